This design comes from an exercise in tuning for small area, a short achievable clock period and few clock cycles on the open sky130 flow, not from production work.
In this exercise RTL edits were held to simulation tests only and were not proved equivalent to the original.
The runs stand in the order in which they began. Some may have run side by side, so a run need not build on the results above it, and the first need not be the original design.
Some runs may be left out. An edit can pass the tests and still lose a function that they never use.
Power figures rest on the tool's default switching activity, not on a simulated workload.

[design/flow/design.v]
package dasc_pkg;
    localparam int MAX_PROCESSES_DEF = 16;
    localparam int MAX_RESOURCES_DEF = 16;
    localparam int COUNT_WIDTH_DEF   = 8;
    localparam int CFG_W     = 5;
    localparam int CFG_IDX_W = 1;
    localparam logic [CFG_IDX_W-1:0] CFG_NUM_PROCESSES = 1'b0;
    localparam logic [CFG_IDX_W-1:0] CFG_NUM_RESOURCES = 1'b1;
    localparam logic [CFG_W-1:0]     CFG_RESET_COUNT   = 5'd16;
    localparam logic [2:0] CMD_WRITE_ALLOC = 3'd0;
    localparam logic [2:0] CMD_WRITE_CLAIM = 3'd1;
    localparam logic [2:0] CMD_WRITE_AVAIL = 3'd2;
    localparam logic [2:0] CMD_CHECK       = 3'd3;
    localparam logic [2:0] CMD_REQUEST     = 3'd4;
    localparam logic [1:0] ST_SAFE       = 2'd0;
    localparam logic [1:0] ST_UNSAFE     = 2'd1;
    localparam logic [1:0] ST_OVER_NEED  = 2'd2;
    localparam logic [1:0] ST_OVER_AVAIL = 2'd3;
    typedef enum logic [2:0] {
        OP_NONE,
        OP_CLEAR,
        OP_INIT,
        OP_TEST,
        OP_ADD,
        OP_JUDGE,
        OP_GRANT
    } dp_op_t;
    typedef enum logic [1:0] {
        SEL_SEQ,
        SEL_UNSAFE,
        SEL_NEED,
        SEL_AVAIL
    } out_sel_t;
    typedef struct packed {
        dp_op_t   op;
        logic     clr_j;
        logic     check_start;
        logic     sweep_start;
        logic     next_proc;
        logic     proc_done;
        logic     emit_start;
        logic     emit_next;
        logic     load_out;
        out_sel_t out_sel;
    } dp_cmd_t;
    typedef struct packed {
        logic       j_done;
        logic       clr_done;
        logic       fail;
        logic       flag_need;
        logic       flag_avail;
        logic       i_at_end;
        logic       cur_finished;
        logic       progress;
        logic       count_full;
        logic       k_last;
        logic [2:0] in_command;
        logic       in_last;
        logic       in_row_ok;
    } dp_stat_t;
endpackage
module dasc_ram #(
    parameter int WIDTH = 8,
    parameter int DEPTH = 16,
    parameter int AW    = (DEPTH > 1) ? $clog2(DEPTH) : 1
) (
    input  logic             clk,
    input  logic             we,
    input  logic [AW-1:0]    waddr,
    input  logic [WIDTH-1:0] wdata,
    input  logic [AW-1:0]    raddr,
    output logic [WIDTH-1:0] rdata
);
    logic [WIDTH-1:0] mem [DEPTH];
    always_ff @(posedge clk)
    begin
        if (we)
        begin
            mem[waddr] <= wdata;
        end
        rdata <= mem[raddr];
    end
endmodule
module dasc_ctrl (
    input  logic     clk,
    input  logic     rst_n,
    input  logic     in_valid,
    output logic     in_ready,
    output logic     out_valid,
    input  logic     out_ready,
    input  dasc_pkg::dp_stat_t stat,
    output dasc_pkg::dp_cmd_t  cmd
);
    typedef enum logic [3:0] {
        S_CLEAR,
        S_IDLE,
        S_INIT,
        S_PROC,
        S_TEST,
        S_ADD,
        S_RESULT,
        S_EMIT_RD,
        S_EMIT_LD,
        S_OUT,
        S_JUDGE,
        S_GRANT
    } state_t;
    state_t   state_reg, state_next;
    logic     out_valid_reg, out_valid_next;
    dasc_pkg::out_sel_t sel_reg, sel_next;
    logic     in_fire;
    logic     out_free;
    assign in_ready  = (state_reg == S_IDLE);
    assign out_valid = out_valid_reg;
    assign in_fire   = in_valid && (state_reg == S_IDLE);
    assign out_free  = !out_valid_reg || out_ready;
    always_comb
    begin
        state_next     = state_reg;
        sel_next       = sel_reg;
        out_valid_next = out_valid_reg && !out_ready;
        cmd            = '0;
        cmd.op         = dasc_pkg::OP_NONE;
        cmd.out_sel    = dasc_pkg::SEL_SEQ;
        unique case (state_reg)
            S_CLEAR:
            begin
                cmd.op = dasc_pkg::OP_CLEAR;
                if (stat.clr_done)
                begin
                    state_next = S_IDLE;
                end
            end
            S_IDLE:
            begin
                if (in_fire)
                begin
                    if (stat.in_command == dasc_pkg::CMD_CHECK)
                    begin
                        cmd.check_start = 1'b1;
                        state_next      = S_INIT;
                    end
                    else if (stat.in_command == dasc_pkg::CMD_REQUEST && stat.in_last)
                    begin
                        if (!stat.in_row_ok)
                        begin
                            sel_next   = dasc_pkg::SEL_NEED;
                            state_next = S_OUT;
                        end
                        else
                        begin
                            state_next = S_JUDGE;
                        end
                    end
                end
            end
            S_INIT:
            begin
                cmd.op = dasc_pkg::OP_INIT;
                if (stat.j_done)
                begin
                    cmd.clr_j       = 1'b1;
                    cmd.sweep_start = 1'b1;
                    state_next      = S_PROC;
                end
            end
            S_PROC:
            begin
                if (stat.i_at_end)
                begin
                    if (stat.progress)
                    begin
                        cmd.sweep_start = 1'b1;
                    end
                    else
                    begin
                        state_next = S_RESULT;
                    end
                end
                else if (stat.cur_finished)
                begin
                    cmd.next_proc = 1'b1;
                end
                else
                begin
                    state_next = S_TEST;
                end
            end
            S_TEST:
            begin
                cmd.op = dasc_pkg::OP_TEST;
                if (stat.j_done)
                begin
                    cmd.clr_j = 1'b1;
                    if (stat.fail)
                    begin
                        cmd.next_proc = 1'b1;
                        state_next    = S_PROC;
                    end
                    else
                    begin
                        state_next = S_ADD;
                    end
                end
            end
            S_ADD:
            begin
                cmd.op = dasc_pkg::OP_ADD;
                if (stat.j_done)
                begin
                    cmd.clr_j     = 1'b1;
                    cmd.proc_done = 1'b1;
                    state_next    = S_PROC;
                end
            end
            S_RESULT:
            begin
                if (stat.count_full)
                begin
                    cmd.emit_start = 1'b1;
                    state_next     = S_EMIT_RD;
                end
                else
                begin
                    sel_next   = dasc_pkg::SEL_UNSAFE;
                    state_next = S_OUT;
                end
            end
            S_EMIT_RD:
            begin
                state_next = S_EMIT_LD;
            end
            S_EMIT_LD:
            begin
                if (out_free)
                begin
                    cmd.load_out   = 1'b1;
                    cmd.out_sel    = dasc_pkg::SEL_SEQ;
                    cmd.emit_next  = 1'b1;
                    out_valid_next = 1'b1;
                    state_next     = stat.k_last ? S_IDLE : S_EMIT_RD;
                end
            end
            S_OUT:
            begin
                if (out_free)
                begin
                    cmd.load_out   = 1'b1;
                    cmd.out_sel    = sel_reg;
                    out_valid_next = 1'b1;
                    state_next     = S_IDLE;
                end
            end
            S_JUDGE:
            begin
                cmd.op = dasc_pkg::OP_JUDGE;
                if (stat.j_done)
                begin
                    cmd.clr_j = 1'b1;
                    if (stat.flag_need)
                    begin
                        sel_next   = dasc_pkg::SEL_NEED;
                        state_next = S_OUT;
                    end
                    else if (stat.flag_avail)
                    begin
                        sel_next   = dasc_pkg::SEL_AVAIL;
                        state_next = S_OUT;
                    end
                    else
                    begin
                        state_next = S_GRANT;
                    end
                end
            end
            S_GRANT:
            begin
                cmd.op = dasc_pkg::OP_GRANT;
                if (stat.j_done)
                begin
                    cmd.clr_j       = 1'b1;
                    cmd.check_start = 1'b1;
                    state_next      = S_INIT;
                end
            end
            default:
            begin
                state_next = S_IDLE;
            end
        endcase
    end
    always_ff @(posedge clk or negedge rst_n)
    begin
        if (!rst_n)
        begin
            state_reg     <= S_CLEAR;
            out_valid_reg <= 1'b0;
            sel_reg       <= dasc_pkg::SEL_SEQ;
        end
        else
        begin
            state_reg     <= state_next;
            out_valid_reg <= out_valid_next;
            sel_reg       <= sel_next;
        end
    end
endmodule
module dasc_dpath #(
    parameter int MAX_PROCESSES = dasc_pkg::MAX_PROCESSES_DEF,
    parameter int MAX_RESOURCES = dasc_pkg::MAX_RESOURCES_DEF,
    parameter int COUNT_WIDTH   = dasc_pkg::COUNT_WIDTH_DEF
) (
    input  logic                 clk,
    input  logic                 rst_n,
    input  logic                 cfg_we,
    input  logic [dasc_pkg::CFG_IDX_W-1:0] cfg_index,
    input  logic [dasc_pkg::CFG_W-1:0]     cfg_data,
    input  logic                 in_fire,
    input  logic [2:0]           command,
    input  logic [3:0]           process_index,
    input  logic [3:0]           resource_index,
    input  logic [7:0]           amount,
    input  logic                 request_last,
    input  dasc_pkg::dp_cmd_t              cmd,
    output dasc_pkg::dp_stat_t             stat,
    output logic [1:0]           status,
    output logic [3:0]           sequence_process,
    output logic                 result_last
);
    localparam int P   = MAX_PROCESSES;
    localparam int R   = MAX_RESOURCES;
    localparam int W   = COUNT_WIDTH;
    localparam int PW  = $clog2(P);
    localparam int RW  = (R > 1) ? $clog2(R) : 1;
    localparam int CW  = $clog2(P + 1);
    localparam int RCW = $clog2(R + 1);
    localparam int TD  = P * (2 ** RW);
    localparam int TAW = PW + RW;
    localparam int WKW = W + $clog2(P + 1);
    logic [dasc_pkg::CFG_W-1:0] np_cfg_reg, nr_cfg_reg;
    logic [CW-1:0]    np;
    logic [RCW-1:0]   nr;
    logic [RCW-1:0] j_reg, j_next;
    logic           d_valid_reg;
    logic [RW-1:0]  d_j_reg;
    logic [TAW-1:0] clr_reg;
    logic [CW-1:0]  i_reg, count_reg, k_reg;
    logic           progress_reg, fail_reg, need_reg, avail_reg;
    logic [P-1:0]   finished_reg;
    logic [PW-1:0]  req_row_reg;
    logic [1:0]     status_reg;
    logic [3:0]     seq_reg;
    logic           last_reg;
    logic [31:0]    in_p_wide, in_r_wide, amt_wide;
    logic [PW-1:0]  in_p;
    logic [RW-1:0]  in_r;
    logic [W-1:0]   amt;
    logic           row_ok, col_ok;
    logic           active, issue, first;
    logic [RW-1:0]  j_idx;
    logic [PW-1:0]  row;
    logic [W-1:0]   alloc_q, claim_q, avail_q, req_q, need_q;
    logic [WKW-1:0] work_q;
    logic [PW-1:0]  order_q;
    logic [PW+3:0]  order_ext;
    logic           alloc_we, claim_we, avail_we, work_we, req_we;
    logic [TAW-1:0] alloc_waddr, claim_waddr;
    logic [W-1:0]   alloc_wdata, claim_wdata, avail_wdata;
    logic [RW-1:0]  avail_waddr;
    logic [WKW-1:0] work_wdata;
    logic [RW-1:0]  req_waddr;
    logic [W-1:0]   req_wdata;
    logic           test_fail, judge_need, judge_avail;
    logic           fail_base, need_base, avail_base;
    logic           k_last;
    always_comb
    begin
        if (np_cfg_reg == '0)
            np = CW'(1);
        else if (int'(np_cfg_reg) > P)
            np = CW'(P);
        else
            np = CW'(np_cfg_reg);
        if (nr_cfg_reg == '0)
            nr = RCW'(1);
        else if (int'(nr_cfg_reg) > R)
            nr = RCW'(R);
        else
            nr = RCW'(nr_cfg_reg);
    end
    assign in_p_wide = 32'(process_index);
    assign in_r_wide = 32'(resource_index);
    assign amt_wide  = 32'(amount);
    assign in_p      = in_p_wide[PW-1:0];
    assign in_r      = in_r_wide[RW-1:0];
    assign amt       = amt_wide[W-1:0];
    assign row_ok    = int'(process_index) < P;
    assign col_ok    = int'(resource_index) < R;
    assign active = (cmd.op == dasc_pkg::OP_INIT) || (cmd.op == dasc_pkg::OP_TEST) || (cmd.op == dasc_pkg::OP_ADD)
                 || (cmd.op == dasc_pkg::OP_JUDGE) || (cmd.op == dasc_pkg::OP_GRANT);
    assign issue  = active && (j_reg < nr);
    assign first  = active && (j_reg == '0);
    assign j_idx  = j_reg[RW-1:0];
    assign row    = ((cmd.op == dasc_pkg::OP_JUDGE) || (cmd.op == dasc_pkg::OP_GRANT)) ? req_row_reg
                                                                  : i_reg[PW-1:0];
    assign need_q = (claim_q > alloc_q) ? (claim_q - alloc_q) : '0;
    assign test_fail   = d_valid_reg && (cmd.op == dasc_pkg::OP_TEST)
                      && ({{(WKW-W){1'b0}}, need_q} > work_q);
    assign judge_need  = d_valid_reg && (cmd.op == dasc_pkg::OP_JUDGE) && (req_q > need_q);
    assign judge_avail = d_valid_reg && (cmd.op == dasc_pkg::OP_JUDGE) && (req_q > avail_q);
    assign fail_base  = first ? 1'b0 : fail_reg;
    assign need_base  = first ? 1'b0 : need_reg;
    assign avail_base = first ? 1'b0 : avail_reg;
    assign k_last = (CW'(k_reg + 1'b1) == count_reg);
    always_comb
    begin
        j_next = j_reg;
        if (cmd.clr_j)
            j_next = '0;
        else if (issue)
            j_next = RCW'(j_reg + 1'b1);
    end
    always_comb
    begin
        alloc_we    = 1'b0;
        alloc_waddr = {in_p, in_r};
        alloc_wdata = amt;
        claim_we    = 1'b0;
        claim_waddr = {in_p, in_r};
        claim_wdata = amt;
        avail_we    = 1'b0;
        avail_waddr = in_r;
        avail_wdata = amt;
        if (cmd.op == dasc_pkg::OP_CLEAR)
        begin
            alloc_we    = 1'b1;
            alloc_waddr = clr_reg;
            alloc_wdata = '0;
            claim_we    = 1'b1;
            claim_waddr = clr_reg;
            claim_wdata = '0;
            avail_we    = int'(clr_reg) < R;
            avail_waddr = clr_reg[RW-1:0];
            avail_wdata = '0;
        end
        else if (d_valid_reg && (cmd.op == dasc_pkg::OP_GRANT))
        begin
            alloc_we    = 1'b1;
            alloc_waddr = {req_row_reg, d_j_reg};
            alloc_wdata = alloc_q + req_q;
            avail_we    = 1'b1;
            avail_waddr = d_j_reg;
            avail_wdata = avail_q - req_q;
        end
        else if (in_fire)
        begin
            alloc_we = (command == dasc_pkg::CMD_WRITE_ALLOC) && row_ok && col_ok;
            claim_we = (command == dasc_pkg::CMD_WRITE_CLAIM) && row_ok && col_ok;
            avail_we = (command == dasc_pkg::CMD_WRITE_AVAIL) && col_ok;
        end
    end
    assign work_we    = d_valid_reg && ((cmd.op == dasc_pkg::OP_INIT) || (cmd.op == dasc_pkg::OP_ADD));
    assign work_wdata = (cmd.op == dasc_pkg::OP_INIT) ? {{(WKW-W){1'b0}}, avail_q}
                                            : work_q + {{(WKW-W){1'b0}}, alloc_q};
    assign req_we     = (cmd.op == dasc_pkg::OP_CLEAR) ? (int'(clr_reg) < R)
                                             : (in_fire && (command == dasc_pkg::CMD_REQUEST) && col_ok);
    assign req_waddr  = (cmd.op == dasc_pkg::OP_CLEAR) ? clr_reg[RW-1:0] : in_r;
    assign req_wdata  = (cmd.op == dasc_pkg::OP_CLEAR) ? '0 : amt;
    dasc_ram #(.WIDTH(W), .DEPTH(TD)) u_alloc (
        .clk   (clk),
        .we    (alloc_we),
        .waddr (alloc_waddr),
        .wdata (alloc_wdata),
        .raddr ({row, j_idx}),
        .rdata (alloc_q)
    );
    dasc_ram #(.WIDTH(W), .DEPTH(TD)) u_claim (
        .clk   (clk),
        .we    (claim_we),
        .waddr (claim_waddr),
        .wdata (claim_wdata),
        .raddr ({row, j_idx}),
        .rdata (claim_q)
    );
    dasc_ram #(.WIDTH(W), .DEPTH(R)) u_avail (
        .clk   (clk),
        .we    (avail_we),
        .waddr (avail_waddr),
        .wdata (avail_wdata),
        .raddr (j_idx),
        .rdata (avail_q)
    );
    dasc_ram #(.WIDTH(WKW), .DEPTH(R)) u_work (
        .clk   (clk),
        .we    (work_we),
        .waddr (d_j_reg),
        .wdata (work_wdata),
        .raddr (j_idx),
        .rdata (work_q)
    );
    dasc_ram #(.WIDTH(W), .DEPTH(R)) u_reqbuf (
        .clk   (clk),
        .we    (req_we),
        .waddr (req_waddr),
        .wdata (req_wdata),
        .raddr (j_idx),
        .rdata (req_q)
    );
    dasc_ram #(.WIDTH(PW), .DEPTH(P)) u_order (
        .clk   (clk),
        .we    (cmd.proc_done),
        .waddr (count_reg[PW-1:0]),
        .wdata (i_reg[PW-1:0]),
        .raddr (k_reg[PW-1:0]),
        .rdata (order_q)
    );
    assign order_ext = {4'b0000, order_q};
    always_ff @(posedge clk or negedge rst_n)
    begin
        if (!rst_n)
        begin
            np_cfg_reg   <= dasc_pkg::CFG_RESET_COUNT;
            nr_cfg_reg   <= dasc_pkg::CFG_RESET_COUNT;
            j_reg        <= '0;
            d_valid_reg  <= 1'b0;
            clr_reg      <= '0;
            i_reg        <= '0;
            count_reg    <= '0;
            k_reg        <= '0;
            progress_reg <= 1'b0;
            fail_reg     <= 1'b0;
            need_reg     <= 1'b0;
            avail_reg    <= 1'b0;
            finished_reg <= '0;
        end
        else
        begin
            if (cfg_we && (cfg_index == dasc_pkg::CFG_NUM_PROCESSES))
                np_cfg_reg <= cfg_data;
            if (cfg_we && (cfg_index == dasc_pkg::CFG_NUM_RESOURCES))
                nr_cfg_reg <= cfg_data;
            j_reg       <= j_next;
            d_valid_reg <= issue;
            if (cmd.op == dasc_pkg::OP_CLEAR)
                clr_reg <= TAW'(clr_reg + 1'b1);
            fail_reg  <= fail_base | test_fail;
            need_reg  <= need_base | judge_need;
            avail_reg <= avail_base | judge_avail;
            if (cmd.sweep_start)
                i_reg <= '0;
            else if (cmd.next_proc || cmd.proc_done)
                i_reg <= CW'(i_reg + 1'b1);
            if (cmd.sweep_start)
                progress_reg <= 1'b0;
            else if (cmd.proc_done)
                progress_reg <= 1'b1;
            if (cmd.check_start)
            begin
                count_reg    <= '0;
                finished_reg <= '0;
            end
            else if (cmd.proc_done)
            begin
                count_reg                   <= CW'(count_reg + 1'b1);
                finished_reg[i_reg[PW-1:0]] <= 1'b1;
            end
            if (cmd.emit_start)
                k_reg <= '0;
            else if (cmd.emit_next)
                k_reg <= CW'(k_reg + 1'b1);
        end
    end
    always_ff @(posedge clk)
    begin
        d_j_reg <= j_idx;
        if (in_fire && (command == dasc_pkg::CMD_REQUEST) && request_last)
            req_row_reg <= in_p;
        if (cmd.load_out)
        begin
            case (cmd.out_sel)
                dasc_pkg::SEL_SEQ:    status_reg <= dasc_pkg::ST_SAFE;
                dasc_pkg::SEL_UNSAFE: status_reg <= dasc_pkg::ST_UNSAFE;
                dasc_pkg::SEL_NEED:   status_reg <= dasc_pkg::ST_OVER_NEED;
                default:    status_reg <= dasc_pkg::ST_OVER_AVAIL;
            endcase
            seq_reg  <= (cmd.out_sel == dasc_pkg::SEL_SEQ) ? order_ext[3:0] : 4'd0;
            last_reg <= (cmd.out_sel == dasc_pkg::SEL_SEQ) ? k_last : 1'b1;
        end
    end
    assign status           = status_reg;
    assign sequence_process  = seq_reg;
    assign result_last       = last_reg;
    always_comb
    begin
        stat              = '0;
        stat.j_done       = active && (j_reg == nr);
        stat.clr_done     = (cmd.op == dasc_pkg::OP_CLEAR) && (clr_reg == TAW'(TD - 1));
        stat.fail         = fail_base | test_fail;
        stat.flag_need    = need_base | judge_need;
        stat.flag_avail   = avail_base | judge_avail;
        stat.i_at_end     = (i_reg == np);
        stat.cur_finished = finished_reg[i_reg[PW-1:0]];
        stat.progress     = progress_reg;
        stat.count_full   = (count_reg == np);
        stat.k_last       = k_last;
        stat.in_command   = command;
        stat.in_last      = request_last;
        stat.in_row_ok    = row_ok;
    end
endmodule
module deadlock_avoidance_safety_check_top #(
    parameter int MAX_PROCESSES = dasc_pkg::MAX_PROCESSES_DEF,
    parameter int MAX_RESOURCES = dasc_pkg::MAX_RESOURCES_DEF,
    parameter int COUNT_WIDTH   = dasc_pkg::COUNT_WIDTH_DEF
) (
    input  logic                 clk,
    input  logic                 rst_n,
    input  logic                 cfg_we,
    input  logic [dasc_pkg::CFG_IDX_W-1:0] cfg_index,
    input  logic [dasc_pkg::CFG_W-1:0]     cfg_data,
    input  logic                 item_valid,
    output logic                 item_ready,
    input  logic [2:0]           item_command,
    input  logic [3:0]           item_process_index,
    input  logic [3:0]           item_resource_index,
    input  logic [7:0]           item_amount,
    input  logic                 item_request_last,
    output logic                 result_valid,
    input  logic                 result_ready,
    output logic [1:0]           result_status,
    output logic [3:0]           result_sequence_process,
    output logic                 result_last
);
    dasc_pkg::dp_cmd_t  cmd;
    dasc_pkg::dp_stat_t stat;
    logic     in_fire;
    assign in_fire = item_valid && item_ready;
    dasc_ctrl u_ctrl (
        .clk       (clk),
        .rst_n     (rst_n),
        .in_valid  (item_valid),
        .in_ready  (item_ready),
        .out_valid (result_valid),
        .out_ready (result_ready),
        .stat      (stat),
        .cmd       (cmd)
    );
    dasc_dpath #(
        .MAX_PROCESSES (MAX_PROCESSES),
        .MAX_RESOURCES (MAX_RESOURCES),
        .COUNT_WIDTH   (COUNT_WIDTH)
    ) u_dpath (
        .clk              (clk),
        .rst_n            (rst_n),
        .cfg_we           (cfg_we),
        .cfg_index        (cfg_index),
        .cfg_data         (cfg_data),
        .in_fire          (in_fire),
        .command          (item_command),
        .process_index    (item_process_index),
        .resource_index   (item_resource_index),
        .amount           (item_amount),
        .request_last     (item_request_last),
        .cmd              (cmd),
        .stat             (stat),
        .status           (result_status),
        .sequence_process (result_sequence_process),
        .result_last      (result_last)
    );
endmodule
[design/flow/run.sh]
#!/bin/bash
# synth_recipe.tcl (not shown) runs the flow's synth.tcl, then flattens the netlist and writes it again
# the make line also repeats each setting of config.mk as NAME=value (left out here)
make -C /OpenROAD-flow-scripts/flow DESIGN_CONFIG=/design/flow/config.mk WORK_HOME=/design/flow/orfs CLKGATE_MAP_FILE= SYNTH_SCRIPT=/design/flow/synth_recipe.tcl finish
[design/flow/config.mk]
export PLATFORM = sky130hd
export DESIGN_NAME = deadlock_avoidance_safety_check_top
export DESIGN_NICKNAME = deadlock_avoidance_safety_check_top
export VERILOG_FILES = /design/flow/design.v
export SDC_FILE = /design/flow/constraint.sdc
export NUM_CORES = 4
export LEC_CHECK = 0
export CAP_MARGIN = 20
export CORE_MARGIN = 2
export CORE_UTILIZATION = 45
export SLEW_MARGIN = 20
[design/flow/constraint.sdc]
create_clock -name core_clock -period 6.5 [get_ports {clk}]
set_input_delay 1.3000 -clock core_clock [delete_from_list [all_inputs] [get_ports {clk}]]
set_output_delay 1.3000 -clock core_clock [all_outputs]
set_load 0.01 [all_outputs]
==> flow_summary.toml, run 1 <==
[setup_path]
cp_data_arrival_time_ns = 6.69
crit_end = "u_dpath.i_reg[2]$_DFFE_PN0P_"
crit_path_end_kind = "flip-flop"
worstRegToRegCells = 20
crit_chain = "inv_1 > ha_1 > nor2b_1 > o21ai_0 > a21boi_0 > o21ai_0 > a21boi_0 > o21a_1 > o22a_1 > and2_1 > ha_1 > nand4_1 > nor2_1 > a211oi_1 > o22a_1 > a2111oi_0 > buf_4 > o21ai_0 > a21boi_0 > mux2i_1"
crit_type = "reg2reg"
crit_fanout = 16
worst_ep_required_time_ns = 7.40
crit_path_start_kind = "flip-flop"
r2r-start = "u_dpath.u_alloc.rdata[2]$_DFF_P_"
reg2reg_to = "u_dpath.i_reg[2]$_DFFE_PN0P_"
reg2reg_slack_ns = 0.71
crit_slowest_cell = "a2111oi_0"
crit_start = "u_dpath.u_alloc.rdata[2]$_DFF_P_"
cp_slowest_stage_delay_ns = 1.06

[synth]
synth_most_common_cell = "edfxtp_1"
ys.flop_type = "edfxtp_1"
synth.top_cell.area_share_pct = 74.4
synthAdderAreaFrac_pct = 0.478
synth-xor-area-share_pct = 0.215
synth_warnings = 6
synth_fp_nets = 8769
syn_area_um2 = 187000
seq_area_frac_synth_pct = 75.9
async_flop_share_pct = 1.39
synth_top_area_cell = "edfxtp_1"
ys_types = 84
synthTopCellsByArea = "edfxtp_1 74%, mux4_2 16%, nor2_1 1.4%"
syn_avg_cell_area_um2 = 21.6
synth_edf_count = 4635
synth_comb_area_leader = "multiplexers"
synth-simple-area-share_pct = 2.94
synth_compound_area_share_pct = 1.60
yosys-top-cells-count = "4,635 x edfxtp_1, 1,369 x mux4_2, 691 x nor2_1, 306 x nand2_1, 183 x clkbuf_1"
muxShareOfSynthArea_pct = 17.3
syn_inst = 8669
ys_ff_latch = 4754

[finish]
reg_top3 = "u_dpath.u_alloc.mem x2048, u_dpath.u_claim.mem x2048, u_dpath.u_work.mem x208"
syn2layout_area_growth_pct = 12.2
num-nets-final = 9056
drive_above_1_share_pct = 26.2

[grt]
grt_pass1_wl_mm = 700
grt_util_met1_pct = 33.3
use_met2_pct = 36.1
grt_overflow = 0
grt_max_degree = 191
grt_pass1_vias = 91000
top_usage_layer = "met2"
met3_usage_pct = 4.40
antenna_found_initial = 31
grt_usage_pct = 23.1

[cts]
hold_buffers = 0
post_cts_resized = 0
clkTransAtPathRegs_ns = 0.06
post_cts_buffers = 0
cts_tree = "done"
cts-root-buf = "clkbuf_16"
clockBufferDepth = 4
clkSinkCount = 4754
cts.htree.levels = 5
insertion_delay_ns = 1.01
numCtsBuffers = 464

[placement]
hpwl_mm = 296
io_buffers = 39
place.gp.congestion = 0.881
post-place-ws_ns = 0.857

[routing]
drc_errors = 0
wire_per_inst_um = 33.2
first_iter_violations = 11700
via_per_inst = 6.16
routed_wirelength_mm = 493
ant_nets = 0
num_vias = 91400
drt_pre_antenna_iters = 5

[timing]
rsz0062_at_grt = "false"
post-route-period-util_pct = 89.0
hold_viol_final = 0
fmax_ghz = 0.173
slew_viol_final = 0
min_period_ns = 5.79
skew_ns = 0.0554
report.final.setup_viol = 0
worst_slew_pin_slew_ns = 1.28
relSlewSlack_pct = 12.5
layout_setup_ws_ns = 0.712

[min_path]
hold_path_depth = 1
hp-class = "reg2reg"

[run]
maxCapViolations = 0

[die]
start_util_pct = 45.2
die_x_um = 649
num_io_pins = 40
dieArea_um2 = 421000
core_um2 = 414000
die_y_um = 649
rows = 236

[status]
status = "finished clean"
[critical path: cells and delay by family, from the launching register on]
kind	cells	cell delay (ns)
compound gates	11	3.09
fa+ha+maj	2	0.65
buf+inv	2	0.37
flops	1	0.73
mux	1	0.20
simple gates	4	0.63
[kinds of logic (layout without fill, tap and decap cells)]
group / after synthesis / in the layout
DFF: 4754 / 4754
muxes: 1511 / 1511
and+or+nand+nor: 1292 / 1292
buffers and inverters: 544 / 1222
AOI/OAI and AO/OA: 453 / 453
adders and majority gates: 69 / 69
xor gates and xnor gates: 46 / 46
other: 0 / 20
[worst min path at each step]
stage | slack, ns | end | startpoint
2_1_floorplan | 0.39 | u_dpath.d_j_reg[0]$_DFF_P_ | u_dpath.j_reg[0]$_DFFE_PN0P_
3_3_place_gp | 0.46 | u_dpath.avail_reg$_DFF_PN0_ | u_dpath.avail_reg$_DFF_PN0_
3_5_place_dp | 0.46 | u_dpath.avail_reg$_DFF_PN0_ | u_dpath.avail_reg$_DFF_PN0_
4_1_cts | 0.48 | u_ctrl.out_valid_reg$_DFF_PN0_ | rst_n
5_1_grt | 0.51 | u_dpath.avail_reg$_DFF_PN0_ | u_dpath.avail_reg$_DFF_PN0_
6_report | 0.48 | u_dpath.avail_reg$_DFF_PN0_ | u_dpath.avail_reg$_DFF_PN0_
[through the flow]
stage	hold WS [ns]	TNS (ns)	instance area, um2	instances	util [%]
after detailed placement	0.463	0	195000	14000	47.1
final	0.478	0	210000	14800	50.7
after floorplan	0.394	-426.43	187000	8669	-
after global routing	0.514	0	210000	14800	50.7
after global placement	0.455	0	195000	14000	47.1
after CTS	0.476	0	210000	14800	50.7
[cells in the final DEF (no fill, tap or decap), drive strengths merged, types with 11 or more instances in the layout]
master / count
edfxtp: 4635
mux4: 1375
nor2: 691
clkbuf: 585
nand2: 310
buf: 268
clkinv: 195
mux2i: 103
o21ai: 101
a21oi: 100
inv: 74
nand3: 67
ha: 65
dfrtp: 64
dfxtp: 53
and2: 53
a211oi: 47
bufinv: 42
clkdlybuf4s50: 38
nor2b: 37
mux2: 33
nor3: 33
xnor2: 32
a221oi: 28
nand2b: 24
a21o: 23
a31oi: 21
diode: 20
clkinvlp: 20
and3: 17
o211ai: 16
o21a: 15
nand4: 15
xor2: 14
or3: 12
a22oi: 12
o22ai: 11
a21boi: 11
o31ai: 11
[metal layers]
metal	share of wire [%]	vias to the layer above
met5	0.0055	-
met4	3.0	4
met3	8.7	743
met2	47	4590
met1	41	49400
li1	-	36700
[area by class of cell]
type	count	area, um2
Multi-Input combinational cell	3371	42600
Clock inverter	273	2570
Timing Repair Buffer	307	3170
Sequential cell	4754	142000
Antenna cell	20	50.0
Tap cell	5474	6850
Fill cell	32100	204000
Clock buffer	584	12400
Inverter	58	218
Testbench counts, summed over its fixed seeds: cycles 120,036.
Power of run 1 is not shown: the default activity estimate is doubtful for this run.
==> run 2, diff against run 1 <==
==> design/flow/design.v (replaced) <==
package dasc_pkg;
    localparam int MAX_PROCESSES_DEF = 16;
    localparam int MAX_RESOURCES_DEF = 16;
    localparam int COUNT_WIDTH_DEF   = 8;
    localparam int CFG_W     = 5;
    localparam int CFG_IDX_W = 1;
    localparam logic [CFG_IDX_W-1:0] CFG_NUM_PROCESSES = 1'b0;
    localparam logic [CFG_IDX_W-1:0] CFG_NUM_RESOURCES = 1'b1;
    localparam logic [CFG_W-1:0]     CFG_RESET_COUNT   = 5'd16;
    localparam logic [2:0] CMD_WRITE_ALLOC = 3'd0;
    localparam logic [2:0] CMD_WRITE_CLAIM = 3'd1;
    localparam logic [2:0] CMD_WRITE_AVAIL = 3'd2;
    localparam logic [2:0] CMD_CHECK       = 3'd3;
    localparam logic [2:0] CMD_REQUEST     = 3'd4;
    localparam logic [1:0] ST_SAFE       = 2'd0;
    localparam logic [1:0] ST_UNSAFE     = 2'd1;
    localparam logic [1:0] ST_OVER_NEED  = 2'd2;
    localparam logic [1:0] ST_OVER_AVAIL = 2'd3;
    typedef enum logic [2:0] {
        OP_NONE,
        OP_CLEAR,
        OP_INIT,
        OP_TEST,
        OP_ADD,
        OP_JUDGE,
        OP_GRANT
    } dp_op_t;
    typedef enum logic [1:0] {
        SEL_SEQ,
        SEL_UNSAFE,
        SEL_NEED,
        SEL_AVAIL
    } out_sel_t;
    typedef struct packed {
        dp_op_t   op;
        logic     clr_j;
        logic     check_start;
        logic     sweep_start;
        logic     next_proc;
        logic     proc_done;
        logic     emit_start;
        logic     emit_next;
        logic     load_out;
        out_sel_t out_sel;
    } dp_cmd_t;
    typedef struct packed {
        logic       j_done;
        logic       clr_done;
        logic       fail;
        logic       flag_need;
        logic       flag_avail;
        logic       i_at_end;
        logic       cur_finished;
        logic       progress;
        logic       count_full;
        logic       k_last;
        logic [2:0] in_command;
        logic       in_last;
        logic       in_row_ok;
    } dp_stat_t;
endpackage
module deadlock_avoidance_safety_check_top #(
    parameter int MAX_PROCESSES = dasc_pkg::MAX_PROCESSES_DEF,
    parameter int MAX_RESOURCES = dasc_pkg::MAX_RESOURCES_DEF,
    parameter int COUNT_WIDTH   = dasc_pkg::COUNT_WIDTH_DEF
) (
    input  logic                 clk,
    input  logic                 rst_n,
    input  logic                 cfg_we,
    input  logic [dasc_pkg::CFG_IDX_W-1:0] cfg_index,
    input  logic [dasc_pkg::CFG_W-1:0]     cfg_data,
    input  logic                 item_valid,
    output logic                 item_ready,
    input  logic [2:0]           item_command,
    input  logic [3:0]           item_process_index,
    input  logic [3:0]           item_resource_index,
    input  logic [7:0]           item_amount,
    input  logic                 item_request_last,
    output logic                 result_valid,
    input  logic                 result_ready,
    output logic [1:0]           result_status,
    output logic [3:0]           result_sequence_process,
    output logic                 result_last
);
    localparam int N  = 16;
    localparam int WK = 13;
    localparam logic [2:0] S_CLEAR = 3'd0;
    localparam logic [2:0] S_IDLE  = 3'd1;
    localparam logic [2:0] S_JUDGE = 3'd2;
    localparam logic [2:0] S_CHECK = 3'd3;
    localparam logic [2:0] S_WAITR = 3'd4;
    logic [2:0]  state_q;
    logic [4:0]  np_cfg_q, nr_cfg_q;
    logic [15:0] np_mask, nr_mask;
    logic        k_last;
    logic [15:0] cur_q;           
    logic [15:0] fin_q;           
    logic        prog_q;          
    logic [4:0]  count_q;         
    logic [3:0]  order_q [N];
    logic        emit_q;          
    logic [3:0]  k_q;             
    logic [1:0]  code_q;          
    logic        out_valid_q;
    logic [1:0]  out_status_q;
    logic [3:0]  out_seq_q;
    logic        out_last_q;
    logic [7:0]  alloc_q [N][N];
    logic [7:0]  claim_q [N][N];
    logic [7:0]  avail_q [N];
    logic [7:0]  req_q   [N];
    logic [WK-1:0] work_q [N];
    always_comb
    begin
        for (int j = 0; j < N; j++)
        begin
            np_mask[j] = (j == 0) || ({1'b0, np_cfg_q} > 6'(j));
            nr_mask[j] = (j == 0) || ({1'b0, nr_cfg_q} > 6'(j));
        end
    end
    logic st_idle, st_judge, st_check, st_waitr, st_clear;
    logic acc;
    logic [15:0] p_dec, r_dec;
    logic is_alloc, is_claim, is_avail, is_check, is_req, is_none;
    assign st_clear = (state_q == S_CLEAR);
    assign st_idle  = (state_q == S_IDLE);
    assign st_judge = (state_q == S_JUDGE);
    assign st_check = (state_q == S_CHECK);
    assign st_waitr = (state_q == S_WAITR);
    assign is_alloc = (item_command == 3'd0);
    assign is_claim = (item_command == 3'd1);
    assign is_avail = (item_command == 3'd2);
    assign is_check = (item_command == 3'd3);
    assign is_req   = (item_command == 3'd4);
    assign is_none  = item_command[2] && (item_command[1:0] != 2'd0);
    assign item_ready = !st_clear && (st_idle || is_avail || is_none || (is_req && !item_request_last)
                                      || (st_waitr && (is_alloc || is_claim)));
    assign acc = item_valid && item_ready;
    always_comb
    begin
        for (int j = 0; j < N; j++)
        begin
            p_dec[j] = (item_process_index == 4'(j));
            r_dec[j] = (item_resource_index == 4'(j));
        end
    end
    logic acc_check, acc_judge;
    assign acc_check = acc && is_check;
    assign acc_judge = acc && is_req && item_request_last;
    logic [7:0]  crow [N];
    logic [7:0]  arow [N];
    logic [WK-1:0] sum [N];
    logic [N-1:0] le, gtc;
    logic [N-1:0] req_nz;
    logic [8:0]  diff [N];
    logic [N-1:0] req_gt_avail;
    logic        fits, over_need, over_avail, grant;
    always_comb
    begin
        for (int r = 0; r < N; r++)
        begin
            crow[r] = '0;
            arow[r] = '0;
            for (int p = 0; p < N; p++)
            begin
                crow[r] = crow[r] | (claim_q[p][r] & {8{cur_q[p]}});
                arow[r] = arow[r] | (alloc_q[p][r] & {8{cur_q[p]}});
            end
            sum[r]          = work_q[r] + {5'd0, arow[r]};
            le[r]           = ({5'd0, crow[r]} <= sum[r]);
            gtc[r]          = (sum[r][8:0] > {1'b0, crow[r]});
            req_nz[r]       = (work_q[r][7:0] != 8'd0);
            diff[r]         = {1'b0, avail_q[r]} - {1'b0, work_q[r][7:0]};
            req_gt_avail[r] = diff[r][8];
        end
    end
    assign fits       = &(le | ~nr_mask);
    assign over_need  = |(nr_mask & gtc & req_nz);
    assign over_avail = |(nr_mask & req_gt_avail);
    assign grant      = st_judge && !over_need && !over_avail;
    logic [15:0] base_u, u_fit, gt, after, after_lo, ufit_lo, unofit_lo, wrap_lo;
    logic        have_after, prog, more, step, done, safe;
    logic [3:0]  cur_idx;
    function automatic logic [15:0] lowest(input logic [15:0] v);
        logic [15:0] o;
        logic        seen;
        o    = '0;
        seen = 1'b0;
        for (int j = 0; j < 16; j++)
        begin
            o[j] = v[j] && !seen;
            seen = seen || v[j];
        end
        lowest = o;
    endfunction
    always_comb
    begin
        gt[0] = 1'b0;
        for (int j = 1; j < N; j++)
            gt[j] = gt[j-1] || cur_q[j-1];
        cur_idx = '0;
        for (int j = 0; j < N; j++)
            if (cur_q[j])
                cur_idx = cur_idx | 4'(j);
    end
    assign base_u     = ~fin_q & np_mask;
    assign u_fit      = base_u & ~cur_q;
    assign after      = base_u & gt;
    assign have_after = |after;
    assign after_lo   = lowest(after);
    assign ufit_lo    = lowest(u_fit);
    assign unofit_lo  = lowest(base_u);
    assign wrap_lo    = fits ? ufit_lo : unofit_lo;
    assign prog       = prog_q || fits;
    assign more       = fits ? (|u_fit) : (|base_u);
    assign step       = st_check && !(emit_q && (count_q >= {1'b0, k_q}));
    assign done       = step && !have_after && !(prog && more);
    assign safe       = prog;
    logic out_free, deliver, emit_load, single_load;
    logic [1:0] single_code;
    logic       judge_res;
    assign k_last    = (k_q == 4'd15) || !np_mask[k_q + 4'd1];
    assign out_free  = !out_valid_q || result_ready;
    assign deliver   = !emit_q && out_free;
    assign emit_load = emit_q && out_free;
    assign judge_res = st_judge && (over_need || over_avail);
    assign single_code = st_waitr ? code_q : (st_judge ? (over_need ? 2'd2 : 2'd3) : 2'd1);
    assign single_load = deliver && (st_waitr || judge_res || (done && !safe));
    always_ff @(posedge clk or negedge rst_n)
    begin
        if (!rst_n)
        begin
            state_q     <= S_CLEAR;
            np_cfg_q    <= dasc_pkg::CFG_RESET_COUNT;
            nr_cfg_q    <= dasc_pkg::CFG_RESET_COUNT;
            emit_q      <= 1'b0;
            out_valid_q <= 1'b0;
        end
        else
        begin
            if (cfg_we && (cfg_index == dasc_pkg::CFG_NUM_PROCESSES))
                np_cfg_q <= cfg_data;
            if (cfg_we && (cfg_index == dasc_pkg::CFG_NUM_RESOURCES))
                nr_cfg_q <= cfg_data;
            out_valid_q <= (out_valid_q && !result_ready) || emit_load || single_load;
            if (emit_load && k_last)
                emit_q <= 1'b0;
            else if (done && safe)
                emit_q <= 1'b1;
            case (state_q)
                S_CLEAR: state_q <= S_IDLE;
                S_IDLE:
                begin
                    if (acc_check)
                        state_q <= S_CHECK;
                    else if (acc_judge)
                        state_q <= S_JUDGE;
                end
                S_JUDGE:
                begin
                    if (grant)
                        state_q <= S_CHECK;
                    else
                        state_q <= deliver ? S_IDLE : S_WAITR;
                end
                S_CHECK:
                begin
                    if (done)
                    begin
                        if (safe || deliver)
                            state_q <= S_IDLE;
                        else
                            state_q <= S_WAITR;
                    end
                end
                S_WAITR:
                begin
                    if (deliver)
                        state_q <= S_IDLE;
                end
                default: state_q <= S_IDLE;
            endcase
        end
    end
    always_ff @(posedge clk)
    begin
        if (st_judge)
            code_q <= over_need ? 2'd2 : 2'd3;
        else if (st_check)
            code_q <= 2'd1;
        if (acc_check || grant)
        begin
            cur_q   <= 16'd1;
            fin_q   <= '0;
            prog_q  <= 1'b0;
            count_q <= '0;
        end
        else if (acc_judge)
        begin
            cur_q <= p_dec;
        end
        else if (step)
        begin
            if (fits)
            begin
                fin_q   <= fin_q | cur_q;
                count_q <= count_q + 5'd1;
            end
            if (have_after)
            begin
                cur_q  <= after_lo;
                prog_q <= prog;
            end
            else
            begin
                cur_q  <= wrap_lo;
                prog_q <= 1'b0;
            end
        end
        if (done && safe)
            k_q <= '0;
        else if (emit_load)
            k_q <= k_q + 4'd1;
        if (emit_load)
        begin
            out_status_q <= dasc_pkg::ST_SAFE;
            out_seq_q    <= order_q[k_q];
            out_last_q   <= k_last;
        end
        else if (single_load)
        begin
            out_status_q <= single_code;
            out_seq_q    <= 4'd0;
            out_last_q   <= 1'b1;
        end
    end
    for (genvar j = 0; j < N; j++)
    begin : g_order
        always_ff @(posedge clk)
            if (step && fits && (count_q[3:0] == 4'(j)))
                order_q[j] <= cur_idx;
    end
    logic wr_alloc, wr_claim, wr_avail, wr_req;
    assign wr_alloc = acc && is_alloc;
    assign wr_claim = acc && is_claim;
    assign wr_avail = acc && is_avail;
    assign wr_req   = acc && is_req;
    for (genvar r = 0; r < N; r++)
    begin : g_col
        logic [7:0] a_bus;
        logic       a_col, c_col;
        assign a_bus = st_clear ? 8'd0 : (grant ? sum[r][7:0] : item_amount);
        assign a_col = st_clear || (wr_alloc && r_dec[r]) || (grant && nr_mask[r]);
        assign c_col = st_clear || (wr_claim && r_dec[r]);
        for (genvar p = 0; p < N; p++)
        begin : g_row
            logic a_en, c_en;
            assign a_en = a_col && (st_clear || (wr_alloc && p_dec[p]) || (grant && cur_q[p]));
            assign c_en = c_col && (st_clear || p_dec[p]);
            always_ff @(posedge clk)
            begin
                if (a_en)
                    alloc_q[p][r] <= a_bus;
                if (c_en)
                    claim_q[p][r] <= st_clear ? 8'd0 : item_amount;
            end
        end
        always_ff @(posedge clk)
        begin
            if (st_clear)
                avail_q[r] <= 8'd0;
            else if (wr_avail && r_dec[r])
                avail_q[r] <= item_amount;
            else if (grant && nr_mask[r])
                avail_q[r] <= diff[r][7:0];
            if (st_clear)
                req_q[r] <= 8'd0;
            else if (wr_req && r_dec[r])
                req_q[r] <= item_amount;
            if (acc_check)
                work_q[r] <= {5'd0, avail_q[r]};
            else if (acc_judge)
                work_q[r] <= {5'd0, r_dec[r] ? item_amount : req_q[r]};
            else if (grant)
                work_q[r] <= {5'd0, diff[r][7:0]};
            else if (step && fits)
                work_q[r] <= sum[r];
        end
    end
    assign result_valid            = out_valid_q;
    assign result_status           = out_status_q;
    assign result_sequence_process = out_seq_q;
    assign result_last             = out_last_q;
endmodule
==> run 2 against run 1 <==
Net effect: the layout now fails its checks (setup timing); sequential share of layout area down 11 points; critical path depth up 5; cell count up 48%; maximum frequency down 13%; setup slack worse by 0.87 ns; final area up 15%; hold slack worse by 0.024 ns; utilization up 4.9 points; via count up 52%; register-to-register slack worse by 0.87 ns; die area up 4.8%.
==> flow_summary.toml, run 2 <==
[status]
status = "failed layout checks"
so.violations = "setup timing"

[routing]
drc_errors = 0
routed_wirelength_mm = 730
drt_pre_antenna_iters = 7
via_per_inst = 6.34
num_vias = 139000
ant_nets = 0
first_iter_violations = 19800
wire_per_inst_um = 33.2

[setup_path]
crit_path_start_kind = "flip-flop"
reg2reg_slack_ns = -0.16
cp_data_arrival_time_ns = 7.34
crit_end = "alloc_q[200][7]$_DFFE_PP_"
reg2reg_to = "alloc_q[200][7]$_DFFE_PP_"
crit_path_end_kind = "flip-flop"
crit_start = "cur_q[0]$_SDFFE_PP1P_"
r2r-start = "cur_q[0]$_SDFFE_PP1P_"
crit_type = "reg2reg"
worst_ep_required_time_ns = 7.17
worstRegToRegCells = 25
crit_fanout = 8

[die]
start_util_pct = 45.2
dieArea_um2 = 441000
num_io_pins = 40
rows = 242
die_x_um = 664
core_um2 = 434000
die_y_um = 664

[timing]
hold_viol_final = 0
final.setup.tns_ns = -181.58
slew_viol_final = 0
skew_ns = 0.112
layout_setup_ws_ns = -0.161
relSlewSlack_pct = 17.4
post-route-period-util_pct = 102
min_period_ns = 6.66
timing.hold.ws_ns = 0.454
rsz0062_at_grt = "true"
report.final.setup_viol = 3477
worst_slew_pin_slew_ns = 1.24
fmax_ghz = 0.150

[synth]
seq_area_frac_synth_pct = 69.8
synth.top_cell.area_share_pct = 65.8
syn_area_um2 = 196000
ys.flop_type = "edfxtp_1"
syn_inst = 13900
synth_edf_count = 4295
synthTopCellsByArea = "edfxtp_1 66%, dfxtp_1 3.9%, a22oi_1 3.3%"
synth_most_common_cell = "edfxtp_1"
ys_ff_latch = 4690
ys_types = 97
synth_fp_nets = 14500
synth_top_area_cell = "edfxtp_1"
yosys-top-cells-count = "4,295 x edfxtp_1, 957 x nor2_1, 891 x nand2_1, 874 x a22oi_1, 628 x a221oi_1"
async_flop_share_pct = 0.320
syn_avg_cell_area_um2 = 14.1
synth_warnings = 11

[placement]
hpwl_mm = 480
post-place-ws_ns = -0.818
place_area_um2 = 221000
place.gp.congestion = 0.978
io_buffers = 39

[cts]
numCtsBuffers = 472
cts_tree = "done"
cts.htree.levels = 5
clockBufferDepth = 4
cts-root-buf = "clkbuf_16"
insertion_delay_ns = 1.06
clkTransAtPathRegs_ns = 0.06
clkSinkCount = 4690

[finish]
reg_top3 = "alloc_q x2048, claim_q x2048, work_q x208"
layout_commonest_cell = "edfxtp_1"
final_cell_mix = "4,295 x edfxtp_1, 1,777 x buf_4, 883 x nand2_1"
syn2layout_area_growth_pct = 23.2
drive_above_1_share_pct = 22.6
fill_cells = 34900
finalInstanceArea_um2 = 242000
num-nets-final = 16400

[grt]
grt_pass1_wl_mm = 1010
grt_max_degree = 190
grt_overflow = 0
antenna_found_initial = 43
grt_usage_pct = 31.9
grt_pass1_vias = 131000

[min_path]
hp-class = "reg2reg"

[run]
maxCapViolations = 0
run 2: per-layer routing:
layer	GRT usage (%)	vias to the layer above	share of wire, %
met5	0	-	0.017
li1	-	58500	-
met2	47.4	8930	43
met1	44.2	70100	39
met4	14.4	18	5.4
met3	8.23	1576	12
run 2: worst max-delay path: stages, from the launching register on:
cell and delay (ns):
dfxtp_4 0.41, buf_12 0.17, buf_12 0.16, buf_4 0.13
clkbuf_16 0.15, a22o_1 0.22, a221oi_1 0.38, nand4_1 0.33
ha_1 0.42, a31oi_2 0.30, xnor2_2 0.18, inv_2 0.09
ha_4 0.27, or4b_4 0.46, a21oi_4 0.15, a31oi_1 0.11
o211ai_1 0.27, and4b_2 0.41, nand4_4 0.15, buf_8 0.19
nor4_4 0.43, buf_4 0.22, a211oi_4 0.07, buf_12 0.22
nor2_4 0.17, buf_8 0.17
run 2: worst min-delay path by stage:
stage | start | to | cells past startpoint
floorplan | req_q[0][2]$_SDFFE_PN0P_ | req_q[0][2]$_SDFFE_PN0P_ | 2
global placement | req_q[12][6]$_SDFFE_PN0P_ | req_q[12][6]$_SDFFE_PN0P_ | 2
detailed placement | req_q[9][5]$_SDFFE_PN0P_ | req_q[9][5]$_SDFFE_PN0P_ | 2
CTS | req_q[9][5]$_SDFFE_PN0P_ | req_q[9][5]$_SDFFE_PN0P_ | 2
global route | req_q[2][1]$_SDFFE_PN0P_ | req_q[2][1]$_SDFFE_PN0P_ | 2
finish | req_q[8][5]$_SDFFE_PN0P_ | req_q[8][5]$_SDFFE_PN0P_ | 2
run 2: metrics by stage:
stage | util [%] | cells
after floorplan | - | 13900
after global placement | 50.8 | 20900
after detailed placement | 50.8 | 20900
after CTS | 54.9 | 21900
after global routing | 55.6 | 22000
final | 55.6 | 22000
run 2: cell type report:
cell class / count / area, um2 / share of cell area [%]
Sequential cell: 4690 / 137000 / 56.7
Multi-Input combinational cell: 7828 / 57100 / 23.7
Timing Repair Buffer: 2301 / 22700 / 9.39
Clock buffer: 575 / 12500 / 5.17
Tap cell: 5734 / 7170 / 2.97
Clock inverter: 305 / 3110 / 1.29
Inverter: 506 / 1910 / 0.792
Antenna cell: 29 / 72.6 / 0.0300
run 2: timing repair:
action,in CTS,in global routing
hold buffers,0,0
pin swaps,60,154
gates resized for setup,272,459
setup buffers,68,64
cloned,24,24
setup endpoints to repair,4673,4677
run 2: logic make-up after synthesis:
| logic type | count (synthesis) | share of synthesized area, % |
|---|---|---|
| and+or+nand+nor | 3046 | 7.31 |
| DFF | 4690 | 69.8 |
| adders and majority gates | 533 | 3.52 |
| buffers and inverters | 1391 | 2.79 |
| AOI/OAI and AO/OA | 3691 | 13.8 |
| xor gates and xnor gates | 272 | 1.21 |
| muxes | 286 | 1.53 |
Testbench counts for the RTL of run 2, summed over its fixed seeds: cycles 12,870.
Power of run 2 is not shown: the default activity estimate is doubtful for this run.
==> run 3, diff against run 2 <==
==> design/flow/design.v (replaced) <==
package dasc_pkg;
    localparam int MAX_PROCESSES_DEF = 16;
    localparam int MAX_RESOURCES_DEF = 16;
    localparam int COUNT_WIDTH_DEF   = 8;
    localparam int CFG_W     = 5;
    localparam int CFG_IDX_W = 1;
    localparam logic [CFG_IDX_W-1:0] CFG_NUM_PROCESSES = 1'b0;
    localparam logic [CFG_IDX_W-1:0] CFG_NUM_RESOURCES = 1'b1;
    localparam logic [CFG_W-1:0]     CFG_RESET_COUNT   = 5'd16;
    localparam logic [2:0] CMD_WRITE_ALLOC = 3'd0;
    localparam logic [2:0] CMD_WRITE_CLAIM = 3'd1;
    localparam logic [2:0] CMD_WRITE_AVAIL = 3'd2;
    localparam logic [2:0] CMD_CHECK       = 3'd3;
    localparam logic [2:0] CMD_REQUEST     = 3'd4;
    localparam logic [1:0] ST_SAFE       = 2'd0;
    localparam logic [1:0] ST_UNSAFE     = 2'd1;
    localparam logic [1:0] ST_OVER_NEED  = 2'd2;
    localparam logic [1:0] ST_OVER_AVAIL = 2'd3;
    typedef enum logic [2:0] {
        OP_NONE,
        OP_CLEAR,
        OP_INIT,
        OP_TEST,
        OP_ADD,
        OP_JUDGE,
        OP_GRANT
    } dp_op_t;
    typedef enum logic [1:0] {
        SEL_SEQ,
        SEL_UNSAFE,
        SEL_NEED,
        SEL_AVAIL
    } out_sel_t;
    typedef struct packed {
        dp_op_t   op;
        logic     clr_j;
        logic     check_start;
        logic     sweep_start;
        logic     next_proc;
        logic     proc_done;
        logic     emit_start;
        logic     emit_next;
        logic     load_out;
        out_sel_t out_sel;
    } dp_cmd_t;
    typedef struct packed {
        logic       j_done;
        logic       clr_done;
        logic       fail;
        logic       flag_need;
        logic       flag_avail;
        logic       i_at_end;
        logic       cur_finished;
        logic       progress;
        logic       count_full;
        logic       k_last;
        logic [2:0] in_command;
        logic       in_last;
        logic       in_row_ok;
    } dp_stat_t;
endpackage
module deadlock_avoidance_safety_check_top #(
    parameter int MAX_PROCESSES = dasc_pkg::MAX_PROCESSES_DEF,
    parameter int MAX_RESOURCES = dasc_pkg::MAX_RESOURCES_DEF,
    parameter int COUNT_WIDTH   = dasc_pkg::COUNT_WIDTH_DEF
) (
    input  logic                 clk,
    input  logic                 rst_n,
    input  logic                 cfg_we,
    input  logic [dasc_pkg::CFG_IDX_W-1:0] cfg_index,
    input  logic [dasc_pkg::CFG_W-1:0]     cfg_data,
    input  logic                 item_valid,
    output logic                 item_ready,
    input  logic [2:0]           item_command,
    input  logic [3:0]           item_process_index,
    input  logic [3:0]           item_resource_index,
    input  logic [7:0]           item_amount,
    input  logic                 item_request_last,
    output logic                 result_valid,
    input  logic                 result_ready,
    output logic [1:0]           result_status,
    output logic [3:0]           result_sequence_process,
    output logic                 result_last
);
    localparam int N = 16;
    localparam logic [3:0] S_CLEAR  = 4'd0;
    localparam logic [3:0] S_IDLE   = 4'd1;
    localparam logic [3:0] S_JLOAD  = 4'd2;    
    localparam logic [3:0] S_JUDGE  = 4'd3;
    localparam logic [3:0] S_GRANT  = 4'd4;
    localparam logic [3:0] S_CSTART = 4'd5;    
    localparam logic [3:0] S_CHECK  = 4'd6;
    localparam logic [3:0] S_WAITR  = 4'd7;    
    localparam logic [3:0] S_WAITD  = 4'd8;    
    logic [3:0]  state_q, state_d;
    logic [4:0]  np_cfg_q, nr_cfg_q;
    logic [15:0] np_mask, nr_mask;
    logic [15:0] cur_q;           
    logic [15:0] jp_q;            
    logic [15:0] gp_q;            
    logic [15:0] fin_q;           
    logic        prog_q;          
    logic [4:0]  count_q;         
    logic [3:0]  order_q [N];
    logic [2:0]  npend_q;         
    logic [1:0]  dup_q;           
    logic        clean_q;         
    logic        safe_q;          
    logic        spend_q;         
    logic [1:0]  scode_q;
    logic [3:0]  k_q;             
    logic [1:0]  code_q;
    logic        out_valid_q;
    logic [1:0]  out_status_q;
    logic [3:0]  out_seq_q;
    logic        out_last_q;
    logic [7:0]  alloc_q [N][N];
    logic [7:0]  claim_q [N][N];
    logic [7:0]  avail_q [N];
    logic [7:0]  req_q   [N];
    logic [8:0]  work_q  [N];     
    logic [7:0]  rc_q    [N];     
    logic [7:0]  ra_q    [N];     
    always_comb
    begin
        for (int j = 0; j < N; j++)
        begin
            np_mask[j] = (j == 0) || ({1'b0, np_cfg_q} > 6'(j));
            nr_mask[j] = (j == 0) || ({1'b0, nr_cfg_q} > 6'(j));
        end
    end
    logic st_clear, st_idle, st_jload, st_judge, st_grant, st_cstart, st_check, st_waitr, st_waitd;
    logic st_run;
    assign st_clear  = (state_q == S_CLEAR);
    assign st_idle   = (state_q == S_IDLE);
    assign st_jload  = (state_q == S_JLOAD);
    assign st_judge  = (state_q == S_JUDGE);
    assign st_grant  = (state_q == S_GRANT);
    assign st_cstart = (state_q == S_CSTART);
    assign st_check  = (state_q == S_CHECK);
    assign st_waitr  = (state_q == S_WAITR);
    assign st_waitd  = (state_q == S_WAITD);
    assign st_run    = st_cstart || st_check;
    logic acc;
    logic [15:0] p_dec, r_dec, base_u;
    logic is_alloc, is_claim, is_avail, is_check, is_req, is_none, is_tbl;
    assign is_alloc = (item_command == 3'd0);
    assign is_claim = (item_command == 3'd1);
    assign is_avail = (item_command == 3'd2);
    assign is_check = (item_command == 3'd3);
    assign is_req   = (item_command == 3'd4);
    assign is_none  = item_command[2] && (item_command[1:0] != 2'd0);
    assign is_tbl   = is_alloc || is_claim;
    assign base_u = ~fin_q & np_mask;
    assign item_ready = !st_clear && (is_none || (is_req && !item_request_last)
                                      || st_idle && (!is_check || !clean_q || spend_q || (npend_q != 3'd7))
                                      || is_avail && (st_grant || st_run || st_waitd || st_waitr)
                                      || is_tbl && (st_waitd || st_waitr || (st_run && !base_u[item_process_index]))
                                      || is_check && clean_q && (st_run || st_waitd) && (dup_q != 2'd3));
    assign acc = item_valid && item_ready;
    always_comb
    begin
        for (int j = 0; j < N; j++)
        begin
            p_dec[j] = (item_process_index == 4'(j));
            r_dec[j] = (item_resource_index == 4'(j));
        end
    end
    logic acc_check, acc_judge, acc_dup_run, acc_dup_idle, tbl_write;
    assign acc_check    = acc && is_check && st_idle && (!clean_q || spend_q);
    assign acc_dup_run  = acc && is_check && (st_run || st_waitd);
    assign acc_dup_idle = acc && is_check && st_idle && clean_q && !spend_q;
    assign acc_judge    = acc && is_req && item_request_last;
    assign tbl_write    = acc && (is_alloc || is_claim || is_avail);
    logic [8:0]   sum  [N];
    logic [8:0]   diff [N];
    logic [N-1:0] le, gtc, req_nz, req_gt_avail;
    logic         fits, over_need, over_avail, jres, jpass;
    always_comb
    begin
        for (int r = 0; r < N; r++)
        begin
            sum[r]          = {1'b0, work_q[r][7:0]} + {1'b0, ra_q[r]};
            le[r]           = work_q[r][8] || ({1'b0, rc_q[r]} <= sum[r]);
            gtc[r]          = (sum[r] > {1'b0, rc_q[r]});
            req_nz[r]       = (work_q[r][7:0] != 8'd0);
            diff[r]         = {1'b0, avail_q[r]} - {1'b0, work_q[r][7:0]};
            req_gt_avail[r] = diff[r][8];
        end
    end
    assign fits       = &(le | ~nr_mask);
    assign over_need  = |(nr_mask & gtc & req_nz);
    assign over_avail = |(nr_mask & req_gt_avail);
    assign jres       = st_judge && (over_need || over_avail);
    assign jpass      = st_judge && !over_need && !over_avail;
    logic [15:0] gt, after, others, after_lo, others_lo, next_sel, rsel;
    logic        have_after, prog, more, step, done, safe;
    logic [3:0]  cur_idx;
    function automatic logic [15:0] lowest(input logic [15:0] v);
        logic [15:0] o;
        logic        seen;
        o    = '0;
        seen = 1'b0;
        for (int j = 0; j < 16; j++)
        begin
            o[j] = v[j] && !seen;
            seen = seen || v[j];
        end
        lowest = o;
    endfunction
    always_comb
    begin
        gt[0] = 1'b0;
        for (int j = 1; j < N; j++)
            gt[j] = gt[j-1] || cur_q[j-1];
        cur_idx = '0;
        for (int j = 0; j < N; j++)
            if (cur_q[j])
                cur_idx = cur_idx | 4'(j);
    end
    assign after      = base_u & gt;
    assign others     = base_u & ~cur_q;
    assign have_after = |after;
    assign after_lo   = lowest(after);
    assign others_lo  = lowest(others);
    assign next_sel   = have_after ? after_lo : ((|others) ? others_lo : cur_q);
    assign prog       = prog_q || fits;
    assign more       = fits ? (|others) : 1'b1;
    assign step       = st_check && ((npend_q == 3'd0)
                                 || ((npend_q == 3'd1) && safe_q && (count_q < {1'b0, k_q})));
    assign done       = step && !have_after && !(prog && more);
    assign safe       = prog;
    assign rsel = step ? next_sel : cur_q;
    logic out_free, deliver, emit_act, emit_load, emit_end, judge_load;
    logic nsingle, direct, sload, settle, k_last;
    logic [1:0] jcode;
    logic [2:0] dup_tot;
    assign k_last     = (k_q == 4'd15) || !np_mask[k_q + 4'd1];
    assign out_free   = !out_valid_q || result_ready;
    assign emit_act   = (npend_q != 3'd0);
    assign deliver    = !emit_act && !spend_q && out_free;
    assign emit_load  = emit_act && out_free;
    assign emit_end   = emit_load && (!safe_q || k_last);
    assign jcode      = st_waitr ? code_q : (over_need ? 2'd2 : 2'd3);
    assign nsingle    = (jres || st_waitr) && !spend_q;
    assign direct     = nsingle && deliver;
    assign sload      = spend_q && !emit_act && out_free;
    assign judge_load = direct || sload;
    assign dup_tot    = dup_q + {2'd0, acc_dup_run};
    assign settle     = !emit_act && !spend_q && ((st_check && done) || st_waitd);
    always_comb
    begin
        state_d = state_q;
        case (state_q)
            S_CLEAR: state_d = S_IDLE;
            S_IDLE:
            begin
                if (acc_check)
                    state_d = S_CSTART;
                else if (acc_judge)
                    state_d = ((cur_q & p_dec) != 16'd0) ? S_JUDGE : S_JLOAD;
            end
            S_JLOAD: state_d = S_JUDGE;
            S_JUDGE:
            begin
                if (jpass)
                    state_d = S_GRANT;
                else
                    state_d = nsingle ? S_IDLE : S_WAITR;
            end
            S_GRANT:  state_d = gp_q[0] ? S_CSTART : S_CHECK;
            S_CSTART: state_d = S_CHECK;
            S_CHECK:
            begin
                if (done)
                    state_d = settle ? S_IDLE : S_WAITD;
            end
            S_WAITD:
            begin
                if (settle)
                    state_d = S_IDLE;
            end
            S_WAITR:
            begin
                if (nsingle)
                    state_d = S_IDLE;
            end
            default: state_d = S_IDLE;
        endcase
    end
    always_ff @(posedge clk or negedge rst_n)
    begin
        if (!rst_n)
        begin
            state_q     <= S_CLEAR;
            np_cfg_q    <= dasc_pkg::CFG_RESET_COUNT;
            nr_cfg_q    <= dasc_pkg::CFG_RESET_COUNT;
            npend_q     <= '0;
            spend_q     <= 1'b0;
            dup_q       <= '0;
            clean_q     <= 1'b0;
            out_valid_q <= 1'b0;
        end
        else
        begin
            if (cfg_we && (cfg_index == dasc_pkg::CFG_NUM_PROCESSES))
                np_cfg_q <= cfg_data;
            if (cfg_we && (cfg_index == dasc_pkg::CFG_NUM_RESOURCES))
                nr_cfg_q <= cfg_data;
            out_valid_q <= (out_valid_q && !result_ready) || emit_load || judge_load;
            if (settle)
                npend_q <= 3'd1 + dup_tot;
            else
                npend_q <= npend_q - {2'd0, emit_end} + {2'd0, acc_dup_idle};
            spend_q <= (spend_q && !sload) || (nsingle && !direct);
            if (settle)
                dup_q <= '0;
            else
                dup_q <= dup_tot;
            if (cfg_we || tbl_write)
                clean_q <= 1'b0;
            else if (acc_check || st_grant)
                clean_q <= 1'b1;
            state_q <= state_d;
        end
    end
    always_ff @(posedge clk)
    begin
        if (st_judge)
            code_q <= over_need ? 2'd2 : 2'd3;
        else if (st_check)
            code_q <= {1'b0, safe};
        if (settle)
            safe_q <= st_waitd ? code_q[0] : safe;
        if (nsingle)
            scode_q <= jcode;
        if (acc && is_req)
            jp_q <= p_dec;
        if (acc_judge)
            gp_q <= p_dec;
        if (acc_check || jpass)
            cur_q <= 16'd1;
        else if (step)
            cur_q <= next_sel;
        else if (acc_judge || (state_d == S_IDLE))
            cur_q <= (acc && is_req) ? p_dec : jp_q;
        if (acc_check || st_grant)
        begin
            fin_q   <= '0;
            prog_q  <= 1'b0;
            count_q <= '0;
        end
        else if (step)
        begin
            if (fits)
            begin
                fin_q   <= fin_q | cur_q;
                count_q <= count_q + 5'd1;
            end
            prog_q <= have_after ? prog : 1'b0;
        end
        if (!emit_act || emit_end)
            k_q <= '0;
        else if (emit_load)
            k_q <= k_q + 4'd1;
        if (emit_load)
        begin
            out_status_q <= safe_q ? dasc_pkg::ST_SAFE : dasc_pkg::ST_UNSAFE;
            out_seq_q    <= safe_q ? order_q[k_q] : 4'd0;
            out_last_q   <= !safe_q || k_last;
        end
        else if (judge_load)
        begin
            out_status_q <= spend_q ? scode_q : jcode;
            out_seq_q    <= 4'd0;
            out_last_q   <= 1'b1;
        end
    end
    for (genvar j = 0; j < N; j++)
    begin : g_order
        always_ff @(posedge clk)
            if (step && fits && (count_q[3:0] == 4'(j)))
                order_q[j] <= cur_idx;
    end
    logic wr_alloc, wr_claim, wr_avail, wr_req;
    assign wr_alloc = acc && is_alloc;
    assign wr_claim = acc && is_claim;
    assign wr_avail = acc && is_avail;
    assign wr_req   = acc && is_req;
    for (genvar r = 0; r < N; r++)
    begin : g_col
        logic [7:0] a_bus, crow, arow;
        logic       a_col, c_col;
        assign a_bus = st_clear ? 8'd0 : (st_grant ? sum[r][7:0] : item_amount);
        assign a_col = st_clear || (wr_alloc && r_dec[r]) || (st_grant && nr_mask[r]);
        assign c_col = st_clear || (wr_claim && r_dec[r]);
        for (genvar p = 0; p < N; p++)
        begin : g_row
            logic a_en, c_en;
            assign a_en = a_col && (st_clear || (wr_alloc && p_dec[p]) || (st_grant && gp_q[p]));
            assign c_en = c_col && (st_clear || p_dec[p]);
            always_ff @(posedge clk)
            begin
                if (a_en)
                    alloc_q[p][r] <= a_bus;
                if (c_en)
                    claim_q[p][r] <= st_clear ? 8'd0 : item_amount;
            end
        end
        always_comb
        begin
            crow = '0;
            arow = '0;
            for (int p = 0; p < N; p++)
            begin
                crow = crow | (claim_q[p][r] & {8{rsel[p]}});
                arow = arow | (alloc_q[p][r] & {8{rsel[p]}});
            end
        end
        always_ff @(posedge clk)
        begin
            if (st_clear)
                avail_q[r] <= 8'd0;
            else if (wr_avail && r_dec[r])
                avail_q[r] <= item_amount;
            else if (st_grant && nr_mask[r])
                avail_q[r] <= diff[r][7:0];
            if (st_clear)
                req_q[r] <= 8'd0;
            else if (wr_req && r_dec[r])
                req_q[r] <= item_amount;
            if (acc_check)
                work_q[r] <= {1'b0, avail_q[r]};
            else if (acc_judge)
                work_q[r] <= {1'b0, r_dec[r] ? item_amount : req_q[r]};
            else if (st_grant)
                work_q[r] <= {1'b0, diff[r][7:0]};
            else if (step && fits)
                work_q[r] <= {work_q[r][8] || sum[r][8], sum[r][7:0]};
            rc_q[r] <= crow;
            ra_q[r] <= arow;
        end
    end
    assign result_valid            = out_valid_q;
    assign result_status           = out_status_q;
    assign result_sequence_process = out_seq_q;
    assign result_last             = out_last_q;
endmodule
--- a/design/flow/config.mk
+++ b/design/flow/config.mk
@@ -5,7 +5,9 @@
 export SDC_FILE = /design/flow/constraint.sdc
 export NUM_CORES = 4
 export LEC_CHECK = 0
+export ABC_CLOCK_PERIOD_IN_PS = 4000
 export CAP_MARGIN = 20
 export CORE_MARGIN = 2
 export CORE_UTILIZATION = 45
+export SETUP_SLACK_MARGIN = 2.5
 export SLEW_MARGIN = 20
==> run 3 against run 2 <==
Net effect: the run now finishes clean; via count is 0.44% higher; maximum frequency is 27% higher; register-to-register slack better by 1.4 ns; hold slack worse by 0.23 ns; global-route usage is 1.4 points lower; die area is 0.82% lower; count of clock-buffer cells in the layout is 123 higher; cell count is 1.9% lower; sequential cell count is 234 higher; non-clock buffer count is 54 higher; synthesized cell count is 4.0% lower; critical path type unchanged; largest cell class unchanged.
==> flow_summary.toml, run 3 <==
[routing]
met2_length_mm = 321
top_layer = "met5"
via_per_inst = 6.49
first_iter_violations = 24000
ant_nets = 0
drt_pre_antenna_iters = 14
met3_length_mm = 101
routed_wirelength_mm = 745
num_vias = 140000
drc_errors = 0
wire_per_inst_um = 34.5
wl_met1_mm = 274

[timing]
skew_ns = 0.0920
relSlewSlack_pct = 6.79
fmax_ghz = 0.190
worst_slew_pin_slew_ns = 1.39
final.setup.tns_ns = 0
slew_viol_final = 0
post-route-period-util_pct = 80.9
hold_viol_final = 0
min_period_ns = 5.26
report.final.setup_viol = 0
rsz0062_at_grt = "true"

[grt]
grt_overflow = 0
grt_pass1_vias = 126000
grt_usage_pct = 30.6
antenna_found_initial = 45
grt_max_degree = 167
grt_pass1_wl_mm = 957

[die]
num_io_pins = 40
die_x_um = 661
core_um2 = 431000
start_util_pct = 45.2
dieArea_um2 = 437000
rows = 241
die_y_um = 661

[synth]
async_flop_share_pct = 0.447
synth_edf_count = 4316
synth_top_area_cell = "edfxtp_1"
yosys-top-cells-count = "4,316 x edfxtp_1, 1,086 x nand2_1, 942 x nor2_1, 777 x a22oi_1, 766 x a222oi_1"
synth_most_common_cell = "edfxtp_1"
synth_fp_nets = 13800
ys_types = 93
syn_inst = 13400
syn_area_um2 = 194000
synthTopCellsByArea = "edfxtp_1 67%, dfxtp_1 6.0%, a222oi_1 3.9%"
syn_avg_cell_area_um2 = 14.6
ys.flop_type = "edfxtp_1"
synth.top_cell.area_share_pct = 66.6
seq_area_frac_synth_pct = 73.0
ys_ff_latch = 4924
synth_warnings = 11

[cts]
cts.htree.levels = 6
insertion_delay_ns = 1.09
cts_tree = "done"
clkTransAtPathRegs_ns = 0.06
clkSinkCount = 4924
clockBufferDepth = 4
cts-root-buf = "clkbuf_16"
numCtsBuffers = 518

[setup_path]
crit_path_start_kind = "flip-flop"
crit_fanout = 8
cp_data_arrival_time_ns = 6.23
crit_path_end_kind = "flip-flop"
worst_ep_required_time_ns = 7.46
crit_type = "reg2reg"

[min_path]
hp-class = "in2async"

[status]
status = "finished clean"

[finish]
layout_commonest_cell = "edfxtp_1"
post-route-util_pct = 59.9
reg_top3 = "alloc_q x2048, claim_q x2048, work_q x144"
num-nets-final = 15900
stdcell_count = 21600
final_cell_mix = "4,316 x edfxtp_1, 995 x nand2_1, 914 x buf_6"
syn2layout_area_growth_pct = 32.6
finalInstanceArea_um2 = 258000
drive_above_1_share_pct = 29.1

[placement]
place_area_um2 = 208000
placed_cells = 19200
place.gp.congestion = 0.954
io_buffers = 39
hpwl_mm = 401

[run]
maxCapViolations = 0
==> run 3: logic make-up after synthesis <==
kind of cell / share of synthesized area (%)
buffers and inverters: 2.69
muxes: 1.30
adders and majority gates: 2.92
and+or+nand+nor: 6.56
AOI/OAI and AO/OA: 12.8
DFF: 73.0
xor gates and xnor gates: 0.739
==> run 3: area by class of cell <==
class,count,area (um2)
Multi-Input combinational cell,7099,57200
Timing Repair Buffer,2355,32900
Clock buffer,698,14100
Tap cell,5710,7140
Sequential cell,4924,142000
Antenna cell,28,70.1
Clock inverter,257,2750
Inverter,488,1850
Fill cell,31400,173000
==> run 3: through the flow <==
stage	setup WS (ns)	hold WS, ns
3_3_place_gp	0.540	0.426
5_1_grt	1.12	0.258
4_1_cts	1.47	0.179
3_5_place_dp	0.526	0.434
2_1_floorplan	1.76	0.414
6_report	1.24	0.222
==> run 3: critical path: stages, from the launching register on <==
cell	delay (ns)
edfxtp_1	0.43
ha_2	0.24
fa_2	0.34
a21o_1	0.22
a21oi_2	0.20
xor2_2	0.33
inv_2	0.10
ha_4	0.25
a21o_1	0.16
a221o_1	0.37
nor3_1	0.13
or3b_4	0.41
o211ai_1	0.22
nor4_2	0.07
buf_4	0.18
a2111o_1	0.43
buf_4	0.17
nand2_2	0.07
nor4_4	0.06
o31a_1	0.26
buf_6	0.14
buf_12	0.15
mux2i_1	0.21
==> run 3: path summary, 6_finish.rpt <==
| kind | cells past startpoint | slack (ns) | endpoint | start |
|---|---|---|---|---|
| hold reg to reg | 2 | 0.43 | rc_q[11][4]$_DFF_P_ | claim_q[43][4]$_DFFE_PP_ |
| hold / removal | 1 | 0.22 | dup_q[0]$_DFF_PN0_ | rst_n |
| setup reg to reg | 22 | 1.24 | cur_q[1]$_SDFFE_PP0P_ | work_q[3][0]$_DFFE_PP_ |
| min in group core_clock | 2 | 0.43 | rc_q[11][4]$_DFF_P_ | claim_q[43][4]$_DFFE_PP_ |
| max in group asynchronous | 1 | 5.83 | state_q[3]$_DFF_PN0_ | rst_n |
| setup / recovery | 22 | 1.24 | cur_q[1]$_SDFFE_PP0P_ | work_q[3][0]$_DFFE_PP_ |
==> run 3: routing by layer <==
layer | up-vias | GRT usage [%]
met3 | 1961 | 7.28
met4 | 24 | 14.5
li1 | 57200 | -
met1 | 70500 | 42.4
met5 | - | 0
met2 | 10200 | 45.4
==> run 3: timing repair <==
item	in CTS	in global routing
gates cloned	111	141
hold buffers	0	0
setup buffers	641	499
gates resized for setup	2387	1774
pin swaps	427	925
setup endpoints to repair	4811	4979
Testbench counts for the RTL of run 3, summed over its fixed seeds: cycles 12,408.
Power of run 3 is not shown: the default activity estimate is doubtful for this run.
==> run 4, diff against run 3 <==
--- a/design/flow/design.v
+++ b/design/flow/design.v
@@ -166,23 +166,33 @@
             r_dec[j] = (item_resource_index == 4'(j));
         end
     end
-    logic acc_check, acc_judge, acc_dup_run, acc_dup_idle, tbl_write;
-    assign acc_check    = acc && is_check && st_idle && (!clean_q || spend_q);
-    assign acc_dup_run  = acc && is_check && (st_run || st_waitd);
-    assign acc_dup_idle = acc && is_check && st_idle && clean_q && !spend_q;
-    assign acc_judge    = acc && is_req && item_request_last;
+    logic acc_check, acc_judge, acc_dup_run, acc_dup_idle, tbl_write, wr_avail, wr_req;
+    assign acc_check    = item_valid && is_check && st_idle && (!clean_q || spend_q);
+    assign acc_dup_run  = item_valid && is_check && clean_q && (st_run || st_waitd) && (dup_q != 2'd3);
+    assign acc_dup_idle = item_valid && is_check && st_idle && clean_q && !spend_q && (npend_q != 3'd7);
+    assign acc_judge    = item_valid && is_req && item_request_last && st_idle;
     assign tbl_write    = acc && (is_alloc || is_claim || is_avail);
+    assign wr_avail     = item_valid && is_avail && (st_idle || st_grant || st_run || st_waitd || st_waitr);
+    assign wr_req       = item_valid && is_req && !st_clear && (!item_request_last || st_idle);
     logic [8:0]   sum  [N];
     logic [8:0]   diff [N];
     logic [N-1:0] le, gtc, req_nz, req_gt_avail;
     logic         fits, over_need, over_avail, jres, jpass;
+    logic [7:0] cs_s [N];
+    logic [7:0] cs_c [N];
+    logic [9:0] le_t [N];
+    logic [9:0] gt_t [N];
     always_comb
     begin
         for (int r = 0; r < N; r++)
         begin
             sum[r]          = {1'b0, work_q[r][7:0]} + {1'b0, ra_q[r]};
-            le[r]           = work_q[r][8] || ({1'b0, rc_q[r]} <= sum[r]);
-            gtc[r]          = (sum[r] > {1'b0, rc_q[r]});
+            cs_s[r]         = work_q[r][7:0] ^ ra_q[r] ^ ~rc_q[r];
+            cs_c[r]         = (work_q[r][7:0] & ra_q[r]) | (work_q[r][7:0] & ~rc_q[r]) | (ra_q[r] & ~rc_q[r]);
+            le_t[r]         = {2'b01, cs_s[r]} + {1'b0, cs_c[r], 1'b1};
+            gt_t[r]         = {2'b01, cs_s[r]} + {1'b0, cs_c[r], 1'b0};
+            le[r]           = work_q[r][8] || le_t[r][9];
+            gtc[r]          = gt_t[r][9];
             req_nz[r]       = (work_q[r][7:0] != 8'd0);
             diff[r]         = {1'b0, avail_q[r]} - {1'b0, work_q[r][7:0]};
             req_gt_avail[r] = diff[r][8];
@@ -334,16 +344,16 @@
             safe_q <= st_waitd ? code_q[0] : safe;
         if (nsingle)
             scode_q <= jcode;
-        if (acc && is_req)
+        if (wr_req)
             jp_q <= p_dec;
         if (acc_judge)
             gp_q <= p_dec;
         if (acc_check || jpass)
             cur_q <= 16'd1;
-        else if (step)
+        else if (step && !done)
             cur_q <= next_sel;
-        else if (acc_judge || (state_d == S_IDLE))
-            cur_q <= (acc && is_req) ? p_dec : jp_q;
+        else if (st_idle || step || st_waitd || (st_judge && !jpass) || st_waitr)
+            cur_q <= wr_req ? p_dec : jp_q;
         if (acc_check || st_grant)
         begin
             fin_q   <= '0;
@@ -382,23 +392,21 @@
             if (step && fits && (count_q[3:0] == 4'(j)))
                 order_q[j] <= cur_idx;
     end
-    logic wr_alloc, wr_claim, wr_avail, wr_req;
-    assign wr_alloc = acc && is_alloc;
-    assign wr_claim = acc && is_claim;
-    assign wr_avail = acc && is_avail;
-    assign wr_req   = acc && is_req;
+    logic wr_alloc, wr_claim;
+    logic [15:0] row_ok;
+    assign wr_alloc = item_valid && is_alloc;
+    assign wr_claim = item_valid && is_claim;
+    assign row_ok   = (st_idle || st_waitd || st_waitr) ? 16'hffff : (st_run ? ~base_u : 16'd0);
     for (genvar r = 0; r < N; r++)
     begin : g_col
         logic [7:0] a_bus, crow, arow;
-        logic       a_col, c_col;
         assign a_bus = st_clear ? 8'd0 : (st_grant ? sum[r][7:0] : item_amount);
-        assign a_col = st_clear || (wr_alloc && r_dec[r]) || (st_grant && nr_mask[r]);
-        assign c_col = st_clear || (wr_claim && r_dec[r]);
         for (genvar p = 0; p < N; p++)
         begin : g_row
             logic a_en, c_en;
-            assign a_en = a_col && (st_clear || (wr_alloc && p_dec[p]) || (st_grant && gp_q[p]));
-            assign c_en = c_col && (st_clear || p_dec[p]);
+            assign a_en = st_clear || (wr_alloc && r_dec[r] && p_dec[p] && row_ok[p])
+                          || (st_grant && gp_q[p] && nr_mask[r]);
+            assign c_en = st_clear || (wr_claim && r_dec[r] && p_dec[p] && row_ok[p]);
             always_ff @(posedge clk)
             begin
                 if (a_en)
--- a/design/flow/config.mk
+++ b/design/flow/config.mk
@@ -5,9 +5,9 @@
 export SDC_FILE = /design/flow/constraint.sdc
 export NUM_CORES = 4
 export LEC_CHECK = 0
-export ABC_CLOCK_PERIOD_IN_PS = 4000
 export CAP_MARGIN = 20
 export CORE_MARGIN = 2
 export CORE_UTILIZATION = 45
 export SETUP_SLACK_MARGIN = 2.5
 export SLEW_MARGIN = 20
+export TNS_END_PERCENT = 10
==> run 4 against run 3 <==
Net effect: clock skew rose by 0.022 ns; die area rose by 3.8%; utilization fell by 6.3 points; register-to-register slack improved by 0.56 ns; cell count rose by 0.10%; maximum frequency rose by 11%; critical path depth fell by 12; area after synthesis rose by 3.8%; sequential share of layout area rose by 4.3 points; non-clock buffer count fell by 1057; highest routed layer unchanged.
==> flow_summary.toml, run 4 <==
[synth]
syn_inst = 14300
synthTopCellsByArea = "edfxtp_1 64%, dfxtp_1 5.8%, nand2_1 2.7%"
synth_compound_area_share_pct = 14.7
synth_warnings = 15
syn_area_um2 = 202000
synth-xor-area-share_pct = 0.742
muxShareOfSynthArea_pct = 0.461
synth_most_common_cell = "edfxtp_1"
synth_comb_area_leader = "compound AO/OA/AOI/OAI gates"
synth_fp_nets = 14900
syn_avg_cell_area_um2 = 14.1
synth-simple-area-share_pct = 6.33
seq_area_frac_synth_pct = 70.3
yosys-top-cells-count = "4,316 x edfxtp_1, 1,443 x nand2_1, 885 x o21ai_0, 834 x inv_1, 641 x clkbuf_1"
ys.flop_type = "edfxtp_1"
ys_ff_latch = 4924
synth_edf_count = 4316
synth_top_area_cell = "edfxtp_1"
synth.top_cell.area_share_pct = 64.2
async_flop_share_pct = 0.447
ys_types = 96
synthAdderAreaFrac_pct = 3.99

[status]
status = "finished clean"

[setup_path]
crit_chain = "buf_4 > a31oi_4 > nor2_4 > mux4_2 > nand2_2 > o21ai_2 > a21oi_2 > nand3_4 > a21oi_4 > buf_2"
crit_type = "reg2out"
worst_ep_required_time_ns = 5.20
crit_slowest_cell = "dfstp_4"
crit_fanout = 8
crit_path_start_kind = "flip-flop"
cp_data_arrival_time_ns = 3.45
crit_path_end_kind = "primary output"
cp_slowest_stage_delay_ns = 0.52
worstRegToRegCells = 20

[routing]
num_vias = 139000
via_per_inst = 6.44
ant_nets = 0
routed_wirelength_mm = 738
drc_errors = 0
drt_pre_antenna_iters = 9
wire_per_inst_um = 34.2
first_iter_violations = 22000

[placement]
io_buffers = 39
post-place-ws_ns = 0.773
place.gp.congestion = 0.965
place_area_um2 = 214000
hpwl_mm = 435

[cts]
cts-root-buf = "clkbuf_16"
hold_buffers = 0
numCtsBuffers = 483
cts.htree.levels = 5
clkTransAtPathRegs_ns = 0.07
clockBufferDepth = 4
cts_tree = "done"
clkSinkCount = 4924
insertion_delay_ns = 1.12

[timing]
worst_slew_pin_slew_ns = 1.29
hold_viol_final = 0
rsz0062_at_grt = "true"
fmax_ghz = 0.211
slew_viol_final = 0
final.setup.tns_ns = 0
relSlewSlack_pct = 13.8
report.final.setup_viol = 0
skew_ns = 0.114
layout_setup_ws_ns = 1.75
min_period_ns = 4.75
post-route-period-util_pct = 73.0

[grt]
grt_max_degree = 150
grt_usage_pct = 30.0
antenna_found_initial = 69
grt_pass1_vias = 127000
grt_pass1_wl_mm = 974
grt_overflow = 0

[die]
die_y_um = 674
core_um2 = 446000
start_util_pct = 45.3
dieArea_um2 = 454000
num_io_pins = 40
die_x_um = 674
rows = 245

[finish]
finalInstanceArea_um2 = 239000
layout_commonest_cell = "edfxtp_1"
syn2layout_area_growth_pct = 18.6
reg_top3 = "alloc_q x2048, claim_q x2048, work_q x144"
num-nets-final = 15700
final_cell_mix = "4,316 x edfxtp_1, 1,409 x nand2_1, 868 x buf_4"
drive_above_1_share_pct = 16.0

[run]
maxCapViolations = 0

[min_path]
hp-class = "reg2reg"
hold_path_depth = 2
-- run 4: cell types whose count changed in the layout (fill, tap and decap cells not counted), sizes merged, moves of 185 or more --
cell,change
buf,-1026
nor2,-542
a22oi,-482
a22o,+468
o21ai,+357
nand2,+351
inv,+335
a221oi,+324
a222oi,-277
o22ai,+239
nand4,-234
nand3,+188
a211o,-185
-- run 4: final cells by class --
| cell class | count | area [um2] |
|---|---|---|
| diodes | 48 | 120 |
| clock buffers | 662 | 13500 |
| clock inverters | 257 | 2600 |
| fillers | 36100 | 207000 |
| inverters | 834 | 3140 |
| multi-input cells | 7630 | 55700 |
| flip-flops and latches | 4924 | 142000 |
| well taps | 5928 | 7420 |
| repair buffers | 1298 | 14900 |
-- run 4: layer usage --
metal	vias to the layer above	wire length (um)	global-route usage, %
li1	57900	-	-
met1	70000	279000	41.7
met2	9452	325000	45.2
met3	1649	92300	6.57
met4	38	41700	13.7
met5	-	279	0.117
-- run 4: worst paths after layout --
path	end	slack, ns	from
max	item_ready	1.75	np_cfg_q[4]$_DFFE_PN1P_
min	rc_q[8][1]$_DFF_P_	0.44	claim_q[8][1]$_DFFE_PP_
max reg2reg	out_last_q$_SDFFCE_PN1P_	1.80	work_q[8][4]$_DFFE_PP_
min reg2reg	rc_q[8][1]$_DFF_P_	0.44	claim_q[8][1]$_DFFE_PP_
max in group asynchronous	nr_cfg_q[1]$_DFFE_PN0P_	5.50	rst_n
min in group asynchronous	clean_q$_DFFE_PN0P_	0.63	rst_n
-- run 4: worst max-delay path: cells and delay by family (launching register included) --
family / cells / cell delay (ns)
AO/OA/AOI/OAI: 4 / 0.67
AND/OR/NAND/NOR: 3 / 0.38
buffers and inverters: 2 / 0.31
multiplexers: 1 / 0.48
flip-flops: 1 / 0.52
-- run 4: cells by family (layout without fill, tap and decap cells) --
family	count (synthesis)	count (layout)
adders and majority gates	546	546
muxes	88	88
AOI/OAI and AO/OA	3975	3977
buffers and inverters	1779	3051
other	0	48
DFF	4924	4924
and+or+nand+nor	2847	2848
xor gates and xnor gates	171	171
-- run 4: stage by stage --
stage | hold slack, ns | util (%) | instances
2_1_floorplan | 0.431 | - | 14300
3_3_place_gp | 0.444 | 47.9 | 20100
3_5_place_dp | 0.449 | 47.9 | 20100
4_1_cts | 0.440 | 52.4 | 21300
5_1_grt | 0.458 | 53.6 | 21500
6_report | 0.437 | 53.7 | 21600
-- run 4: timing repair --
item	CTS	global route
cloned	30	89
gates resized for setup	379	445
pin swaps	108	183
setup endpoints to repair	1127	2073
setup buffers	181	162
Testbench counts for the RTL of run 4, summed over its fixed seeds: cycles 12,362.
Power of run 4 is not shown: the default activity estimate is doubtful for this run.
==> run 5, diff against run 4 <==
--- a/design/flow/design.v
+++ b/design/flow/design.v
@@ -98,6 +98,8 @@
     logic [15:0] cur_q;           
     logic [15:0] jp_q;            
     logic [15:0] gp_q;            
+    logic [15:0] rowok_q;         
+    logic        ovn_q, ova_q;    
     logic [15:0] fin_q;           
     logic        prog_q;          
     logic [4:0]  count_q;         
@@ -155,7 +157,7 @@
     assign item_ready = !st_clear && (is_none || (is_req && !item_request_last)
                                       || st_idle && (!is_check || !clean_q || spend_q || (npend_q != 3'd7))
                                       || is_avail && (st_grant || st_run || st_waitd || st_waitr)
-                                      || is_tbl && (st_waitd || st_waitr || (st_run && !base_u[item_process_index]))
+                                      || is_tbl && (st_waitd || st_waitr || (st_run && rowok_q[item_process_index]))
                                       || is_check && clean_q && (st_run || st_waitd) && (dup_q != 2'd3));
     assign acc = item_valid && item_ready;
     always_comb
@@ -201,8 +203,8 @@
     assign fits       = &(le | ~nr_mask);
     assign over_need  = |(nr_mask & gtc & req_nz);
     assign over_avail = |(nr_mask & req_gt_avail);
-    assign jres       = st_judge && (over_need || over_avail);
-    assign jpass      = st_judge && !over_need && !over_avail;
+    assign jres       = st_grant && (ovn_q || ova_q);
+    assign jpass      = st_grant && !ovn_q && !ova_q;
     logic [15:0] gt, after, others, after_lo, others_lo, next_sel, rsel;
     logic        have_after, prog, more, step, done, safe;
     logic [3:0]  cur_idx;
@@ -251,7 +253,7 @@
     assign deliver    = !emit_act && !spend_q && out_free;
     assign emit_load  = emit_act && out_free;
     assign emit_end   = emit_load && (!safe_q || k_last);
-    assign jcode      = st_waitr ? code_q : (over_need ? 2'd2 : 2'd3);
+    assign jcode      = st_waitr ? code_q : (ovn_q ? 2'd2 : 2'd3);
     assign nsingle    = (jres || st_waitr) && !spend_q;
     assign direct     = nsingle && deliver;
     assign sload      = spend_q && !emit_act && out_free;
@@ -271,14 +273,14 @@
                     state_d = ((cur_q & p_dec) != 16'd0) ? S_JUDGE : S_JLOAD;
             end
             S_JLOAD: state_d = S_JUDGE;
-            S_JUDGE:
+            S_JUDGE:  state_d = S_GRANT;
+            S_GRANT:
             begin
-                if (jpass)
-                    state_d = S_GRANT;
-                else
+                if (jres)
                     state_d = nsingle ? S_IDLE : S_WAITR;
+                else
+                    state_d = gp_q[0] ? S_CSTART : S_CHECK;
             end
-            S_GRANT:  state_d = gp_q[0] ? S_CSTART : S_CHECK;
             S_CSTART: state_d = S_CHECK;
             S_CHECK:
             begin
@@ -329,7 +331,7 @@
                 dup_q <= dup_tot;
             if (cfg_we || tbl_write)
                 clean_q <= 1'b0;
-            else if (acc_check || st_grant)
+            else if (acc_check || jpass)
                 clean_q <= 1'b1;
             state_q <= state_d;
         end
@@ -337,7 +339,12 @@
     always_ff @(posedge clk)
     begin
         if (st_judge)
-            code_q <= over_need ? 2'd2 : 2'd3;
+        begin
+            ovn_q <= over_need;
+            ova_q <= over_avail;
+        end
+        if (st_grant)
+            code_q <= ovn_q ? 2'd2 : 2'd3;
         else if (st_check)
             code_q <= {1'b0, safe};
         if (settle)
@@ -348,13 +355,17 @@
             jp_q <= p_dec;
         if (acc_judge)
             gp_q <= p_dec;
-        if (acc_check || jpass)
+        if (acc_check || st_judge)
             cur_q <= 16'd1;
         else if (step && !done)
             cur_q <= next_sel;
-        else if (st_idle || step || st_waitd || (st_judge && !jpass) || st_waitr)
+        else if (st_idle || step || st_waitd || jres || st_waitr)
             cur_q <= wr_req ? p_dec : jp_q;
-        if (acc_check || st_grant)
+        if (acc_check || jpass)
+            rowok_q <= ~np_mask;
+        else
+            rowok_q <= ~np_mask | fin_q;
+        if (acc_check || jpass)
         begin
             fin_q   <= '0;
             prog_q  <= 1'b0;
@@ -396,7 +407,7 @@
     logic [15:0] row_ok;
     assign wr_alloc = item_valid && is_alloc;
     assign wr_claim = item_valid && is_claim;
-    assign row_ok   = (st_idle || st_waitd || st_waitr) ? 16'hffff : (st_run ? ~base_u : 16'd0);
+    assign row_ok   = (st_idle || st_waitd || st_waitr) ? 16'hffff : (st_run ? rowok_q : 16'd0);
     for (genvar r = 0; r < N; r++)
     begin : g_col
         logic [7:0] a_bus, crow, arow;
@@ -405,7 +416,7 @@
         begin : g_row
             logic a_en, c_en;
             assign a_en = st_clear || (wr_alloc && r_dec[r] && p_dec[p] && row_ok[p])
-                          || (st_grant && gp_q[p] && nr_mask[r]);
+                          || (jpass && gp_q[p] && nr_mask[r]);
             assign c_en = st_clear || (wr_claim && r_dec[r] && p_dec[p] && row_ok[p]);
             always_ff @(posedge clk)
             begin
@@ -431,7 +442,7 @@
                 avail_q[r] <= 8'd0;
             else if (wr_avail && r_dec[r])
                 avail_q[r] <= item_amount;
-            else if (st_grant && nr_mask[r])
+            else if (jpass && nr_mask[r])
                 avail_q[r] <= diff[r][7:0];
             if (st_clear)
                 req_q[r] <= 8'd0;
@@ -441,7 +452,7 @@
                 work_q[r] <= {1'b0, avail_q[r]};
             else if (acc_judge)
                 work_q[r] <= {1'b0, r_dec[r] ? item_amount : req_q[r]};
-            else if (st_grant)
+            else if (jpass)
                 work_q[r] <= {1'b0, diff[r][7:0]};
             else if (step && fits)
                 work_q[r] <= {work_q[r][8] || sum[r][8], sum[r][7:0]};
==> run 5 against run 4 <==
Net effect: utilization is 0.67 points lower; still clean; non-clock buffer count shrank 113; clock skew decreased by 0.040 ns; largest cell class unchanged; setup slack got worse by 0.13 ns; final area is 1.3% lower.
==> flow_summary.toml, run 5 <==
[grt]
grt_max_degree = 177
grt_pass1_wl_mm = 1010
antenna_found_initial = 85
grt_pass1_vias = 130000
grt_overflow = 0
grt_usage_pct = 31.3

[cts]
hold_buffers = 0
cts_tree = "done"
cts.htree.levels = 6
cts-root-buf = "clkbuf_16"
insertion_delay_ns = 1.10
numCtsBuffers = 520
clkSinkCount = 4942
clkTransAtPathRegs_ns = 0.06
clockBufferDepth = 4

[timing]
worst_slew_pin_slew_ns = 1.33
rsz0062_at_grt = "true"
slew_viol_final = 0
timing.hold.ws_ns = 0.429
final.setup.tns_ns = 0
fmax_ghz = 0.205
min_period_ns = 4.87
post-route-period-util_pct = 75.0
hold_viol_final = 0
report.final.setup_viol = 0
skew_ns = 0.0740
layout_setup_ws_ns = 1.63
relSlewSlack_pct = 11.5

[routing]
drt_pre_antenna_iters = 13
first_iter_violations = 23500
ant_nets = 0
drc_errors = 0
wire_per_inst_um = 35.1
num_vias = 142000
via_per_inst = 6.58
routed_wirelength_mm = 756

[setup_path]
crit_path_end_kind = "flip-flop"
path_common_cell = "buf_6"
worst_ep_required_time_ns = 7.26
crit_fanout = 10
crit_type = "reg2reg"
crit_slowest_cell = "dfrtp_1"
cp_data_arrival_time_ns = 5.63
crit_start = "nr_cfg_q[1]$_DFFE_PN0P_"
r2r-start = "nr_cfg_q[1]$_DFFE_PN0P_"
cp_slowest_stage_delay_ns = 0.68
crit_path_start_kind = "flip-flop"
reg2reg_slack_ns = 1.63
crit_chain = "buf_4 > o21ai_0 > nand2_1 > nand3b_1 > o211ai_1 > nor4_4 > nand4_1 > buf_6 > nor2_4 > buf_6 > or2_4 > buf_12 > buf_16"

[synth]
yosys-top-cells-count = "4,318 x edfxtp_1, 1,395 x nand2_1, 951 x o21ai_0, 721 x a22oi_1, 721 x clkbuf_1"
synthTopCellsByArea = "edfxtp_1 64%, dfxtp_1 6.0%, a22oi_1 2.7%"
synth_edf_count = 4318
ys_ff_latch = 4942
synth.top_cell.area_share_pct = 64.3
seq_area_frac_synth_pct = 70.5
synth_top_area_cell = "edfxtp_1"
async_flop_share_pct = 0.445
synth_most_common_cell = "edfxtp_1"
ys.flop_type = "edfxtp_1"
synth_warnings = 15
syn_area_um2 = 202000
syn_avg_cell_area_um2 = 14.1
synth_fp_nets = 14900
ys_types = 99
syn_inst = 14300

[finish]
layout_commonest_cell = "edfxtp_1"
reg_top3 = "alloc_q x2048, claim_q x2048, work_q x144"
syn2layout_area_growth_pct = 17.1
num-nets-final = 15700
drive_above_1_share_pct = 14.9
final_cell_mix = "4,318 x edfxtp_1, 1,362 x nand2_1, 937 x buf_4"

[power]
ir_drop_mv = 0.362
seqPwrFrac_pct = 42.3
p_sw_mw = 46.6
intPower_mw = 79.0
p_total_mw = 126
leakagePower_nw = 82.6
p_comb_share_pct = 33.7
swShare_pct = 37.1
power_density_nw_per_um2 = 532
p_clk_share_pct = 24.0

[status]
status = "finished clean"

[placement]
place.gp.congestion = 0.963
post-place-ws_ns = 0.310
hpwl_mm = 452
io_buffers = 39

[die]
num_io_pins = 40
rows = 245
die_y_um = 674
die_x_um = 674
dieArea_um2 = 454000
core_um2 = 446000
start_util_pct = 45.2

[min_path]
hp-class = "reg2reg"
hp-start = "claim_q[232][1]$_DFFE_PP_"

[run]
maxCapViolations = 0
run 5: worst max-delay path, delay by kind of cell, from the launching register on:
family / cells / cell delay [ns]
flip-flops: 1 / 0.68
AND/OR/NAND/NOR: 6 / 1.85
AO/OA/AOI/OAI: 2 / 0.79
buffers and inverters: 5 / 1.15
run 5: kinds of logic after synthesis:
kind of cell	after synthesis	share of synthesized area (%)
AO/OA/AOI/OAI	3892	13.9
XOR/XNOR	170	0.738
adder cells (fa/ha/maj)	546	3.99
buffers and inverters	1622	3.20
flip-flops	4942	70.5
multiplexers	138	0.736
AND/OR/NAND/NOR	3031	6.92
run 5: worst paths after layout:
path                                            to  depth (start not counted)
setup / recovery           work_q[10][3]$_DFFE_PP_                         13
hold / removal                  rc_q[8][1]$_DFF_P_                          2
setup reg to reg           work_q[10][3]$_DFFE_PP_                         13
hold reg to reg                 rc_q[8][1]$_DFF_P_                          2
max in group asynchronous  nr_cfg_q[4]$_DFFE_PN1P_                          2
min in group asynchronous       dup_q[0]$_DFF_PN0_                          2
run 5: metrics by stage:
| step | cell area, um2 | util, % | std cells |
|---|---|---|---|
| 2_1_floorplan | 202000 | - | 14300 |
| 3_3_place_gp | 214000 | 48.0 | 20200 |
| 3_5_place_dp | 214000 | 48.0 | 20200 |
| 4_1_cts | 233000 | 52.2 | 21300 |
| 5_1_grt | 236000 | 52.9 | 21500 |
| 6_report | 236000 | 53.0 | 21500 |
run 5: cell type report:
type,count,area [um2]
Timing Repair Buffer,1185,11600
Inverter,647,2450
Multi-Input combinational cell,7788,55100
Tap cell,5928,7420
Sequential cell,4942,142000
Fill cell,36700,210000
Antenna cell,86,215
Clock buffer,717,14500
Clock inverter,236,2720
run 5: what timing repair did:
action | in CTS | in global routing
gates cloned | 18 | 38
setup endpoints to repair | 1156 | 1394
resized for setup | 132 | 269
setup buffers | 72 | 130
pin swaps | 23 | 66
run 5: routing by layer:
| layer | global-route usage, % | up-vias | wire length, um |
|---|---|---|---|
| met5 | 0 | - | 686 |
| met1 | 42.4 | 71300 | 281000 |
| met3 | 8.71 | 2026 | 104000 |
| met2 | 46.3 | 10500 | 325000 |
| li1 | - | 57800 | - |
| met4 | 16.0 | 50 | 45900 |
run 5: power groups by stage:
stage	sequential, mW	clock, mW	combinational [mW]
6_report	53.1	30.2	42.3
5_1_grt	53.8	31.5	43.8
4_1_cts	52.9	30.3	39.2
3_5_place_dp	53.5	0	38.4
3_3_place_gp	53.3	0	38.0
2_1_floorplan	52.0	0	20.3
Testbench counts for the RTL of run 5, summed over its fixed seeds: cycles 12,388.
==> run 6, diff against run 5 <==
--- a/design/flow/design.v
+++ b/design/flow/design.v
@@ -336,6 +336,25 @@
             state_q <= state_d;
         end
     end
+    always_ff @(posedge clk or negedge rst_n)
+    begin
+        if (!rst_n)
+        begin
+            jp_q  <= 16'd1;
+            cur_q <= 16'd1;
+        end
+        else
+        begin
+            if (wr_req)
+                jp_q <= p_dec;
+            if (acc_check || st_judge)
+                cur_q <= 16'd1;
+            else if (step && !done)
+                cur_q <= next_sel;
+            else if (st_idle || step || st_waitd || jres || st_waitr)
+                cur_q <= wr_req ? p_dec : jp_q;
+        end
+    end
     always_ff @(posedge clk)
     begin
         if (st_judge)
@@ -351,16 +370,8 @@
             safe_q <= st_waitd ? code_q[0] : safe;
         if (nsingle)
             scode_q <= jcode;
-        if (wr_req)
-            jp_q <= p_dec;
         if (acc_judge)
             gp_q <= p_dec;
-        if (acc_check || st_judge)
-            cur_q <= 16'd1;
-        else if (step && !done)
-            cur_q <= next_sel;
-        else if (st_idle || step || st_waitd || jres || st_waitr)
-            cur_q <= wr_req ? p_dec : jp_q;
         if (acc_check || jpass)
             rowok_q <= ~np_mask;
         else
==> run 6 against run 5 <==
Net effect: the layout now fails its checks (antenna rules); sequential power rose by 0.8%; synthesized cell count increased by 4.8%; hold slack worse by 0.059 ns; routed wire length rose by 6.4%; utilization up 0.70 points; critical path type is now in2out; largest power group unchanged.
==> flow_summary.toml, run 6 <==
[routing]
ant_nets = 1
wire_per_inst_um = 35.6
num_vias = 150000
drc_errors = 0
drt_pre_antenna_iters = 9
first_iter_violations = 25400
routed_wirelength_mm = 804
via_per_inst = 6.64

[cts]
cts_tree = "done"
cts.htree.levels = 6
insertion_delay_ns = 1.13
hold_buffers = 0
clkTransAtPathRegs_ns = 0.06
cts-root-buf = "clkbuf_16"
clkSinkCount = 4942
numCtsBuffers = 525
clockBufferDepth = 4

[grt]
grt_pass1_vias = 138000
grt_overflow = 0
met3_usage_pct = 8.94
antenna_found_initial = 82
grt_pass1_wl_mm = 1090
grt_usage_pct = 33.4
grt_max_degree = 173
grt_util_met1_pct = 45.7
use_met2_pct = 48.8
top_usage_layer = "met2"

[power]
ir_drop_mv = 0.450
leakagePower_nw = 86.9
swShare_pct = 38.2
power_density_nw_per_um2 = 540
p_clk_share_pct = 22.6
p_sw_mw = 50.8
seqPwrFrac_pct = 40.2
p_comb_share_pct = 37.3
intPower_mw = 82.4
p_total_mw = 133

[synth]
synth_top_area_cell = "edfxtp_1"
synth.top_cell.area_share_pct = 62.6
synth_warnings = 15
syn_area_um2 = 207000
ys_types = 90
yosys-top-cells-count = "4,318 x edfxtp_1, 1,311 x nand2_1, 1,033 x a22oi_1, 949 x o21ai_0, 856 x clkbuf_1"
seq_area_frac_synth_pct = 68.8
ys.flop_type = "edfxtp_1"
synth_fp_nets = 15600
synth_edf_count = 4318
async_flop_share_pct = 1.09
synth_most_common_cell = "edfxtp_1"
syn_inst = 15000
synthTopCellsByArea = "edfxtp_1 63%, dfxtp_1 5.5%, a22oi_1 3.7%"
syn_avg_cell_area_um2 = 13.8
ys_ff_latch = 4942

[setup_path]
crit_buf_inv = 2
crit_fanout = 5
cp_data_arrival_time_ns = 3.19
crit_family = "multiplexers"
crit_chain = "buf_16 > mux4_2 > mux4_2 > a21oi_2 > o31ai_1 > nor4_1 > nor2_1 > buf_2"
crit_path_end_kind = "primary output"
crit_type = "in2out"
crit_slowest_cell = "mux4_2"
worst_ep_required_time_ns = 5.20
path_common_cell = "mux4_2"
cp_slowest_stage_delay_ns = 0.55
crit_path_start_kind = "primary input"

[timing]
skew_ns = 0.0962
relSlewSlack_pct = 18.9
hold_viol_final = 0
fmax_ghz = 0.223
slew_viol_final = 0
min_period_ns = 4.49
rsz0062_at_grt = "true"
post-route-period-util_pct = 69.1
layout_setup_ws_ns = 2.01
final.setup.tns_ns = 0
worst_slew_pin_slew_ns = 1.20
report.final.setup_viol = 0

[placement]
placed_cells = 21100
hpwl_mm = 482
post-place-ws_ns = 0.592
io_buffers = 39
place.gp.congestion = 0.954

[finish]
num-nets-final = 16500
layout_commonest_cell = "edfxtp_1"
stdcell_count = 22600
final_cell_mix = "4,318 x edfxtp_1, 1,273 x nand2_1, 1,028 x buf_4"
post-route-util_pct = 53.7
syn2layout_area_growth_pct = 19.0
drive_above_1_share_pct = 16.5
reg_top3 = "alloc_q x2048, claim_q x2048, work_q x144"

[min_path]
hp-class = "in2async"

[status]
so.violations = "antenna rules"
status = "failed layout checks"

[die]
die_y_um = 682
core_um2 = 459000
dieArea_um2 = 466000
start_util_pct = 45.1
num_io_pins = 40
die_x_um = 682
rows = 249

[run]
maxCapViolations = 0
==> run 6: changes by cell type after synthesis, moves of 133 or more <==
cell,delta
a22o_1,+318
nand4_1,-223
nor2_1,-158
a222oi_1,-284
clkbuf_1,+135
nand3_1,+179
and2_1,+133
a22oi_1,+312
a2111oi_0,+143
==> run 6: kinds of logic after synthesis <==
kind of cell               Yosys count  synth area share (%)
muxes                              193                 0.986
adders and majority gates          545                  3.88
and+or+nand+nor                   3086                  7.26
buffers and inverters             1769                  3.32
AOI/OAI and AO/OA                 4289                  14.9
DFF                               4942                  68.8
xor gates and xnor gates           201                 0.850
==> run 6: path summary, 6_finish.rpt <==
check | startpoint | end | slack [ns] | cells after the start
worst max-delay path | item_process_index[0] | item_ready | 2.01 | 8
worst min-delay path | rst_n | out_valid_q$_DFF_PN0_ | 0.37 | 2
worst max register to register | work_q[9][6]$_DFFE_PP_ | cur_q[2]$_DFFE_PN0P_ | 2.15 | 18
worst min register to register | claim_q[7][6]$_DFFE_PP_ | rc_q[7][6]$_DFF_P_ | 0.41 | 2
max in group asynchronous | rst_n | cur_q[3]$_DFFE_PN0P_ | 5.38 | 2
min in group core_clock | claim_q[7][6]$_DFFE_PP_ | rc_q[7][6]$_DFF_P_ | 0.41 | 2
==> run 6: what timing repair did <==
action                     4_1_cts  5_1_grt
setup endpoints to repair     1578     1537
setup buffers                  254       65
gates resized for setup        726      129
gates cloned                    51       18
hold endpoints to repair         0        0
pin swaps                      187       64
==> run 6: cell type report <==
type                            instances  area (um2)
Tap cell                             6149        7690
Timing Repair Buffer                 1390       14800
Inverter                              705        2650
Clock inverter                        230        2390
Antenna cell                          103         258
Sequential cell                      4942      143000
Clock buffer                          723       14700
Fill cell                           37600      213000
Multi-Input combinational cell       8322       61600
==> run 6: stage by stage <==
stage / hold WS [ns] / area (um2)
after detailed placement: 0.448 / 221000
after global routing: 0.422 / 246000
after global placement: 0.440 / 220000
final: 0.371 / 247000
after CTS: 0.404 / 245000
after floorplan: 0.426 / 207000
==> run 6: power groups by stage <==
| stage | combinational, mW | clock, mW | sequential, mW |
|---|---|---|---|
| finish | 49.7 | 30.1 | 53.5 |
| global route | 51.7 | 31.4 | 54.1 |
| CTS | 47.4 | 30.1 | 53.3 |
| detailed placement | 42.5 | 0 | 53.8 |
| global placement | 42.0 | 0 | 53.6 |
| floorplan | 23.1 | 0 | 51.7 |
==> run 6: per-layer routing <==
layer | vias to the layer above | wire, um
li1 | 60700 | -
met2 | 11500 | 344000
met1 | 75400 | 298000
met4 | 34 | 50700
met5 | - | 322
met3 | 2229 | 110000
Testbench counts for the RTL of run 6, summed over its fixed seeds: cycles 12,388.
==> run 7, diff against run 6 <==
--- a/design/flow/design.v
+++ b/design/flow/design.v
@@ -93,13 +93,14 @@
     localparam logic [3:0] S_WAITR  = 4'd7;    
     localparam logic [3:0] S_WAITD  = 4'd8;    
     logic [3:0]  state_q, state_d;
-    logic [4:0]  np_cfg_q, nr_cfg_q;
-    logic [15:0] np_mask, nr_mask;
+    logic [15:0] np_mask, nr_mask;    
+    logic [15:0] cfg_mask;
     logic [15:0] cur_q;           
     logic [15:0] jp_q;            
     logic [15:0] gp_q;            
     logic [15:0] rowok_q;         
     logic        ovn_q, ova_q;    
+    logic        ropen_q;         
     logic [15:0] fin_q;           
     logic        prog_q;          
     logic [4:0]  count_q;         
@@ -126,10 +127,7 @@
     always_comb
     begin
         for (int j = 0; j < N; j++)
-        begin
-            np_mask[j] = (j == 0) || ({1'b0, np_cfg_q} > 6'(j));
-            nr_mask[j] = (j == 0) || ({1'b0, nr_cfg_q} > 6'(j));
-        end
+            cfg_mask[j] = (j == 0) || ({1'b0, cfg_data} > 6'(j));
     end
     logic st_clear, st_idle, st_jload, st_judge, st_grant, st_cstart, st_check, st_waitr, st_waitd;
     logic st_run;
@@ -268,7 +266,7 @@
             S_IDLE:
             begin
                 if (acc_check)
-                    state_d = S_CSTART;
+                    state_d = cur_q[0] ? S_CHECK : S_CSTART;
                 else if (acc_judge)
                     state_d = ((cur_q & p_dec) != 16'd0) ? S_JUDGE : S_JLOAD;
             end
@@ -305,8 +303,8 @@
         if (!rst_n)
         begin
             state_q     <= S_CLEAR;
-            np_cfg_q    <= dasc_pkg::CFG_RESET_COUNT;
-            nr_cfg_q    <= dasc_pkg::CFG_RESET_COUNT;
+            np_mask     <= 16'hffff;
+            nr_mask     <= 16'hffff;
             npend_q     <= '0;
             spend_q     <= 1'b0;
             dup_q       <= '0;
@@ -316,9 +314,9 @@
         else
         begin
             if (cfg_we && (cfg_index == dasc_pkg::CFG_NUM_PROCESSES))
-                np_cfg_q <= cfg_data;
+                np_mask <= cfg_mask;
             if (cfg_we && (cfg_index == dasc_pkg::CFG_NUM_RESOURCES))
-                nr_cfg_q <= cfg_data;
+                nr_mask <= cfg_mask;
             out_valid_q <= (out_valid_q && !result_ready) || emit_load || judge_load;
             if (settle)
                 npend_q <= 3'd1 + dup_tot;
@@ -342,17 +340,21 @@
         begin
             jp_q  <= 16'd1;
             cur_q <= 16'd1;
+            ropen_q <= 1'b0;
         end
         else
         begin
             if (wr_req)
-                jp_q <= p_dec;
+            begin
+                jp_q    <= p_dec;
+                ropen_q <= !item_request_last;
+            end
             if (acc_check || st_judge)
                 cur_q <= 16'd1;
             else if (step && !done)
                 cur_q <= next_sel;
             else if (st_idle || step || st_waitd || jres || st_waitr)
-                cur_q <= wr_req ? p_dec : jp_q;
+                cur_q <= wr_req ? p_dec : (ropen_q ? jp_q : 16'd1);
         end
     end
     always_ff @(posedge clk)
==> run 7 against run 6 <==
Net effect: the run now finishes clean; hold slack got worse by 0.078 ns; combinational power decreased by 5.4%; die area increased by 5.1%; clock skew decreased by 0.044 ns; synthesized cell count increased by 13%; register-to-register slack got worse by 0.13 ns; clock power increased by 3%; sequential power about the same; non-clock buffer count decreased by 117; utilization decreased by 0.79 points; setup slack improved by 0.0097 ns; critical path type is now reg2reg; critical endpoint is now ovn_q$_DFFE_PP_.
==> flow_summary.toml, run 7 <==
[setup_path]
crit_family = "simple AND/OR/NAND/NOR gates"
worstRegToRegCells = 14
crit_buf_inv = 2
crit_path_start_kind = "flip-flop"
crit_fanout = 3
crit_chain = "inv_1 > fa_1 > inv_1 > ha_1 > a21oi_1 > o21ai_0 > o2111ai_1 > nand4b_1 > nand3_1 > o211ai_1 > a31oi_2 > nand4_1 > and4b_2 > nand4_1"
crit_path_end_kind = "flip-flop"
cp_data_arrival_time_ns = 5.20
cp_slowest_stage_delay_ns = 0.53
cp_num_cells = 14
crit_type = "reg2reg"
worst_ep_required_time_ns = 7.22
crit_slowest_cell = "fa_1"

[cts]
cts.htree.levels = 6
cts_tree = "done"
numCtsBuffers = 534
clockBufferDepth = 4
clkSinkCount = 4963
clkTransAtPathRegs_ns = 0.07
cts-root-buf = "clkbuf_16"
insertion_delay_ns = 1.11

[finish]
finalInstanceArea_um2 = 255000
drive_above_1_share_pct = 14.1
stdcell_count = 24500
fill_cells = 39900
reg_top3 = "alloc_q x2048, claim_q x2048, work_q x144"
final_cell_mix = "4,318 x edfxtp_1, 2,369 x nand2_1, 1,760 x a22oi_1"
syn2layout_area_growth_pct = 17.1
layout_commonest_cell = "edfxtp_1"
num-nets-final = 18100

[power]
ir_drop_mv = 0.403
leakagePower_nw = 87.4
power_density_nw_per_um2 = 516

[synth]
yosys-top-cells-count = "4,318 x edfxtp_1, 2,405 x nand2_1, 1,794 x a22oi_1, 1,094 x clkbuf_1, 921 x o21ai_0"
async_flop_share_pct = 1.51
synth_most_common_cell = "edfxtp_1"
ys_ff_latch = 4963
synth_fp_nets = 17500
ys_types = 92
syn_inst = 17000
syn_avg_cell_area_um2 = 12.8
synth_top_area_cell = "edfxtp_1"
seq_area_frac_synth_pct = 65.7
synth_edf_count = 4318
syn_area_um2 = 218000
synth.top_cell.area_share_pct = 59.5
ys.flop_type = "edfxtp_1"
synthTopCellsByArea = "edfxtp_1 60%, a22oi_1 6.2%, dfxtp_1 5.2%"
synth_warnings = 15

[timing]
relSlewSlack_pct = 12.2
min_period_ns = 4.48
final.setup.tns_ns = 0
skew_ns = 0.0526
layout_setup_ws_ns = 2.02
slew_viol_final = 0
hold_viol_final = 0
worst_slew_pin_slew_ns = 1.32
timing.hold.ws_ns = 0.293
post-route-period-util_pct = 69.0
report.final.setup_viol = 0
fmax_ghz = 0.223
rsz0062_at_grt = "true"

[placement]
io_buffers = 39
post-place-ws_ns = 0.543
hpwl_mm = 513
place_area_um2 = 230000
placed_cells = 23100
place.gp.congestion = 0.974

[die]
die_x_um = 700
core_um2 = 482000
dieArea_um2 = 489000
num_io_pins = 40
start_util_pct = 45.2
rows = 255
die_y_um = 700

[routing]
wire_per_inst_um = 34.1
first_iter_violations = 27000
drc_errors = 0
routed_wirelength_mm = 834
drt_pre_antenna_iters = 13
ant_nets = 0
via_per_inst = 6.68
num_vias = 163000

[grt]
grt_usage_pct = 32.7
grt_max_degree = 163
grt_pass1_wl_mm = 1150
grt_overflow = 0
antenna_found_initial = 66
grt_pass1_vias = 152000

[run]
maxCapViolations = 0

[min_path]
hp-class = "in2async"

[status]
status = "finished clean"
[run 7: path summary, 6_finish.rpt]
kind	to	start	slack, ns
setup / recovery	ovn_q$_DFFE_PP_	work_q[9][2]$_DFFE_PP_	2.02
hold / removal	jp_q[3]$_DFFE_PN0P_	rst_n	0.29
setup reg to reg	ovn_q$_DFFE_PP_	work_q[9][2]$_DFFE_PP_	2.02
hold reg to reg	ra_q[2][4]$_DFF_P_	alloc_q[210][4]$_DFFE_PP_	0.44
max in group asynchronous	cur_q[5]$_DFFE_PN0P_	rst_n	5.51
min in group core_clock	ra_q[2][4]$_DFF_P_	alloc_q[210][4]$_DFFE_PP_	0.44
[run 7: power by group]
part           total [mW]  internal (mW)  switching (mW)
registers            53.5           48.3            5.22
logic                47.0           15.5            31.5
clock network        30.9           17.8            13.1
total                 131           81.6            49.9
[run 7: cell families after synthesis]
family | count (synthesis) | synth area share, %
compound gates | 5004 | 17.0
flops | 4963 | 65.7
simple gates | 4243 | 8.81
buf+inv | 1878 | 3.34
fa+ha+maj | 545 | 3.69
xor+xnor | 174 | 0.700
mux | 157 | 0.785
[run 7: cell type report]
type                    instances  area [um2]  area share [%]
well taps                    6425        8040            3.15
clock inverters               258        2790            1.10
repair buffers               1273       13600            5.35
clock buffers                 720       14800            5.80
multi-input cells           10100       70100            27.5
flip-flops and latches       4963      143000            56.1
diodes                         83         208          0.0815
inverters                     622        2350           0.921
[run 7: what timing repair did]
action                     in CTS  in global routing
hold buffers                    0                  0
pin swaps                     111                 63
gates cloned                   48                 16
setup buffers                 205                 61
setup endpoints to repair    4490               2164
gates resized for setup       405                180
[run 7: metal layers]
metal  up-vias  track usage [%]  share of wire, %
met2     11900             47.8                43
li1      67900                -                 -
met1     81400             44.7                38
met3      2188             8.75                13
met4        28             17.1               5.9
met5         -                0             0.035
[run 7: through the flow]
step | utilization (%) | total power, mW
after global routing | 52.8 | 136
after floorplan | - | 75.8
after global placement | 47.8 | 95.7
final | 52.9 | 131
after CTS | 52.5 | 129
after detailed placement | 47.8 | 96.4
Testbench counts for the RTL of run 7, summed over its fixed seeds: cycles 12,357.

## re-timing with driven ports
No port has a modelled driver above. Below, the same layouts with a new extraction and two added sets of constraints.
Step 1 (the two cells are an assumption about what drives the block):
set clk [get_ports {clk}]
set_driving_cell -lib_cell sky130_fd_sc_hd__clkbuf_16 $clk
set_driving_cell -lib_cell sky130_fd_sc_hd__buf_2 [delete_from_list [all_inputs] $clk]
Step 2 times the ports against the registers' clock, not the clock port: input delays grow and output delays shrink by t, the midpoint of the rising clock arrivals with the driver on.
Three values: ideal ports, drivers, drivers and shift; two values: the first two.
| run | t (ns) | setup slack, ns | slew at the worst register clock pin (ns) |
|---|---|---|---|
| run 1 | 1.091 | 0.712 / 0.712 / 0.712 | 0.07 / 0.07 |
| run 2 | 1.123 | -0.161 / -0.161 / -0.161 | 0.07 / 0.07 |
| run 3 | 1.160 | 1.239 / 1.239 / 0.768 | 0.07 / 0.07 |
| run 4 | 1.154 | 1.753 / 1.637 / 0.682 | 0.07 / 0.07 |
| run 5 | 1.200 | 1.628 / 1.628 / 0.721 | 0.07 / 0.07 |
| run 6 | 1.203 | 2.007 / 1.887 / 0.914 | 0.07 / 0.07 |
| run 7 | 1.227 | 2.017 / 1.882 / 0.782 | 0.07 / 0.07 |
For run 7, which loses most, drivers alone change the setup slack by -0.135 ns; drivers and shift together by -1.235 ns.
